Source: an optimization exercise on an open RTL-to-GDS flow (aim: small area). Production flows keep margins and buffers that such runs may drop. Function was checked by simulation only, so behaviour that the tests miss may differ from the original. The runs stand in the order in which they began. Some may have run side by side, so a run need not build on the results above it, and the first need not be the original design. Not every run is shown, and edits may drop behaviour that the tests do not exercise. Power figures rest on the tool's default switching activity, not on a simulated workload.

[run.sh]
#!/bin/bash
# synth_recipe.tcl (not shown) runs the flow's synth.tcl, then flattens the netlist and writes it again
# the make line also repeats each setting of config.mk as NAME=value (left out here)
make -C /OpenROAD-flow-scripts/flow DESIGN_CONFIG=/design/flow/config.mk WORK_HOME=/design/flow/orfs CLKGATE_MAP_FILE= SYNTH_SCRIPT=/design/flow/synth_recipe.tcl finish
[design.v]
`default_nettype none
package host_map_pkg;
    typedef logic [31:0] word_t;
    typedef logic [11:0] host_addr_t;
    typedef logic [5:0]  region_offset_t;
    typedef enum logic [1:0] {
        region_none,
        region_input,
        region_config,
        region_output
    } host_region_e;
    localparam host_addr_t INPUT_BASE  = 12'h000;
    localparam host_addr_t CONFIG_BASE = 12'h100;
    localparam host_addr_t OUTPUT_BASE = 12'h200;
    typedef struct packed {
        logic       wr;
        logic       rd;
        host_addr_t addr;
        word_t      wdata;
    } host_req_t;
    typedef struct packed {
        logic           wr;
        logic           rd;
        host_region_e   region;
        region_offset_t offset;
        word_t          wdata;
    } host_acc_t;
endpackage
`default_nettype wire
`default_nettype none
package dma_cfg_pkg;
    typedef enum logic [1:0] {
        mode_idle = 2'd0,
        mode_push = 2'd1,
        mode_pull = 2'd2
    } mode_e;
    typedef logic [7:0]  xfer_len_t;
    typedef logic [31:0] mem_addr_t;
    localparam int MODE_LSB = 0;
    localparam int LEN_LSB  = 24;
    localparam int MODE_W   = 2;
    localparam int LEN_W    = 8;
    localparam int CFG_CTRL = 0;
    localparam int CFG_SRC  = 1;
    localparam int CFG_DST  = 2;
    typedef struct packed {
        xfer_len_t len;
        mem_addr_t src_addr;
        mem_addr_t dst_addr;
    } dma_cfg_t;
    typedef struct packed {
        logic      write;
        mem_addr_t addr;
        xfer_len_t len;
    } mem_cmd_t;
endpackage
`default_nettype wire
`default_nettype none
module host_decode (
    input  wire                     clk,
    input  wire                     rst_n,
    input  wire host_map_pkg::host_req_t req,
    output host_map_pkg::host_acc_t acc
);
    host_map_pkg::host_region_e   region_d;
    host_map_pkg::host_region_e   region_q;
    host_map_pkg::region_offset_t offset_q;
    host_map_pkg::word_t          wdata_q;
    logic                         wr_q;
    logic                         rd_q;
    always_comb begin
        case (req.addr[11:8])
            host_map_pkg::INPUT_BASE[11:8]:  region_d = host_map_pkg::region_input;
            host_map_pkg::CONFIG_BASE[11:8]: region_d = host_map_pkg::region_config;
            host_map_pkg::OUTPUT_BASE[11:8]: region_d = host_map_pkg::region_output;
            default:                         region_d = host_map_pkg::region_none;
        endcase
    end
    always_ff @(posedge clk) begin
        if (!rst_n) begin
            wr_q <= 1'b0;
            rd_q <= 1'b0;
        end else begin
            wr_q <= req.wr;
            rd_q <= req.rd;
        end
    end
    always_ff @(posedge clk) begin
        region_q <= region_d;
        offset_q <= req.addr[7:2];
        wdata_q  <= req.wdata;
    end
    assign acc = {wr_q, rd_q, region_q, offset_q, wdata_q};
endmodule
`default_nettype wire
`default_nettype none
module cfg_regs (
    input  wire                      clk,
    input  wire                      rst_n,
    input  wire host_map_pkg::host_acc_t acc,
    input  wire                      busy,
    output dma_cfg_pkg::dma_cfg_t    cfg,
    output logic                     start,
    output dma_cfg_pkg::mode_e       start_mode,
    output host_map_pkg::word_t      cfg_rdata
);
    host_map_pkg::word_t ctrl_q;
    host_map_pkg::word_t src_q;
    host_map_pkg::word_t dst_q;
    logic                cfg_wr;
    assign cfg_wr = acc.wr && (acc.region == host_map_pkg::region_config);
    assign start_mode = dma_cfg_pkg::mode_e'(
        ctrl_q[dma_cfg_pkg::MODE_LSB +: dma_cfg_pkg::MODE_W]);
    assign start = (start_mode != dma_cfg_pkg::mode_idle) && !busy;
    always_ff @(posedge clk) begin
        if (!rst_n) begin
            ctrl_q <= '0;
            src_q  <= '0;
            dst_q  <= '0;
        end else begin
            if (start) begin
                ctrl_q[dma_cfg_pkg::MODE_LSB +: dma_cfg_pkg::MODE_W] <=
                    dma_cfg_pkg::mode_idle;
            end
            if (cfg_wr) begin
                case (acc.offset)
                    dma_cfg_pkg::CFG_CTRL: ctrl_q <= acc.wdata;
                    dma_cfg_pkg::CFG_SRC:  src_q  <= acc.wdata;
                    dma_cfg_pkg::CFG_DST:  dst_q  <= acc.wdata;
                    default: ;
                endcase
            end
        end
    end
    assign cfg = {
        ctrl_q[dma_cfg_pkg::LEN_LSB +: dma_cfg_pkg::LEN_W],
        src_q,
        dst_q
    };
    always_comb begin
        case (acc.offset)
            dma_cfg_pkg::CFG_CTRL: cfg_rdata = ctrl_q;
            dma_cfg_pkg::CFG_SRC:  cfg_rdata = src_q;
            dma_cfg_pkg::CFG_DST:  cfg_rdata = dst_q;
            default:               cfg_rdata = '0;
        endcase
    end
endmodule
`default_nettype wire
`default_nettype none
module xfer_engine #(
    parameter int BUF_DEPTH = 32
) (
    input  wire                          clk,
    input  wire                          rst_n,
    input  wire dma_cfg_pkg::dma_cfg_t   cfg,
    input  wire                          start,
    input  wire dma_cfg_pkg::mode_e      start_mode,
    output logic [$clog2(BUF_DEPTH)-1:0] in_idx,
    input  wire host_map_pkg::word_t     in_word,
    output dma_cfg_pkg::mem_cmd_t        mem_cmd,
    output logic                         mem_cmd_valid,
    output host_map_pkg::word_t          mem_wdata,
    output logic                         mem_wvalid,
    output logic                         mem_wlast,
    input  wire host_map_pkg::word_t     mem_rdata,
    input  wire                          mem_rvalid,
    output logic                         out_we,
    output logic [$clog2(BUF_DEPTH)-1:0] out_idx,
    output host_map_pkg::word_t          out_word,
    output logic                         busy,
    output logic                         xfer_done
);
    localparam int IDX_W = $clog2(BUF_DEPTH);
    typedef enum logic [1:0] {
        st_idle,
        st_cmd,
        st_push,
        st_pull
    } state_e;
    state_e                 state;
    dma_cfg_pkg::dma_cfg_t  cfg_q;
    dma_cfg_pkg::mode_e     mode_q;
    dma_cfg_pkg::xfer_len_t count;
    logic                   is_push;
    logic                   beat;
    logic                   last_beat;
    assign is_push = (mode_q == dma_cfg_pkg::mode_push);
    assign beat      = (state == st_push) || ((state == st_pull) && mem_rvalid);
    assign last_beat = beat && (count == cfg_q.len);
    always_ff @(posedge clk) begin
        if (!rst_n) begin
            state     <= st_idle;
            mode_q    <= dma_cfg_pkg::mode_idle;
            count     <= '0;
            xfer_done <= 1'b0;
        end else begin
            xfer_done <= 1'b0;
            case (state)
                st_idle: begin
                    if (start) begin
                        state  <= st_cmd;
                        mode_q <= start_mode;
                        count  <= '0;
                    end
                end
                st_cmd: begin
                    state <= is_push ? st_push : st_pull;
                end
                default: begin
                    if (beat) begin
                        count <= count + 1'b1;
                    end
                    if (last_beat) begin
                        state     <= st_idle;
                        xfer_done <= 1'b1;
                    end
                end
            endcase
        end
    end
    always_ff @(posedge clk) begin
        if ((state == st_idle) && start) begin
            cfg_q <= cfg;
        end
    end
    assign busy          = (state != st_idle);
    assign mem_cmd_valid = (state == st_cmd);
    assign mem_cmd = {
        is_push,
        is_push ? cfg_q.dst_addr : cfg_q.src_addr,
        cfg_q.len
    };
    assign in_idx  = IDX_W'(((cfg_q.src_addr >> 2) + count) % BUF_DEPTH);
    assign out_idx = IDX_W'(((cfg_q.dst_addr >> 2) + count) % BUF_DEPTH);
    assign mem_wvalid = (state == st_push);
    assign mem_wlast  = mem_wvalid && last_beat;
    assign mem_wdata  = in_word;
    assign out_we   = (state == st_pull) && mem_rvalid;
    assign out_word = mem_rdata;
endmodule
`default_nettype wire
`default_nettype none
module local_buffers #(
    parameter int BUF_DEPTH = 32
) (
    input  wire                          clk,
    input  wire                          rst_n,
    input  wire host_map_pkg::host_acc_t acc,
    input  wire host_map_pkg::word_t     cfg_rdata,
    input  wire [$clog2(BUF_DEPTH)-1:0]  in_idx,
    output host_map_pkg::word_t          in_word,
    input  wire                          out_we,
    input  wire [$clog2(BUF_DEPTH)-1:0]  out_idx,
    input  wire host_map_pkg::word_t     out_word,
    output host_map_pkg::word_t          host_rdata,
    output logic                         host_rvalid
);
    localparam int IDX_W = $clog2(BUF_DEPTH);
    host_map_pkg::word_t in_buf  [BUF_DEPTH];
    host_map_pkg::word_t out_buf [BUF_DEPTH];
    logic [IDX_W-1:0]    host_idx;
    host_map_pkg::word_t rd_mux;
    assign host_idx = IDX_W'(acc.offset % BUF_DEPTH);
    always_ff @(posedge clk) begin
        if (!rst_n) begin
            for (int i = 0; i < BUF_DEPTH; i++) begin
                in_buf[i]  <= '0;
                out_buf[i] <= '0;
            end
        end else begin
            if (acc.wr && (acc.region == host_map_pkg::region_input)) begin
                in_buf[host_idx] <= acc.wdata;
            end
            if (out_we) begin
                out_buf[out_idx] <= out_word;
            end
        end
    end
    assign in_word = in_buf[in_idx];
    always_comb begin
        case (acc.region)
            host_map_pkg::region_input:  rd_mux = in_buf[host_idx];
            host_map_pkg::region_config: rd_mux = cfg_rdata;
            host_map_pkg::region_output: rd_mux = out_buf[host_idx];
            default:                     rd_mux = '0;
        endcase
    end
    always_ff @(posedge clk) begin
        if (!rst_n) begin
            host_rvalid <= 1'b0;
        end else begin
            host_rvalid <= acc.rd;
        end
    end
    always_ff @(posedge clk) begin
        if (acc.rd) begin
            host_rdata <= rd_mux;
        end
    end
endmodule
`default_nettype wire
`default_nettype none
module dma_top #(
    parameter int BUF_DEPTH = 32
) (
    input  wire                          clk,
    input  wire                          rst_n,
    input  wire                          host_wr,
    input  wire                          host_rd,
    input  wire [11:0]                   host_addr,
    input  wire [31:0]                   host_wdata,
    output logic [31:0]                  host_rdata,
    output logic                         host_rvalid,
    output logic                         mem_cmd_write,
    output logic [31:0]                  mem_cmd_addr,
    output logic [7:0]                   mem_cmd_len,
    output logic                         mem_cmd_valid,
    output logic [31:0]                  mem_wdata,
    output logic                         mem_wvalid,
    output logic                         mem_wlast,
    input  wire [31:0]                   mem_rdata,
    input  wire                          mem_rvalid,
    output logic                         busy,
    output logic                         xfer_done
);
    host_map_pkg::host_req_t        host_req;
    dma_cfg_pkg::mem_cmd_t          mem_cmd;
    host_map_pkg::host_acc_t        acc;
    dma_cfg_pkg::dma_cfg_t          cfg;
    logic                           start;
    dma_cfg_pkg::mode_e             start_mode;
    host_map_pkg::word_t            cfg_rdata;
    logic [$clog2(BUF_DEPTH)-1:0]   in_idx;
    host_map_pkg::word_t            in_word;
    logic                           out_we;
    logic [$clog2(BUF_DEPTH)-1:0]   out_idx;
    host_map_pkg::word_t            out_word;
    assign host_req = {host_wr, host_rd, host_addr, host_wdata};
    assign {mem_cmd_write, mem_cmd_addr, mem_cmd_len} = mem_cmd;
    host_decode host_decode_i (
        .clk (clk),
        .rst_n (rst_n),
        .req (host_req),
        .acc (acc)
    );
    cfg_regs cfg_regs_i (
        .clk        (clk),
        .rst_n      (rst_n),
        .acc        (acc),
        .busy       (busy),
        .cfg        (cfg),
        .start      (start),
        .start_mode (start_mode),
        .cfg_rdata  (cfg_rdata)
    );
    xfer_engine #(
        .BUF_DEPTH (BUF_DEPTH)
    ) xfer_engine_i (
        .clk           (clk),
        .rst_n         (rst_n),
        .cfg           (cfg),
        .start         (start),
        .start_mode    (start_mode),
        .in_idx        (in_idx),
        .in_word       (in_word),
        .mem_cmd       (mem_cmd),
        .mem_cmd_valid (mem_cmd_valid),
        .mem_wdata     (mem_wdata),
        .mem_wvalid    (mem_wvalid),
        .mem_wlast     (mem_wlast),
        .mem_rdata     (mem_rdata),
        .mem_rvalid    (mem_rvalid),
        .out_we        (out_we),
        .out_idx       (out_idx),
        .out_word      (out_word),
        .busy          (busy),
        .xfer_done     (xfer_done)
    );
    local_buffers #(
        .BUF_DEPTH (BUF_DEPTH)
    ) local_buffers_i (
        .clk         (clk),
        .rst_n       (rst_n),
        .acc         (acc),
        .cfg_rdata   (cfg_rdata),
        .in_idx      (in_idx),
        .in_word     (in_word),
        .out_we      (out_we),
        .out_idx     (out_idx),
        .out_word    (out_word),
        .host_rdata  (host_rdata),
        .host_rvalid (host_rvalid)
    );
endmodule
`default_nettype wire
[constraint.sdc]
create_clock -name core_clock -period 6.0 [get_ports {clk}]
set_input_delay 1.2000 -clock core_clock [delete_from_list [all_inputs] [get_ports {clk}]]
set_output_delay 1.2000 -clock core_clock [all_outputs]
set_load 0.01 [all_outputs]
[config.mk]
export PLATFORM = sky130hd
export DESIGN_NAME = dma_top
export DESIGN_NICKNAME = dma_top
export VERILOG_FILES = /design/flow/design.v
export SDC_FILE = /design/flow/constraint.sdc
export NUM_CORES = 4
export LEC_CHECK = 0
export CAP_MARGIN = 20
export CORE_MARGIN = 2
export CORE_UTILIZATION = 35
export PLACE_DENSITY = 0.55
export SLEW_MARGIN = 20
==> results of run 1 <==
==> placed cells by master, fill, tap and decap left out, drive strengths merged, types with 9 or more instances in the layout <==
master         count
mux2              64
buf              332
nor4             160
mux2i           1248
a21oi            168
diode             19
inv               14
nand3              9
nand2b            40
clkinv            84
dfxtp            152
a211o             32
clkdlybuf4s50    181
nand2            242
xnor2             17
o22ai            512
edfxtp          2152
clkbuf           344
nor2             106
bufinv            11
and2            2053
mux4             256
o21ai             31
ha                 9
==> per-layer routing <==
metal | up-vias | track usage (%) | wire length [µm]
li1 | 29967 | - | -
met1 | 37193 | 32.4 | 163000
met2 | 3809 | 40.8 | 195000
met3 | 1042 | 5.09 | 36700
met4 | 30 | 13.3 | 24300
met5 | - | 0 | 197
==> power by group through the flow <==
stage          Clock [W]  Sequential, W  Combinational [W]
2_1_floorplan          0         0.0184            0.00110
3_3_place_gp           0         0.0185            0.00213
3_5_place_dp           0         0.0185            0.00215
4_1_cts           0.0158         0.0182            0.00215
5_1_grt           0.0165         0.0182            0.00222
6_report          0.0157         0.0182            0.00218
==> logic make-up after synthesis <==
kind of cell	Yosys count	share of synthesized area (%)
mux	1568	17.1
xor+xnor	25	0.218
fa+ha+maj	11	0.138
flops	2304	61.1
compound gates	751	4.11
simple gates	2660	14.5
buf+inv	790	2.83
==> per-stage QoR <==
stage / instances / util (%)
floorplan: 8109 / -
global placement: 11986 / 37.8
detailed placement: 11991 / 37.8
CTS: 12446 / 40.4
global route: 12456 / 40.5
finish: 12470 / 40.5
==> registers in the layout, indices dropped and copies added (netlist names) <==
| signal | flops |
|---|---|
| host_decode_i.wr_q | 1 |
| local_buffers_i.host_rvalid | 1 |
| host_decode_i.wdata_q | 32 |
| host_decode_i.offset_q | 6 |
| local_buffers_i.host_rdata | 32 |
| xfer_engine_i.count | 8 |
| local_buffers_i.in_buf | 1024 |
| cfg_regs_i.dst_q | 32 |
| local_buffers_i.out_buf | 1024 |
| cfg_regs_i.ctrl_q | 32 |
| xfer_engine_i.state | 2 |
| host_decode_i.region_q | 2 |
| host_decode_i.rd_q | 1 |
| xfer_engine_i.xfer_done | 1 |
| xfer_engine_i.cfg_q | 72 |
| cfg_regs_i.src_q | 32 |
| xfer_engine_i.mode_q | 2 |
==> critical path, stage by stage, from the launching register on <==
cell	delay, ns
dfxtp_1	0.42
ha_4	0.23
fa_4	0.50
a21o_1	0.18
a21oi_1	0.39
xnor2_4	0.27
buf_4	0.54
mux2i_1	0.39
mux2_2	0.25
clkdlybuf4s50_1	0.54
==> how the worst min path moves through the flow <==
stage                                       start                                  to  slack [ns]  cells past startpoint
2_1_floorplan  cfg_regs_i.ctrl_q[24]$_SDFFE_PN0P_   xfer_engine_i.cfg_q[64]$_DFFE_PP_        0.43                      0
3_3_place_gp    cfg_regs_i.src_q[26]$_SDFFE_PN0P_   xfer_engine_i.cfg_q[58]$_DFFE_PP_        0.44                      0
3_5_place_dp    cfg_regs_i.src_q[13]$_SDFFE_PN0P_   xfer_engine_i.cfg_q[45]$_DFFE_PP_        0.44                      0
4_1_cts        cfg_regs_i.ctrl_q[20]$_SDFFE_PN0P_  cfg_regs_i.ctrl_q[20]$_SDFFE_PN0P_        0.45                      2
5_1_grt         cfg_regs_i.dst_q[18]$_SDFFE_PN0P_   xfer_engine_i.cfg_q[18]$_DFFE_PP_        0.46                      0
6_report         cfg_regs_i.src_q[6]$_SDFFE_PN0P_   xfer_engine_i.cfg_q[38]$_DFFE_PP_        0.45                      0
==> final cells by class <==
cell class | instances | area [µm²] | share of cell area (%)
Timing Repair Buffer | 513 | 5170 | 4.06
Clock buffer | 344 | 7280 | 5.71
Antenna cell | 19 | 47.5 | 0.0373
Inverter | 4 | 16.3 | 0.0128
Tap cell | 4160 | 5200 | 4.08
Clock inverter | 111 | 883 | 0.693
Multi-Input combinational cell | 5015 | 41200 | 32.3
Sequential cell | 2304 | 67700 | 53.1
==> run_results.csv, run 1 <==
group,metric,value,unit
setup_path,setup.worst_path.end_class,"primary output",
floorplanning,core-area,0.315,mm²
timing,max_freq,171,MHz
timing,fin_ws,0.166,ns
logic_synthesis,synth_cell_types,46,
clock_network,path_clk_slew,0.07,ns
grt,grt_overflow,0,
setup_path,reg2reg_to,"local_buffers_i.out_buf[22][3]$_SDFFCE_PN0P_",
logic_synthesis,ys_ff_latch,2304,
logic_synthesis,synth_edf_count,2152,
grt,grt_pass1_vias,71583,
timing,finClkSkew,0.0570,ns
logic_synthesis,syn_area,0.111,mm²
timing,hold_viol_final,0,
grt,grt_max_degree,92,
flow_run,drv_cap,0,
detailed_routing,wl_per_cell,33.6,µm
detailed_routing,via_per_inst,5.78,
setup_path,crit_arrival,4.63,ns
timing,whs,0.450,ns
logic_synthesis,synthTopCellsByArea,"edfxtp_1 (58%), and2_1 (12%), mux2i_1 (11%)",
placed_design,place_hpwl,245000,µm
pwr,power_density,283,mW/mm²
pwr,p_sw_share,23.5,%
clock_network,holdBufCountCts,0,
floorplanning,die_x,567,µm
clock_network,cts_made_buffers,266,
cells_and_area,syn_to_final_growth,15.1,%
placed_design,post_dp_cell_area,0.119,mm²
pwr,combPwrFrac,6.0,%
setup_path,crit_path_start_kind,"flop",
pwr,p_seq_share,50.4,%
cells_and_area,fin_area,0.127,mm²
detailed_routing,vias,72041,
cells_and_area,n_fill_cell,28798,
timing,slew_headroom,18.8,%
pwr,ir_worst_vdd,0.227,mV
detailed_routing,postRouteAntennaNets,0,
floorplanning,die_area,0.321,mm²
setup_path,endpoint,"mem_wdata[23]",
pwr,p_switching,0.00849,W
logic_synthesis,netlist_top_cells_count,"edfxtp_1 (2152), and2_1 (2053), mux2i_1 (1248)",
setup_path,rrSetupSlack,1.40,ns
placed_design,pre_cts_ws,0.917,ns
logic_synthesis,syn_inst,8109,
status,outcome,"complete, no violations",
pwr,p_int,0.0276,W
logic_synthesis,ys.flop_type,"edfxtp_1",
cells_and_area,drive_above_1_share,14.3,%
clock_network,clockRootBuffer,"clkbuf_16",
logic_synthesis,yosysWarnings,4,
logic_synthesis,syn_nets,8201,
logic_synthesis,yosys.area.top_type_share,58.4,%
clock_network,post_cts_buffers,0,
setup_path,reg2reg_depth,10,
timing,fin_crit,5.83,ns
timing,finalCritPeriodShare,97.2,%
logic_synthesis,synth.most_common_cell,"edfxtp_1",
timing,maxSlewViolCount,0,
timing,setup_violations,0,
detailed_routing,drc,0,
grt,grt_util_all_layers,25.4,%
pwr,clkPwrFrac,43.6,%
setup_path,path_max_fanout,20,
floorplanning,rows,206,
setup_path,reg2reg_from,"xfer_engine_i.count[0]$_SDFFE_PN0P_",
detailed_routing,drt_first_pass_iters,6,
pwr,p_leak,47.9,nW
detailed_routing,drtIter0Drc,8620,
setup_path,worstSetupStartpoint,"xfer_engine_i.count[0]$_SDFFE_PN0P_",
clock_network,cts_resized,0,
setup_path,critPathKind,"flop to primary output",
floorplanning,io_pins,192,
timing,worst-slew-pin-transition,1.22,ns
pwr,p_total,0.0361,W
logic_synthesis,synthArstFlopShare,0,%
cells_and_area,layout.nets,8196,
hold_path,hold_path.class,"flop to flop",
floorplanning,die_h,567,µm
clock_network,clk_path_buf_depth,4,
clock_network,clk_latency,0.87,ns
placed_design,place.gp.congestion,0.847,
timing,rsz0062_at_grt,"no",
clock_network,cts_tree,"built",
logic_synthesis,yosys.area.top_type,"edfxtp_1",
detailed_routing,drt_wl_total,419000,µm
placed_design,port_buffers,189,
logic_synthesis,ys_seq_area_share,61.1,%
logic_synthesis,syn_avg_cell_area,13.7,µm²
clock_network,cts.sinks,2304,
grt,grt_pass1_wl,574000,µm
setup_path,required,4.80,ns
clock_network,htreeDepth,5,
timing,setup_tns,0,ns
grt,antenna_found_initial,50,
floorplanning,initial_core_util,35.2,%
==> inputs of run 2 (changes only) <==
==> design.v (replaced) <==
`default_nettype none
module dma_top (
    input  wire         clk,
    input  wire         rst_n,
    input  wire         host_wr,
    input  wire         host_rd,
    input  wire [11:0]  host_addr,
    input  wire [31:0]  host_wdata,
    output logic [31:0] host_rdata,
    output logic        host_rvalid,
    output logic        mem_cmd_write,
    output logic [31:0] mem_cmd_addr,
    output logic [7:0]  mem_cmd_len,
    output logic        mem_cmd_valid,
    output logic [31:0] mem_wdata,
    output logic        mem_wvalid,
    output logic        mem_wlast,
    input  wire [31:0]  mem_rdata,
    input  wire         mem_rvalid,
    output logic        busy,
    output logic        xfer_done
);
    logic        wr_q, rd_q;
    logic [1:0]  region_q;    
    logic [5:0]  offset_q;
    logic [31:0] wdata_q;
    always_ff @(posedge clk) begin
        if (!rst_n) begin
            wr_q <= 1'b0;
            rd_q <= 1'b0;
        end else begin
            wr_q <= host_wr;
            rd_q <= host_rd;
        end
    end
    always_ff @(posedge clk) begin
        region_q <= (host_addr[11:10] != 2'b00 || host_addr[9:8] == 2'b11) ? 2'd3
                                                                             : host_addr[9:8];
        offset_q <= host_addr[7:2];
        wdata_q  <= host_wdata;
    end
    logic [31:0] wd;
    assign wd = rst_n ? wdata_q : 32'd0;
    logic wr_in, wr_cfg;
    assign wr_in  = wr_q && (region_q == 2'd0);
    assign wr_cfg = wr_q && (region_q == 2'd1);
    logic [31:0] ctrl_q, src_q, dst_q;
    logic        start;
    logic        wr_ctrl, wr_src, wr_dst;
    assign wr_ctrl = wr_cfg && (offset_q == 6'd0);
    assign wr_src  = wr_cfg && (offset_q == 6'd1);
    assign wr_dst  = wr_cfg && (offset_q == 6'd2);
    always_ff @(posedge clk) begin
        if (!rst_n || wr_ctrl) ctrl_q[31:2] <= wd[31:2];
        if (!rst_n || wr_ctrl || start) ctrl_q[1:0] <= wr_ctrl ? wd[1:0] : 2'd0;
        if (!rst_n || wr_src) src_q <= wd;
        if (!rst_n || wr_dst) dst_q <= wd;
    end
    logic       cmd_q;       
    logic       push_q;      
    logic [7:0] rem_q;       
    logic [4:0] idx_q;       
    logic       beat, last;
    logic       start_push;
    assign start      = (ctrl_q[1:0] != 2'd0) && !busy;
    assign start_push = (ctrl_q[1:0] == 2'd1);
    assign beat       = busy && !cmd_q && (push_q || mem_rvalid);
    assign last       = beat && (rem_q == 8'd0);
    always_ff @(posedge clk) begin
        if (!rst_n) begin
            busy      <= 1'b0;
            cmd_q     <= 1'b0;
            xfer_done <= 1'b0;
        end else begin
            busy      <= start || (busy && !last);
            cmd_q     <= start;
            xfer_done <= last;
        end
    end
    always_ff @(posedge clk) begin
        if (start) begin
            push_q <= start_push;
            rem_q  <= ctrl_q[31:24];
            idx_q  <= start_push ? src_q[6:2] : dst_q[6:2];
        end else if (beat) begin
            rem_q  <= rem_q - 8'd1;
            idx_q  <= idx_q + 5'd1;
        end
    end
    always_ff @(posedge clk) begin
        mem_cmd_addr <= start_push ? dst_q : src_q;
    end
    assign mem_cmd_valid = cmd_q;
    assign mem_cmd_write = push_q;
    assign mem_cmd_len   = rem_q;
    assign mem_wvalid    = busy && !cmd_q && push_q;
    assign mem_wlast     = mem_wvalid && (rem_q == 8'd0);
    logic [31:0] in_buf  [32];
    logic [31:0] out_buf [32];
    logic        pull_we;
    logic [31:0] rd_wd;
    assign pull_we = busy && !cmd_q && !push_q && mem_rvalid;
    assign rd_wd   = rst_n ? mem_rdata : 32'd0;
    always_ff @(posedge clk) begin
        for (int i = 0; i < 32; i++) begin
            if (!rst_n || (wr_in && offset_q[4:0] == 5'(i))) in_buf[i] <= wd;
            if (!rst_n || (pull_we && idx_q == 5'(i)))       out_buf[i] <= rd_wd;
        end
    end
    assign mem_wdata = in_buf[idx_q];
    logic [31:0] rd_mux;
    always_comb begin
        case (region_q)
            2'd0: rd_mux = in_buf[offset_q[4:0]];
            2'd1: case (offset_q)
                      6'd0:    rd_mux = ctrl_q;
                      6'd1:    rd_mux = src_q;
                      6'd2:    rd_mux = dst_q;
                      default: rd_mux = 32'd0;
                  endcase
            2'd2: rd_mux = out_buf[offset_q[4:0]];
            default: rd_mux = 32'd0;
        endcase
    end
    always_ff @(posedge clk) begin
        if (!rst_n) host_rvalid <= 1'b0;
        else        host_rvalid <= rd_q;
        host_rdata <= rd_mux;
    end
endmodule
`default_nettype wire
==> run 2 against run 1 <==
Compared with the run above: power is 6.8% higher; clock-buffer cell count fell by 60; worst hold slack about the same; now fails the layout checks on negative setup slack; routed wire length increased by 3.2%; highest routed layer unchanged; combinational power is 130% higher.
==> run_results.csv, run 2 <==
group,metric,value,unit
status,outcome,"failed layout checks",
status,so_faults,"negative setup slack",
grt,antenna_found_initial,47,
timing,slew_headroom,12.7,%
timing,maxSlewViolCount,0,
logic_synthesis,synth_edf_count,2158,
floorplanning,die_h,507,µm
placed_design,pre_cts_ws,0.863,ns
placed_design,place.gp.congestion,0.944,
pwr,power_density,366,mW/mm²
timing,rsz0062_at_grt,"yes",
grt,grt_overflow,0,
logic_synthesis,yosys.area.top_type_share,73.3,%
logic_synthesis,synthArstFlopShare,0,%
detailed_routing,drt_wl_total,432000,µm
floorplanning,rows,184,
setup_path,crit_arrival,4.85,ns
timing,hold_viol_final,0,
placed_design,port_buffers,189,
detailed_routing,wl_per_cell,45.7,µm
detailed_routing,drc,0,
timing,fin_ws,-0.0521,ns
cells_and_area,fin_area,0.105,mm²
logic_synthesis,syn_area,0.0884,mm²
floorplanning,die_area,0.257,mm²
timing,finClkSkew,0.0339,ns
timing,whs,0.449,ns
detailed_routing,vias,66186,
cells_and_area,layout_common_cells,"edfxtp_1 (2158), a22oi_1 (734), buf_4 (343)",
setup_path,crit_path_start_kind,"flop",
cells_and_area,reg_top3,"in_buf: 1024 flops, out_buf: 1024 flops",
logic_synthesis,ys_seq_area_share,75.8,%
logic_synthesis,syn_inst,5479,
grt,grt_max_degree,83,
logic_synthesis,netlist_top_cells_count,"edfxtp_1 (2158), a22oi_1 (734), a221oi_1 (271)",
floorplanning,core-area,0.251,mm²
timing,setup_violations,2,
clock_network,cts_made_buffers,220,
floorplanning,initial_core_util,35.2,%
logic_synthesis,ys.flop_type,"edfxtp_1",
cells_and_area,multi_input_area,0.0210,mm²
logic_synthesis,syn_avg_cell_area,16.1,µm²
clock_network,path_clk_slew,0.07,ns
logic_synthesis,yosys.area.top_type,"edfxtp_1",
logic_synthesis,yosysWarnings,3,
setup_path,path_max_fanout,18,
clock_network,clk_path_buf_depth,3,
setup_path,setup.worst_path.end_class,"primary output",
detailed_routing,via_per_inst,7.00,
placed_design,post_dp_cell_area,0.0978,mm²
grt,grt_pass1_vias,61367,
clock_network,htreeDepth,4,
pwr,ir_worst_vdd,0.363,mV
cells_and_area,regArea,0.0670,mm²
cells_and_area,n_fill_cell,22331,
setup_path,critPathKind,"flop to primary output",
timing,setup_tns,-0.0745,ns
clock_network,holdBufCountCts,0,
timing,worst-slew-pin-transition,1.31,ns
cells_and_area,mostFrequentLayoutCell,"edfxtp_1",
pwr,p_leak,35.0,nW
clock_network,cts_tree,"built",
clock_network,clockRootBuffer,"clkbuf_16",
grt,grt_pass1_wl,564000,µm
cells_and_area,syn_to_final_growth,19.2,%
clock_network,cts.sinks,2268,
clock_network,clk_latency,0.90,ns
grt,grt_util_all_layers,32.5,%
timing,max_freq,165,MHz
cells_and_area,drive_above_1_share,15.7,%
detailed_routing,postRouteAntennaNets,0,
placed_design,place_hpwl,240000,µm
floorplanning,io_pins,192,
logic_synthesis,ys_ff_latch,2268,
detailed_routing,drtIter0Drc,15275,
floorplanning,die_x,507,µm
logic_synthesis,synthTopCellsByArea,"edfxtp_1 (73%), a22oi_1 (6.2%), a221oi_1 (2.7%)",
setup_path,required,4.80,ns
detailed_routing,drt_first_pass_iters,9,
hold_path,hold_path.class,"flop to flop",
cells_and_area,layout.nets,5979,
logic_synthesis,syn_nets,5567,
logic_synthesis,synth_cell_types,67,
timing,fin_crit,6.05,ns
flow_run,drv_cap,0,
timing,finalCritPeriodShare,101,%
logic_synthesis,synth.most_common_cell,"edfxtp_1",
==> run 2: cell types whose count changed after synthesis, sizes merged, moves of 66 or more <==
| cell | before | now |
|---|---|---|
| a21oi | 168 | 102 |
| a221oi | 0 | 272 |
| a22o | 0 | 269 |
| a22oi | 0 | 734 |
| and2 | 2053 | 73 |
| clkbuf | 612 | 197 |
| mux2i | 1248 | 66 |
| mux4 | 256 | 0 |
| nand3 | 9 | 102 |
| nand4 | 5 | 161 |
| nor4 | 160 | 24 |
| o21ai | 31 | 98 |
| o22ai | 512 | 8 |
==> run 2: through the flow <==
step / power, W / utilization [%] / instances
floorplan: 0.0213 / - / 5479
global placement: 0.0243 / 38.9 / 8991
finish: 0.0386 / 42.0 / 9457
global route: 0.0392 / 41.9 / 9440
CTS: 0.0383 / 41.9 / 9419
detailed placement: 0.0243 / 38.9 / 8999
==> run 2: worst paths after layout <==
check                            from                     end  slack [ns]  depth (start not counted)
hold reg to reg       rd_q$_SDFF_PN0_  host_rvalid$_SDFF_PN0_        0.45                          1
hold / removal        rd_q$_SDFF_PN0_  host_rvalid$_SDFF_PN0_        0.45                          1
setup reg to reg  offset_q[4]$_DFF_P_   host_rdata[2]$_DFF_P_        1.11                         10
setup / recovery   idx_q[4]$_DFFE_PP_           mem_wdata[13]       -0.05                          8
==> run 2: worst max-delay path: stages, from the launching register on <==
cell             delay [ns]
edfxtp_1               0.80
nand2_1                0.61
nor2_4                 0.67
buf_4                  0.45
a22o_1                 0.19
a221oi_1               0.05
nand3_1                0.11
o32a_1                 0.43
clkdlybuf4s50_1        0.63
==> run 2: cell families (layout without fill, tap and decap cells) <==
kind of cell,Yosys count,count (layout),synth area share (%)
mux,86,86,1.00
buf+inv,426,1032,2.07
fa+ha+maj,7,7,0.0991
compound gates,1781,1781,15.7
simple gates,903,903,5.24
xor+xnor,8,8,0.0793
other cells,0,24,0
flops,2268,2268,75.8
==> run 2: report_power, final <==
group	internal [W]	leakage, nW	switching, W
Clock	0.00803	3.60	0.00625
Combinational	0.00155	9.11	0.00351
Sequential	0.0186	22.3	0.000571
Total	0.0282	35.0	0.0103
==> run 2: per-layer routing <==
layer	wire (µm)	global-route usage, %	up-vias
li1	-	-	23970
met4	27600	16.8	34
met1	153000	41.8	33509
met2	178000	46.1	7005
met5	538	0.704	-
met3	73400	14.5	1668
==> run 2: area by class of cell <==
cell class | count | area share [%]
clock buffer | 284 | 5.77
timing repair buffer | 594 | 5.41
clock inverter | 132 | 1.15
multi-input combinational | 2785 | 20.0
inverter | 22 | 0.0783
tap | 3348 | 3.97
sequential | 2268 | 63.6
antenna | 24 | 0.0570
==> run 2: timing repair <==
action	4_1_cts	5_1_grt
setup buffers	4	12
pin swaps	0	3
resized for setup	2	5
gates cloned	0	0
setup endpoints to repair	4	21
==> inputs of run 3 (changes only) <==
--- a/design.v
+++ b/design.v
@@ -107,20 +107,49 @@
             if (!rst_n || (pull_we && idx_q == 5'(i)))       out_buf[i] <= rd_wd;
         end
     end
-    assign mem_wdata = in_buf[idx_q];
+    logic [31:0] psel, hsel_in, hsel_out;
+    always_comb begin
+        for (int i = 0; i < 32; i++) begin
+            psel[i]     = (idx_q == 5'(i));
+            hsel_in[i]  = (region_q == 2'd0) && (offset_q[4:0] == 5'(i));
+            hsel_out[i] = (region_q == 2'd2) && (offset_q[4:0] == 5'(i));
+        end
+    end
+    logic [31:0] pg [11];
+    always_comb begin
+        for (int j = 0; j < 11; j++) begin
+            pg[j] = 32'd0;
+            for (int i = 3 * j; i < 3 * j + 3 && i < 32; i++)
+                pg[j] = pg[j] | (in_buf[i] & {32{psel[i]}});
+        end
+        mem_wdata = ((pg[0] | pg[1]) | (pg[2] | pg[3])) | ((pg[4] | pg[5]) | (pg[6] | pg[7]))
+                  | ((pg[8] | pg[9]) | pg[10]);
+    end
     logic [31:0] rd_mux;
+    logic [31:0] hw   [67];
+    logic [66:0] hsel;
+    logic [31:0] hg   [23];
     always_comb begin
-        case (region_q)
-            2'd0: rd_mux = in_buf[offset_q[4:0]];
-            2'd1: case (offset_q)
-                      6'd0:    rd_mux = ctrl_q;
-                      6'd1:    rd_mux = src_q;
-                      6'd2:    rd_mux = dst_q;
-                      default: rd_mux = 32'd0;
-                  endcase
-            2'd2: rd_mux = out_buf[offset_q[4:0]];
-            default: rd_mux = 32'd0;
-        endcase
+        for (int i = 0; i < 32; i++) begin
+            hw[2 * i]       = in_buf[i];
+            hsel[2 * i]     = hsel_in[i];
+            hw[2 * i + 1]   = out_buf[i];
+            hsel[2 * i + 1] = hsel_out[i];
+        end
+        hw[64] = ctrl_q;
+        hw[65] = src_q;
+        hw[66] = dst_q;
+        hsel[64] = (region_q == 2'd1) && (offset_q == 6'd0);
+        hsel[65] = (region_q == 2'd1) && (offset_q == 6'd1);
+        hsel[66] = (region_q == 2'd1) && (offset_q == 6'd2);
+        for (int j = 0; j < 23; j++) begin
+            hg[j] = 32'd0;
+            for (int i = 3 * j; i < 3 * j + 3 && i < 67; i++)
+                hg[j] = hg[j] | (hw[i] & {32{hsel[i]}});
+        end
+        rd_mux = (((hg[0] | hg[1]) | (hg[2] | hg[3])) | ((hg[4] | hg[5]) | (hg[6] | hg[7])))
+               | (((hg[8] | hg[9]) | (hg[10] | hg[11])) | ((hg[12] | hg[13]) | (hg[14] | hg[15])))
+               | (((hg[16] | hg[17]) | (hg[18] | hg[19])) | ((hg[20] | hg[21]) | hg[22]));
     end
     always_ff @(posedge clk) begin
         if (!rst_n) host_rvalid <= 1'b0;
==> flow/run.sh (new file) <==
#!/bin/bash
# Standard layout, with these changes:
#  - ABC maps the logic with an area-oriented script (the ORFS scripts are
#    copied and only abc_speed.script is replaced; synth_recipe.tcl is unchanged);
#  - clock tree synthesis uses clkbuf_8 in larger sink clusters and no dummy loads;
#  - the port buffers are buf_1 cells.
set -euo pipefail
rm -rf scripts_mod
cp -r "$FLOW_HOME/scripts" scripts_mod
cp flow/abc_speed.script scripts_mod/abc_speed.script
CTS="-sink_clustering_enable -repair_clock_nets -dont_use_dummy_load -buf_list sky130_fd_sc_hd__clkbuf_8 -sink_clustering_size 18 -sink_clustering_max_diameter 50"
bash standard.sh SCRIPTS_DIR="$PWD/scripts_mod" synth > synth.log 2>&1
bash standard.sh SCRIPTS_DIR="$PWD/scripts_mod" "CTS_ARGS=$CTS" \
  "BUFFER_PORTS_ARGS=-buffer_cell sky130_fd_sc_hd__buf_1" finish > layout.log 2>&1
==> flow/abc_speed.script (new file) <==
&get -n
&st
&dch
&nf -R 1000 -p -F 10 -A 10 -a
&put
topo
==> standard.sh (new file) <==
#!/bin/bash
# synth_recipe.tcl (not shown) runs the flow's synth.tcl, then flattens the netlist and writes it again
# the make line also repeats each setting of config.mk as NAME=value (left out here)
make -C /OpenROAD-flow-scripts/flow DESIGN_CONFIG=/design/flow/config.mk WORK_HOME=/design/flow/orfs CLKGATE_MAP_FILE= SYNTH_SCRIPT=/design/flow/synth_recipe.tcl "${@:-finish}"
--- a/config.mk
+++ b/config.mk
@@ -7,6 +7,7 @@
 export LEC_CHECK = 0
 export CAP_MARGIN = 20
 export CORE_MARGIN = 2
-export CORE_UTILIZATION = 35
-export PLACE_DENSITY = 0.55
+export CORE_UTILIZATION = 45
+export PLACE_DENSITY = 0.6
+export SETUP_SLACK_MARGIN = 0.2
 export SLEW_MARGIN = 20
removed: run.sh
==> run 3 against run 2 <==
Compared with the run above: the run now finishes clean; sequential cell count unchanged; clock-buffer cell count down 95; sequential share of layout area up 8.8 points; global-route usage down 1.1 points; clock power down 47%; utilization up 8.8 points; fmax up 4.1%; register-to-register slack better by 0.43 ns; critical path depth up 1; routed wire length down 30%; combinational power down 21%; critical path type unchanged; critical endpoint is now mem_wdata[9]; largest cell class unchanged.
==> run_results.csv, run 3 <==
group,metric,value,unit
cells_and_area,reg_top3,"in_buf: 1024 flops, out_buf: 1024 flops",
logic_synthesis,netlist_top_cells_count,"edfxtp_1 (2158), a222oi_1 (992), nand4_1 (261)",
timing,fin_crit,5.81,ns
timing,setup_violations,0,
placed_design,place_hpwl,191000,µm
placed_design,placed_cells,7107,
logic_synthesis,synth.most_common_cell,"edfxtp_1",
floorplanning,die_area,0.187,mm²
clock_network,clk_latency,1.02,ns
logic_synthesis,ys_ff_latch,2268,
pwr,combPwrFrac,13.0,%
floorplanning,die_h,432,µm
flow_run,drv_cap,0,
logic_synthesis,yosys.area.top_type,"edfxtp_1",
logic_synthesis,ys_seq_area_share,81.3,%
grt,grt_max_degree,54,
placed_design,port_buffers,189,
logic_synthesis,synth_edf_count,2158,
placed_design,place.gp.congestion,0.911,
timing,slew_headroom,15.9,%
detailed_routing,drtIter0Drc,13433,
timing,fin_ws,0.188,ns
setup_path,setup.worst_path.end_class,"primary output",
timing,finClkSkew,0.151,ns
floorplanning,io_pins,192,
hold_path,hold_path.class,"input pin to flop",
floorplanning,core-area,0.182,mm²
logic_synthesis,synth_cell_types,31,
timing,finalCritPeriodShare,96.9,%
hold_path,min_path_cells,1,
pwr,p_int,0.0223,W
logic_synthesis,ys.flop_type,"edfxtp_1",
grt,antenna_found_initial,21,
clock_network,clockRootBuffer,"clkbuf_8",
detailed_routing,wl_per_cell,41.3,µm
logic_synthesis,syn_inst,4257,
pwr,p_seq_share,62.3,%
floorplanning,die_x,432,µm
logic_synthesis,synthTopCellsByArea,"edfxtp_1 (79%), a222oi_1 (12%), dfxtp_1 (2.7%)",
cells_and_area,finalNonFillerCells,7299,
pwr,p_total,0.0308,W
logic_synthesis,syn_nets,4345,
detailed_routing,vias,54670,
grt,grt_pass1_vias,52219,
clock_network,cts_tree,"built",
timing,worst-slew-pin-transition,1.25,ns
logic_synthesis,synthArstFlopShare,0,%
placed_design,pre_cts_ws,1.13,ns
setup_path,crit_arrival,4.61,ns
setup_path,reg2reg_depth,8,
pwr,power_density,332,mW/mm²
clock_network,post_cts_buffers,0,
logic_synthesis,syn_area,0.0825,mm²
timing,rsz0062_at_grt,"yes",
cells_and_area,mostFrequentLayoutCell,"edfxtp_1",
setup_path,required,4.80,ns
timing,maxSlewViolCount,0,
clock_network,holdBufCountCts,0,
placed_design,post_dp_cell_area,0.0899,mm²
clock_network,cts.sinks,2268,
detailed_routing,drt_wl_total,301000,µm
setup_path,path_max_fanout,19,
grt,grt_util_all_layers,31.5,%
clock_network,htreeDepth,4,
logic_synthesis,syn_avg_cell_area,19.4,µm²
timing,max_freq,172,MHz
setup_path,crit_path_start_kind,"flop",
timing,hold_viol_final,0,
setup_path,rrSetupSlack,1.54,ns
detailed_routing,via_per_inst,7.49,
detailed_routing,drt_first_pass_iters,21,
detailed_routing,drc,0,
cells_and_area,fin_area,0.0926,mm²
cells_and_area,drive_above_1_share,13.5,%
cells_and_area,layout_common_cells,"edfxtp_1 (2158), a222oi_1 (992), buf_4 (270)",
floorplanning,rows,157,
grt,grt_overflow,0,
cells_and_area,syn_to_final_growth,12.3,%
setup_path,critPathKind,"flop to primary output",
clock_network,cts_made_buffers,189,
detailed_routing,postRouteAntennaNets,0,
pwr,p_leak,29.8,nW
pwr,p_switching,0.00852,W
clock_network,path_clk_slew,0.11,ns
logic_synthesis,yosysWarnings,6,
cells_and_area,layout.nets,5001,
grt,grt_pass1_wl,409000,µm
clock_network,clk_path_buf_depth,3,
logic_synthesis,yosys.area.top_type_share,78.6,%
timing,setup_tns,0,ns
pwr,p_sw_share,27.7,%
status,outcome,"complete, no violations",
pwr,clkPwrFrac,24.6,%
floorplanning,initial_core_util,45.2,%
pwr,ir_worst_vdd,0.215,mV
[run 3: cell families (layout without fill, tap and decap cells)]
logic type,after synthesis,in the layout,synth area share (%)
flip-flops,2268,2268,81.3
buffers and inverters,9,663,0.0410
AND/OR/NAND/NOR,761,761,4.75
adder cells (fa/ha/maj),7,7,0.106
AO/OA/AOI/OAI,1204,1204,13.8
other,0,3,0
XOR/XNOR,8,8,0.0850
[run 3: metrics by stage]
step | util, % | hold WS, ns
after detailed placement | 49.3 | 0.436
after global placement | 49.3 | 0.445
after global routing | 50.7 | 0.213
after CTS | 50.7 | 0.165
after floorplan | - | 0.413
final | 50.7 | 0.256
[run 3: critical path, stage by stage (launching register included)]
cell	delay [ns]
edfxtp_1	0.52
clkinv_1	0.15
ha_1	0.35
nand2_2	0.26
nor2_4	0.21
a222oi_1	0.45
nand4_1	0.44
nor2_1	0.48
nand4_1	0.46
buf_1	0.26
[run 3: power by group through the flow]
stage | clock network, W | logic [W] | registers [W]
3_3_place_gp | 0 | 0.00378 | 0.0195
5_1_grt | 0.00813 | 0.00408 | 0.0193
2_1_floorplan | 0 | 0.00143 | 0.0194
3_5_place_dp | 0 | 0.00383 | 0.0195
6_report | 0.00759 | 0.00401 | 0.0192
4_1_cts | 0.00764 | 0.00384 | 0.0191
[run 3: path summary, 6_finish.rpt]
check / startpoint / to
max: idx_q[0]$_DFFE_PP_ / mem_wdata[9]
min: host_wdata[19] / wdata_q[19]$_DFF_P_
max reg2reg: offset_q[0]$_DFF_P_ / host_rdata[5]$_DFF_P_
min reg2reg: rd_q$_SDFF_PN0_ / host_rvalid$_SDFF_PN0_
[run 3: area by class of cell]
type | instances | area, µm²
Tap cell | 2385 | 2980
Timing Repair Buffer | 465 | 2850
Antenna cell | 3 | 7.51
Inverter | 9 | 33.8
Sequential cell | 2268 | 67000
Fill cell | 14700 | 89900
Clock buffer | 189 | 2600
Multi-Input combinational cell | 1980 | 17100
[run 3: repair_timing]
action	in CTS	in global routing
setup endpoints to repair	20	13
pin swaps	1	4
endpoints found under the hold margin	0	0
resized for setup	9	8
[run 3: routing by layer]
metal	vias to the layer above	GRT usage (%)	part of all wire, %
met5	-	0	0.021
met4	10	11.3	4.0
met3	743	9.26	15
met2	4905	49.0	46
met1	27762	42.1	35
li1	21250	-	-
==> inputs of run 4 (changes only) <==
--- a/config.mk
+++ b/config.mk
@@ -7,7 +7,7 @@
 export LEC_CHECK = 0
 export CAP_MARGIN = 20
 export CORE_MARGIN = 2
-export CORE_UTILIZATION = 45
-export PLACE_DENSITY = 0.6
+export CORE_UTILIZATION = 52
+export PLACE_DENSITY = 0.68
 export SETUP_SLACK_MARGIN = 0.2
 export SLEW_MARGIN = 20
==> run 4 against run 3 <==
Compared with the run above: sequential cell count unchanged; register-to-register slack better by 0.13 ns; critical endpoint is now mem_wdata[31]; now fails the layout checks on negative setup slack; clock power down 4.3%; power down 0.70%; synthesized cell count unchanged; worst hold slack better by 0.070 ns; combinational power up 3%; via count up 1.6%; clock-buffer cell count down 15; routed wire length down 1.3%; largest power group unchanged; critical path depth unchanged; cell count down 4.6%; highest routed layer unchanged.
==> run_results.csv, run 4 <==
group,metric,value,unit
detailed_routing,vias,55570,
logic_synthesis,synth.most_common_cell,"edfxtp_1",
floorplanning,die_h,402,µm
timing,finClkSkew,0.112,ns
status,so_faults,"negative setup slack",
pwr,p_leak,29.6,nW
placed_design,place_hpwl,180000,µm
cells_and_area,reg_top3,"in_buf: 1024 flops, out_buf: 1024 flops",
logic_synthesis,synth_comb_area_leader,"compound AO/OA/AOI/OAI gates",
clock_network,clockRootBuffer,"clkbuf_8",
setup_path,required,4.80,ns
floorplanning,io_pins,192,
clock_network,clk_latency,0.99,ns
timing,fin_ws,-0.00353,ns
placed_design,pre_cts_ws,1.19,ns
detailed_routing,postRouteAntennaNets,0,
floorplanning,rows,146,
placed_design,place.gp.congestion,0.923,
timing,max_freq,167,MHz
floorplanning,die_x,402,µm
cells_and_area,drive_above_1_share,13.3,%
setup_path,slowest_stage,"a222oi_1",
setup_path,path_max_fanout,16,
cells_and_area,layout_common_cells,"edfxtp_1 (2158), a222oi_1 (992), nand4_1 (261)",
clock_network,htreeDepth,4,
logic_synthesis,synth_xor_area_share,0.0850,%
clock_network,cts_made_buffers,174,
hold_path,hold_path.class,"input pin to flop",
pwr,combPwrFrac,13.5,%
setup_path,critPathKind,"flop to primary output",
grt,grt_max_degree,66,
logic_synthesis,yosys.area.top_type,"edfxtp_1",
logic_synthesis,synth_cell_types,31,
setup_path,critPathMaxStageDelay,0.85,ns
grt,antenna_found_initial,18,
grt,use_met2,53.5,%
pwr,p_switching,0.00849,W
timing,setup_violations,1,
floorplanning,core-area,0.158,mm²
grt,top_usage_layer,"met2",
cells_and_area,syn_to_final_growth,11.6,%
floorplanning,die_area,0.162,mm²
clock_network,clk_path_buf_depth,3,
grt,grt_pass1_vias,53174,
grt,use_met3,14.5,%
logic_synthesis,synthTopCellsByArea,"edfxtp_1 (79%), a222oi_1 (12%), dfxtp_1 (2.7%)",
detailed_routing,via_per_inst,7.98,
timing,hold_viol_final,0,
clock_network,cts.sinks,2268,
logic_synthesis,yosys.area.top_type_share,78.6,%
grt,use_met1,46.1,%
logic_synthesis,yosysWarnings,6,
timing,maxSlewViolCount,0,
timing,whs,0.326,ns
timing,slew_headroom,12.9,%
floorplanning,initial_core_util,52.2,%
cells_and_area,layout.nets,4977,
timing,worst-slew-pin-transition,1.30,ns
pwr,p_seq_share,62.7,%
grt,grt_util_all_layers,35.6,%
logic_synthesis,synth_edf_count,2158,
pwr,ir_worst_vdd,0.262,mV
logic_synthesis,netlist_top_cells_count,"edfxtp_1 (2158), a222oi_1 (992), nand4_1 (261)",
logic_synthesis,synth_compound_area_share,13.8,%
logic_synthesis,syn_inst,4257,
cells_and_area,mostFrequentLayoutCell,"edfxtp_1",
placed_design,port_buffers,189,
setup_path,setup.worst_path.end_class,"primary output",
grt,grt_overflow,0,
detailed_routing,drc,0,
logic_synthesis,muxShareOfSynthArea,0,%
timing,rsz0062_at_grt,"yes",
logic_synthesis,ys_ff_latch,2268,
logic_synthesis,synthArstFlopShare,0,%
timing,finalCritPeriodShare,100,%
setup_path,crit_path_start_kind,"flop",
clock_network,cts_tree,"built",
setup_path,path_cells,"clkinv_1 -> ha_1 -> nand3_1 -> nor2_4 -> a222oi_1 -> nand4_1 -> nor2_4 -> nand4_1 -> buf_1",
detailed_routing,drt_wl_total,297000,µm
clock_network,path_clk_slew,0.10,ns
cells_and_area,fin_util,58.2,%
logic_synthesis,syn_nets,4345,
logic_synthesis,ys.flop_type,"edfxtp_1",
timing,fin_crit,6.00,ns
logic_synthesis,ys_seq_area_share,81.3,%
pwr,p_int,0.0221,W
pwr,clkPwrFrac,23.8,%
logic_synthesis,syn_avg_cell_area,19.4,µm²
grt,grt_pass1_wl,402000,µm
detailed_routing,drtIter0Drc,15149,
setup_path,crit_arrival,4.80,ns
logic_synthesis,syn_area,0.0825,mm²
status,outcome,"failed layout checks",
logic_synthesis,synth-simple-area-share,4.75,%
pwr,p_sw_share,27.8,%
cells_and_area,n_fill_cell,11439,
pwr,power_density,332,mW/mm²
detailed_routing,drt_first_pass_iters,11,
detailed_routing,wl_per_cell,42.7,µm
logic_synthesis,synth-adder-area-share,0.106,%
flow_run,drv_cap,0,
## run 4: cell counts after synthesis
Identical to the previous run, type by type.
## run 4: metal layers
| metal | share of wire (%) | vias up | wire length, µm |
|---|---|---|---|
| met5 | 0.057 | - | 170 |
| li1 | - | 21248 | - |
| met4 | 5.0 | 16 | 14700 |
| met3 | 19 | 928 | 56000 |
| met1 | 32 | 27434 | 95600 |
| met2 | 44 | 5944 | 131000 |
## run 4: area by class of cell
cell class | instances | area (µm²) | area share (%)
flip-flops and latches | 2268 | 67000 | 72.8
inverters | 9 | 33.8 | 0.0367
well taps | 2072 | 2590 | 2.82
diodes | 7 | 17.5 | 0.0190
multi-input cells | 1984 | 17200 | 18.7
clock buffers | 174 | 2390 | 2.60
repair buffers | 452 | 2770 | 3.01
## run 4: path summary, 6_finish.rpt
kind	from	slack (ns)	cells past startpoint	to
hold reg to reg	dst_q[24]$_DFFE_PP_	0.46	2	mem_cmd_addr[24]$_DFF_P_
hold / removal	host_wdata[11]	0.33	1	wdata_q[11]$_DFF_P_
setup reg to reg	offset_q[3]$_DFF_P_	1.67	8	host_rdata[4]$_DFF_P_
setup / recovery	idx_q[0]$_DFFE_PP_	-0.004	9	mem_wdata[31]
## run 4: worst max-delay path, delay by kind of cell, from the launching register on
| kind | cells | cell delay (ns) |
|---|---|---|
| AND/OR/NAND/NOR | 5 | 1.69 |
| flip-flops | 1 | 0.58 |
| buffers and inverters | 2 | 0.36 |
| adder cells (fa/ha/maj) | 1 | 0.32 |
| AO/OA/AOI/OAI | 1 | 0.85 |
## run 4: logic make-up after synthesis
group	Yosys count
adder cells (fa/ha/maj)	7
flip-flops	2268
AND/OR/NAND/NOR	761
buffers and inverters	9
XOR/XNOR	8
AO/OA/AOI/OAI	1204
## run 4: through the flow
| step | instance area, µm² | TNS [ns] | total power [W] | std cells |
|---|---|---|---|---|
| after CTS | 91800 | 0 | 0.0302 | 6951 |
| after global routing | 92000 | 0 | 0.0312 | 6960 |
| after global placement | 89400 | 0 | 0.0232 | 6777 |
| final | 92000 | -0.00353 | 0.0306 | 6966 |
| after floorplan | 82500 | 0 | 0.0209 | 4257 |
| after detailed placement | 89400 | 0 | 0.0233 | 6777 |
## run 4: power by group through the flow
| stage | clock, W | sequential (W) | combinational [W] |
|---|---|---|---|
| finish | 0.00726 | 0.0192 | 0.00413 |
| CTS | 0.00721 | 0.0191 | 0.00381 |
| detailed placement | 0 | 0.0195 | 0.00379 |
| global placement | 0 | 0.0194 | 0.00374 |
| global route | 0.00777 | 0.0193 | 0.00415 |
| floorplan | 0 | 0.0194 | 0.00143 |
## run 4: timing repair
| item | CTS | global route |
|---|---|---|
| pin swaps | 0 | 13 |
| cloned | 0 | 4 |
| hold buffers | 0 | 0 |
| setup buffers | 0 | 2 |
| endpoints found under the hold margin | 0 | 0 |
| setup endpoints to repair | 6 | 31 |
| gates resized for setup | 6 | 21 |
==> inputs of run 5 (changes only) <==
--- a/config.mk
+++ b/config.mk
@@ -7,7 +7,7 @@
 export LEC_CHECK = 0
 export CAP_MARGIN = 20
 export CORE_MARGIN = 2
-export CORE_UTILIZATION = 52
-export PLACE_DENSITY = 0.68
-export SETUP_SLACK_MARGIN = 0.2
+export CORE_UTILIZATION = 45
+export PLACE_DENSITY = 0.6
+export SETUP_SLACK_MARGIN = 0.5
 export SLEW_MARGIN = 20
==> run 5 against run 4 <==
Compared with the run above: now clean on timing, DRC and antenna; sequential cell count unchanged; utilization decreased by 7.1 points; clock power increased by 4.7%; setup slack improved by 0.44 ns; cell count increased by 5.4%; register-to-register slack got worse by 0.08 ns; first-iteration DRC count decreased by 11%; routed wire length increased by 3.1%; fmax increased by 7.8%; non-clock buffer count increased by 43; clock-buffer cell count increased by 15.
==> run_results.csv, run 5 <==
group,metric,value,unit
status,outcome,"complete, no violations",
pwr,power_density,334,mW/mm²
hold_path,hold-path-endpoint,"wdata_q[19]$_DFF_P_",
cells_and_area,layout_common_cells,"edfxtp_1 (2158), a222oi_1 (992), buf_4 (288)",
logic_synthesis,yosys.area.top_type_share,78.6,%
clock_network,cts_tree,"built",
logic_synthesis,ys.flop_type,"edfxtp_1",
floorplanning,rows,157,
hold_path,hold_path.startpoint,"host_wdata[19]",
pwr,ir_worst_vdd,0.217,mV
setup_path,critPathBufInv,2,
setup_path,rrSetupSlack,1.59,ns
timing,slew_headroom,19.5,%
logic_synthesis,syn_inst,4257,
clock_network,cts.sinks,2268,
cells_and_area,syn_to_final_growth,13.2,%
timing,fin_crit,5.57,ns
detailed_routing,via_per_inst,7.50,
detailed_routing,drtIter0Drc,13496,
clock_network,cts_made_buffers,189,
placed_design,place.gp.congestion,0.911,
hold_path,hold_path.class,"input pin to flop",
detailed_routing,drc,0,
timing,setup_violations,0,
timing,maxSlewViolCount,0,
logic_synthesis,synthTopCellsByArea,"edfxtp_1 (79%), a222oi_1 (12%), dfxtp_1 (2.7%)",
timing,max_freq,180,MHz
floorplanning,die_h,432,µm
timing,finalCritPeriodShare,92.8,%
setup_path,reg2reg_depth,8,
setup_path,path_max_fanout,16,
logic_synthesis,syn_nets,4345,
setup_path,setup.worst_path.end_class,"primary output",
detailed_routing,wl_per_cell,41.8,µm
setup_path,critPathKind,"flop to primary output",
logic_synthesis,yosysWarnings,6,
floorplanning,die_x,432,µm
cells_and_area,reg_top3,"in_buf: 1024 flops, out_buf: 1024 flops",
logic_synthesis,synth_cell_types,31,
floorplanning,initial_core_util,45.2,%
floorplanning,core-area,0.182,mm²
placed_design,post_dp_cell_area,0.0899,mm²
clock_network,clockRootBuffer,"clkbuf_8",
floorplanning,die_area,0.187,mm²
logic_synthesis,ys_ff_latch,2268,
grt,grt_overflow,0,
placed_design,place_hpwl,191000,µm
timing,hold_viol_final,0,
timing,worst-slew-pin-transition,1.21,ns
cells_and_area,n_fill_cell,14643,
setup_path,critPathMaxStageDelay,0.92,ns
detailed_routing,vias,55075,
grt,grt_pass1_wl,412000,µm
cells_and_area,mostFrequentLayoutCell,"edfxtp_1",
hold_path,min_path_cells,1,
placed_design,port_buffers,189,
logic_synthesis,netlist_top_cells_count,"edfxtp_1 (2158), a222oi_1 (992), nand4_1 (261)",
clock_network,holdBufCountCts,0,
floorplanning,io_pins,192,
clock_network,clk_latency,1.03,ns
grt,grt_util_all_layers,31.8,%
setup_path,crit_arrival,4.37,ns
clock_network,htreeDepth,4,
logic_synthesis,syn_avg_cell_area,19.4,µm²
flow_run,drv_cap,0,
detailed_routing,drt_first_pass_iters,14,
logic_synthesis,synth.most_common_cell,"edfxtp_1",
cells_and_area,fin_area,0.0933,mm²
setup_path,reg2reg_to,"host_rdata[5]$_DFF_P_",
logic_synthesis,syn_area,0.0825,mm²
logic_synthesis,synth_edf_count,2158,
logic_synthesis,synthArstFlopShare,0,%
logic_synthesis,ys_seq_area_share,81.3,%
timing,setup_tns,0,ns
setup_path,cp_top_family,"simple AND/OR/NAND/NOR gates",
setup_path,reg2reg_from,"offset_q[3]$_DFF_P_",
setup_path,crit_path_start_kind,"flop",
setup_path,slowest_stage,"nor2_2",
timing,finClkSkew,0.144,ns
grt,grt_pass1_vias,52499,
clock_network,path_clk_slew,0.11,ns
grt,grt_max_degree,54,
detailed_routing,postRouteAntennaNets,0,
grt,antenna_found_initial,15,
detailed_routing,drt_wl_total,306000,µm
pwr,p_leak,30.1,nW
pwr,p_total,0.0312,W
timing,rsz0062_at_grt,"yes",
clock_network,clk_path_buf_depth,3,
setup_path,required,4.80,ns
logic_synthesis,yosys.area.top_type,"edfxtp_1",
cells_and_area,layout.nets,5041,
setup_path,path_cells,"buf_4 -> nor2_2 -> nand2_8 -> nor2_2 -> a222oi_1 -> nand4_1 -> nor2_4 -> nand4_1 -> buf_1",
cells_and_area,drive_above_1_share,15.0,%
run 5: layout make-up:
class	count	area (µm²)	share of cell area [%]
Sequential cell	2268	67000	71.8
Multi-Input combinational cell	1990	17400	18.7
Timing Repair Buffer	495	3230	3.46
Tap cell	2385	2980	3.20
Clock buffer	189	2600	2.79
Inverter	9	47.5	0.0509
Antenna cell	5	12.5	0.0134
run 5: cells by family after synthesis:
logic type / share of synthesized area (%)
DFF: 81.3
AOI/OAI and AO/OA: 13.8
and+or+nand+nor: 4.75
buffers and inverters: 0.0410
xor gates and xnor gates: 0.0850
adders and majority gates: 0.106
run 5: through the flow:
step	utilization (%)	worst slack (ns)	hold slack [ns]	std cells
final	51.1	0.433	0.250	7341
after global routing	51.1	0.406	0.204	7337
after CTS	50.8	0.450	0.165	7307
after detailed placement	49.3	1.13	0.436	7107
after global placement	49.3	1.20	0.445	7107
after floorplan	-	1.11	0.413	4257
run 5: worst max-delay path by stage:
stage,startpoint,to,cells past startpoint
after global routing,idx_q[0]$_DFFE_PP_,mem_wdata[6],9
final,idx_q[2]$_DFFE_PP_,mem_wdata[7],9
after detailed placement,idx_q[0]$_DFFE_PP_,mem_wdata[2],10
after global placement,idx_q[0]$_DFFE_PP_,mem_wdata[2],10
after floorplan,mem_rvalid,out_buf[0][0]$_DFFE_PP_,2
after CTS,idx_q[0]$_DFFE_PP_,mem_wdata[2],10
run 5: what timing repair did:
action,in CTS,in global routing
gates resized for setup,54,46
endpoints found under the setup margin,32,32
setup buffers,6,23
pin swaps,27,29
gates cloned,5,6
run 5: worst reg2reg max path, stage by stage, from the launching register on:
cell	delay, ns
dfxtp_1	0.83
nor2b_1	0.26
nand3b_1	0.60
nor2_4	0.26
buf_4	0.35
a222oi_1	0.43
nand4_1	0.34
nor4_1	0.97
nand2_1	0.28
run 5: per-layer routing:
| metal | vias up | GRT usage, % | part of all wire [%] |
|---|---|---|---|
| met5 | - | 0 | 0.090 |
| met4 | 14 | 12.0 | 4.1 |
| met3 | 804 | 10.1 | 15 |
| met2 | 4912 | 49.4 | 46 |
| met1 | 27988 | 41.8 | 35 |
| li1 | 21357 | - | - |
run 5: where the power goes:
group          switching [W]  total, W  leakage [nW]  internal, W
sequential          0.000534    0.0192          22.3       0.0186
clock                0.00481   0.00760          1.36      0.00279
combinational        0.00340   0.00441          6.44      0.00101
total                0.00874    0.0312          30.1       0.0224
==> inputs of run 6 (changes only) <==
--- a/flow/run.sh
+++ b/flow/run.sh
@@ -8,7 +8,7 @@
 rm -rf scripts_mod
 cp -r "$FLOW_HOME/scripts" scripts_mod
 cp flow/abc_speed.script scripts_mod/abc_speed.script
-CTS="-sink_clustering_enable -repair_clock_nets -dont_use_dummy_load -buf_list sky130_fd_sc_hd__clkbuf_8 -sink_clustering_size 18 -sink_clustering_max_diameter 50"
+CTS="-sink_clustering_enable -repair_clock_nets -dont_use_dummy_load -buf_list sky130_fd_sc_hd__clkbuf_8 -sink_clustering_size 16 -sink_clustering_max_diameter 45"
 bash standard.sh SCRIPTS_DIR="$PWD/scripts_mod" synth > synth.log 2>&1
 bash standard.sh SCRIPTS_DIR="$PWD/scripts_mod" "CTS_ARGS=$CTS" \
   "BUFFER_PORTS_ARGS=-buffer_cell sky130_fd_sc_hd__buf_1" finish > layout.log 2>&1
==> flow/abc_speed.script (replaced) <==
&get -n
&st
&dch
&nf -R 10000 -p -F 20 -A 20 -a -C 32
&put
topo
--- a/config.mk
+++ b/config.mk
@@ -7,7 +7,7 @@
 export LEC_CHECK = 0
 export CAP_MARGIN = 20
 export CORE_MARGIN = 2
-export CORE_UTILIZATION = 45
-export PLACE_DENSITY = 0.6
+export CORE_UTILIZATION = 50
+export PLACE_DENSITY = 0.65
 export SETUP_SLACK_MARGIN = 0.5
 export SLEW_MARGIN = 20
==> run 6 against run 5 <==
Compared with the run above: sequential power hardly changed; clock skew decreased by 0.014 ns; cell area shrank 0.58%; critical path depth did not move; first-iteration DRC count rose by 15%; utilization up 5.7 points; setup slack lost 0.16 ns; die area shrank 10%; critical path type unchanged; still clean; synthesized cell count fell by 0.75%; critical endpoint is now mem_wdata[27]; worst hold slack gained 0.032 ns; power rose by 0.75%; routed wire length rose by 1.2%.
==> run_results.csv, run 6 <==
group,metric,value,unit
detailed_routing,drtIter0Drc,15467,
logic_synthesis,ys_ff_latch,2268,
logic_synthesis,netlist_top_cells_count,"edfxtp_1 (2158), a222oi_1 (1024), nand4_1 (261)",
setup_path,crit_arrival,4.53,ns
logic_synthesis,yosysWarnings,6,
placed_design,place_hpwl,184000,µm
setup_path,setup.worst_path.end_class,"primary output",
cells_and_area,syn_to_final_growth,12.7,%
logic_synthesis,syn_area,0.0823,mm²
timing,maxSlewViolCount,0,
timing,setup_violations,0,
grt,grt_pass1_vias,53950,
setup_path,reg2reg_to,"host_rdata[1]$_DFF_P_",
clock_network,cts.sinks,2268,
pwr,p_leak,29.9,nW
grt,grt_max_degree,39,
clock_network,clk_latency,1.00,ns
setup_path,critPathKind,"flop to primary output",
status,outcome,"complete, no violations",
clock_network,cts_made_buffers,202,
setup_path,path_max_fanout,11,
floorplanning,die_x,410,µm
logic_synthesis,synthArstFlopShare,0,%
logic_synthesis,yosys.area.top_type_share,78.7,%
detailed_routing,vias,56243,
grt,grt_pass1_wl,418000,µm
logic_synthesis,syn_nets,4313,
detailed_routing,wl_per_cell,43.8,µm
placed_design,port_buffers,189,
logic_synthesis,synth_edf_count,2158,
hold_path,hold_path.startpoint,"host_wdata[9]",
floorplanning,core-area,0.163,mm²
pwr,ir_worst_vdd,0.300,mV
setup_path,required,4.80,ns
detailed_routing,via_per_inst,7.93,
grt,use_met2,52.9,%
clock_network,cts_tree,"built",
logic_synthesis,ys_seq_area_share,81.4,%
detailed_routing,drc,0,
logic_synthesis,ys.flop_type,"edfxtp_1",
cells_and_area,fin_area,0.0928,mm²
timing,fin_crit,5.73,ns
timing,max_freq,175,MHz
cells_and_area,reg_top3,"in_buf: 1024 flops, out_buf: 1024 flops",
pwr,power_density,339,mW/mm²
cells_and_area,regArea,0.0670,mm²
detailed_routing,postRouteAntennaNets,0,
grt,top_usage_layer,"met2",
clock_network,htreeDepth,4,
grt,grt_overflow,0,
grt,use_met1,46.1,%
placed_design,post_dp_cell_area,0.0894,mm²
cells_and_area,layout.nets,4998,
logic_synthesis,synthTopCellsByArea,"edfxtp_1 (79%), a222oi_1 (12%), dfxtp_1 (2.7%)",
timing,finClkSkew,0.130,ns
grt,antenna_found_initial,17,
floorplanning,rows,148,
clock_network,holdBufCountCts,0,
setup_path,reg2reg_depth,7,
hold_path,hold_path.class,"input pin to flop",
hold_path,min_path_cells,1,
flow_run,drv_cap,0,
setup_path,reg2reg_from,"offset_q[2]$_DFF_P_",
setup_path,crit_path_start_kind,"flop",
logic_synthesis,yosys.area.top_type,"edfxtp_1",
grt,grt_util_all_layers,35.9,%
cells_and_area,fin_util,56.9,%
floorplanning,die_h,410,µm
logic_synthesis,synth.most_common_cell,"edfxtp_1",
clock_network,clockRootBuffer,"clkbuf_8",
cells_and_area,mostFrequentLayoutCell,"edfxtp_1",
hold_path,hold-path-endpoint,"wdata_q[9]$_DFF_P_",
grt,use_met3,16.4,%
clock_network,clk_path_buf_depth,3,
cells_and_area,multi_input_area,0.0173,mm²
detailed_routing,drt_first_pass_iters,14,
cells_and_area,drive_above_1_share,14.8,%
detailed_routing,drt_wl_total,310000,µm
clock_network,path_clk_slew,0.09,ns
timing,finalCritPeriodShare,95.5,%
floorplanning,initial_core_util,50.5,%
cells_and_area,layout_common_cells,"edfxtp_1 (2158), a222oi_1 (1024), buf_4 (270)",
timing,slew_headroom,7.79,%
cells_and_area,n_fill_cell,12294,
floorplanning,io_pins,192,
timing,rsz0062_at_grt,"yes",
timing,setup_tns,0,ns
timing,hold_viol_final,0,
logic_synthesis,synth_cell_types,30,
floorplanning,die_area,0.168,mm²
logic_synthesis,syn_avg_cell_area,19.5,µm²
setup_path,rrSetupSlack,1.36,ns
timing,worst-slew-pin-transition,1.37,ns
logic_synthesis,syn_inst,4225,
placed_design,place.gp.congestion,0.976,
run 6: changes by cell type after synthesis:
cell and delta:
a22o_1 -32, a21oi_1 -32, a222oi_1 +32
run 6: through the flow:
stage,setup WS [ns],std cells,total power [W],hold WS (ns)
floorplan,1.11,4225,0.0208,0.413
global placement,1.24,6849,0.0232,0.428
detailed placement,1.20,6850,0.0233,0.432
CTS,0.480,7059,0.0309,0.206
global route,0.445,7086,0.0320,0.246
finish,0.271,7088,0.0314,0.282
run 6: report_power, final:
group          leakage [nW]  switching [W]  internal (W)
clock                  1.45        0.00483       0.00298
sequential             22.3       0.000541        0.0186
combinational          6.17        0.00346      0.000972
run 6: logic make-up after synthesis:
| kind of cell | share of synthesized area, % |
|---|---|
| adder cells (fa/ha/maj) | 0.106 |
| XOR/XNOR | 0.0851 |
| AND/OR/NAND/NOR | 4.75 |
| flip-flops | 81.4 |
| AO/OA/AOI/OAI | 13.6 |
| buffers and inverters | 0.0410 |
run 6: how the worst max path moves through the flow:
stage	start	endpoint	depth (start not counted)	slack (ns)
detailed placement	idx_q[0]$_DFFE_PP_	mem_wdata[9]	10	1.20
floorplan	mem_rvalid	out_buf[0][0]$_DFFE_PP_	2	1.11
global route	idx_q[2]$_DFFE_PP_	mem_wdata[16]	9	0.45
CTS	idx_q[0]$_DFFE_PP_	mem_wdata[18]	11	0.48
finish	idx_q[2]$_DFFE_PP_	mem_wdata[27]	9	0.27
global placement	idx_q[0]$_DFFE_PP_	mem_wdata[24]	10	1.24
run 6: metal layers:
layer	part of all wire (%)	vias to the layer above
li1	-	21263
met1	33	27894
met2	43	6044
met3	19	1020
met4	5.0	22
met5	0.043	-
run 6: final cells by class:
cell class              count  area share (%)
multi-input cells        1957            18.6
diodes                      5          0.0135
flip-flops and latches   2268            72.2
inverters                   9          0.0391
repair buffers            472            3.21
well taps                2175            2.93
clock buffers             202            3.00
run 6: repair_timing:
item / 4_1_cts / 5_1_grt
setup buffers: 3 / 19
setup endpoints to repair: 32 / 32
pin swaps: 21 / 19
cloned: 4 / 5
gates resized for setup: 48 / 28
run 6: critical path, stage by stage (launching register included):
cell,delay (ns)
edfxtp_1,0.58
buf_4,0.23
nor2b_2,0.24
nand2_1,0.34
nor2_2,0.89
a222oi_1,0.25
nand4_1,0.38
nor2_1,0.24
nand4_1,0.20
buf_1,0.18
==> inputs of run 7 (changes only) <==
--- a/flow/run.sh
+++ b/flow/run.sh
@@ -8,7 +8,7 @@
 rm -rf scripts_mod
 cp -r "$FLOW_HOME/scripts" scripts_mod
 cp flow/abc_speed.script scripts_mod/abc_speed.script
-CTS="-sink_clustering_enable -repair_clock_nets -dont_use_dummy_load -buf_list sky130_fd_sc_hd__clkbuf_8 -sink_clustering_size 16 -sink_clustering_max_diameter 45"
+CTS="-sink_clustering_enable -repair_clock_nets -dont_use_dummy_load -buf_list sky130_fd_sc_hd__clkbuf_8 -sink_clustering_size 18 -sink_clustering_max_diameter 50"
 bash standard.sh SCRIPTS_DIR="$PWD/scripts_mod" synth > synth.log 2>&1
 bash standard.sh SCRIPTS_DIR="$PWD/scripts_mod" "CTS_ARGS=$CTS" \
   "BUFFER_PORTS_ARGS=-buffer_cell sky130_fd_sc_hd__buf_1" finish > layout.log 2>&1
--- a/config.mk
+++ b/config.mk
@@ -7,7 +7,7 @@
 export LEC_CHECK = 0
 export CAP_MARGIN = 20
 export CORE_MARGIN = 2
-export CORE_UTILIZATION = 50
-export PLACE_DENSITY = 0.65
-export SETUP_SLACK_MARGIN = 0.5
+export CORE_UTILIZATION = 45
+export PLACE_DENSITY = 0.6
+export SETUP_SLACK_MARGIN = 0.2
 export SLEW_MARGIN = 20
==> run 7 against run 6 <==
Compared with the run above: global-route usage shrank 3.7 points; still clean; cell area about the same; synthesized cell count is the same; fmax fell by 1.4%; non-clock buffer count rose by 9; critical path depth down 1; clock skew up 0.00080 ns; routed wire length shrank 0.57%; sequential share of layout area is 0.056 points higher; synthesized area stayed put; combinational power shrank 7.0%; critical path type unchanged; sequential power hardly changed.
==> run_results.csv, run 7 <==
group,metric,value,unit
logic_synthesis,syn_nets,4313,
detailed_routing,drt_wl_total,308000,µm
timing,worst-slew-pin-transition,1.23,ns
logic_synthesis,yosysWarnings,6,
setup_path,critPathKind,"flop to primary output",
pwr,p_int,0.0224,W
setup_path,reg2reg_depth,8,
cells_and_area,reg_top3,"in_buf: 1024 flops, out_buf: 1024 flops",
placed_design,place_hpwl,193000,µm
grt,top_usage_layer,"met2",
clock_network,htreeDepth,4,
pwr,clkPwrFrac,24.8,%
flow_run,drv_cap,0,
logic_synthesis,synthTopCellsByArea,"edfxtp_1 (79%), a222oi_1 (12%), dfxtp_1 (2.7%)",
clock_network,clockRootBuffer,"clkbuf_8",
detailed_routing,via_per_inst,7.53,
pwr,p_sw_share,27.8,%
grt,grt_max_degree,40,
timing,fin_crit,5.81,ns
grt,grt_util_all_layers,32.2,%
placed_design,port_buffers,189,
grt,grt_overflow,0,
logic_synthesis,netlist_top_cells_count,"edfxtp_1 (2158), a222oi_1 (1024), nand4_1 (261)",
logic_synthesis,synth_cell_types,30,
setup_path,required,4.80,ns
cells_and_area,multi_input_area,0.0170,mm²
timing,finalCritPeriodShare,96.9,%
timing,setup_violations,0,
setup_path,crit_arrival,4.61,ns
floorplanning,die_area,0.186,mm²
clock_network,cts.sinks,2268,
grt,grt_pass1_vias,52306,
clock_network,cts_made_buffers,193,
detailed_routing,wl_per_cell,42.3,µm
timing,finClkSkew,0.131,ns
cells_and_area,regArea,0.0670,mm²
clock_network,cts_tree,"built",
clock_network,clk_path_buf_depth,3,
grt,grt_pass1_wl,414000,µm
timing,hold_viol_final,0,
logic_synthesis,syn_inst,4225,
setup_path,setup.worst_path.end_class,"primary output",
hold_path,hold_path.class,"input pin to flop",
pwr,ir_worst_vdd,0.239,mV
grt,antenna_found_initial,18,
cells_and_area,drive_above_1_share,14.2,%
detailed_routing,postRouteAntennaNets,0,
cells_and_area,syn_to_final_growth,12.6,%
pwr,power_density,334,mW/mm²
status,outcome,"complete, no violations",
timing,rsz0062_at_grt,"yes",
timing,slew_headroom,17.0,%
hold_path,hold_path.startpoint,"host_wdata[10]",
grt,use_met3,10.1,%
timing,setup_tns,0,ns
logic_synthesis,ys_ff_latch,2268,
cells_and_area,layout.nets,4989,
floorplanning,die_x,432,µm
pwr,combPwrFrac,13.3,%
cells_and_area,layout_common_cells,"edfxtp_1 (2158), a222oi_1 (1024), buf_4 (284)",
pwr,p_seq_share,61.9,%
clock_network,path_clk_slew,0.10,ns
floorplanning,die_h,432,µm
cells_and_area,fin_area,0.0927,mm²
placed_design,post_dp_cell_area,0.0899,mm²
logic_synthesis,ys.flop_type,"edfxtp_1",
setup_path,reg2reg_to,"host_rdata[3]$_DFF_P_",
grt,use_met1,42.1,%
pwr,p_leak,29.8,nW
logic_synthesis,synth_edf_count,2158,
pwr,p_switching,0.00861,W
floorplanning,io_pins,192,
detailed_routing,vias,54919,
logic_synthesis,yosys.area.top_type,"edfxtp_1",
setup_path,reg2reg_from,"offset_q[4]$_DFF_P_",
logic_synthesis,syn_area,0.0823,mm²
logic_synthesis,syn_avg_cell_area,19.5,µm²
hold_path,hold-path-endpoint,"wdata_q[10]$_DFF_P_",
logic_synthesis,ys_seq_area_share,81.4,%
setup_path,path_max_fanout,31,
cells_and_area,mostFrequentLayoutCell,"edfxtp_1",
setup_path,rrSetupSlack,1.35,ns
timing,max_freq,172,MHz
detailed_routing,drc,0,
floorplanning,initial_core_util,45.1,%
grt,use_met2,50.4,%
hold_path,min_path_cells,1,
detailed_routing,drtIter0Drc,14171,
cells_and_area,fin_util,50.8,%
logic_synthesis,yosys.area.top_type_share,78.7,%
logic_synthesis,synthArstFlopShare,0,%
floorplanning,core-area,0.182,mm²
detailed_routing,drt_first_pass_iters,11,
floorplanning,rows,157,
timing,maxSlewViolCount,0,
clock_network,clk_latency,1.05,ns
setup_path,crit_path_start_kind,"flop",
logic_synthesis,synth.most_common_cell,"edfxtp_1",
placed_design,place.gp.congestion,0.923,
cells_and_area,n_fill_cell,14689,
-- run 7: worst max path at each step --
stage	startpoint	endpoint	cells after the start
after CTS	idx_q[0]$_DFFE_PP_	mem_wdata[11]	10
after global routing	idx_q[0]$_DFFE_PP_	mem_wdata[12]	10
final	idx_q[4]$_DFFE_PP_	mem_wdata[23]	8
after floorplan	mem_rvalid	out_buf[0][0]$_DFFE_PP_	2
after detailed placement	idx_q[4]$_DFFE_PP_	mem_wdata[23]	8
after global placement	idx_q[4]$_DFFE_PP_	mem_wdata[23]	8
-- run 7: worst max-delay path, cell delays in order (launching register included) --
cell,delay (ns)
edfxtp_1,0.45
clkbuf_8,0.50
nor2_4,0.25
buf_4,0.28
a222oi_1,0.53
nand4_1,0.46
nor2_1,0.44
nand4_1,0.39
buf_1,0.23
-- run 7: kinds of logic (layout without fill, tap and decap cells) --
logic type,after synthesis,in the layout,synth area share [%]
adders and majority gates,7,7,0.106
AOI/OAI and AO/OA,1172,1172,13.6
DFF,2268,2268,81.4
other,0,6,0
xor gates and xnor gates,8,8,0.0851
and+or+nand+nor,761,761,4.75
buffers and inverters,9,683,0.0410
-- run 7: metrics by stage --
stage | hold slack, ns | setup WS, ns | total power (W) | std cells
6_report | 0.245 | 0.188 | 0.0310 | 7290
5_1_grt | 0.206 | 0.145 | 0.0316 | 7285
4_1_cts | 0.182 | 0.175 | 0.0307 | 7282
3_5_place_dp | 0.423 | 1.18 | 0.0233 | 7089
3_3_place_gp | 0.415 | 1.21 | 0.0233 | 7088
2_1_floorplan | 0.413 | 1.11 | 0.0208 | 4225
-- run 7: what timing repair did --
action                                  4_1_cts  5_1_grt
gates resized for setup                       5       29
hold buffers                                  0        0
endpoints found under the setup margin        9       31
setup buffers                                 0        0
pin swaps                                     0        6
-- run 7: power groups by stage --
| stage | clock [W] | combinational [W] | sequential, W |
|---|---|---|---|
| 6_report | 0.00768 | 0.00412 | 0.0192 |
| 3_5_place_dp | 0 | 0.00385 | 0.0195 |
| 4_1_cts | 0.00771 | 0.00387 | 0.0191 |
| 5_1_grt | 0.00820 | 0.00417 | 0.0193 |
| 3_3_place_gp | 0 | 0.00384 | 0.0194 |
| 2_1_floorplan | 0 | 0.00143 | 0.0194 |
-- run 7: area by class of cell --
cell class / instances / share of cell area [%]
flip-flops and latches: 2268 / 72.3
inverters: 9 / 0.0391
diodes: 6 / 0.0162
well taps: 2385 / 3.22
multi-input cells: 1948 / 18.4
clock buffers: 193 / 2.87
repair buffers: 481 / 3.24
-- run 7: routing by layer --
metal,wire (µm),vias to the layer above
met2,141000,5061
met4,13800,2
li1,-,21243
met3,48300,758
met1,106000,27855
met5,7,-
==> inputs of run 8 (changes only) <==
--- a/design.v
+++ b/design.v
@@ -107,12 +107,10 @@
             if (!rst_n || (pull_we && idx_q == 5'(i)))       out_buf[i] <= rd_wd;
         end
     end
-    logic [31:0] psel, hsel_in, hsel_out;
+    logic [31:0] psel;
     always_comb begin
         for (int i = 0; i < 32; i++) begin
             psel[i]     = (idx_q == 5'(i));
-            hsel_in[i]  = (region_q == 2'd0) && (offset_q[4:0] == 5'(i));
-            hsel_out[i] = (region_q == 2'd2) && (offset_q[4:0] == 5'(i));
         end
     end
     logic [31:0] pg [11];
@@ -125,31 +123,30 @@
         mem_wdata = ((pg[0] | pg[1]) | (pg[2] | pg[3])) | ((pg[4] | pg[5]) | (pg[6] | pg[7]))
                   | ((pg[8] | pg[9]) | pg[10]);
     end
-    logic [31:0] rd_mux;
-    logic [31:0] hw   [67];
-    logic [66:0] hsel;
-    logic [31:0] hg   [23];
+    logic [31:0] osel;
+    logic [31:0] rd_in, rd_out, rd_cfg, rd_mux;
+    logic [31:0] ig [11];
+    logic [31:0] og [11];
+    logic        csel_ctrl, csel_src, csel_dst;
     always_comb begin
-        for (int i = 0; i < 32; i++) begin
-            hw[2 * i]       = in_buf[i];
-            hsel[2 * i]     = hsel_in[i];
-            hw[2 * i + 1]   = out_buf[i];
-            hsel[2 * i + 1] = hsel_out[i];
+        for (int i = 0; i < 32; i++) osel[i] = (offset_q[4:0] == 5'(i));
+        for (int j = 0; j < 11; j++) begin
+            ig[j] = 32'd0;
+            og[j] = 32'd0;
+            for (int i = 3 * j; i < 3 * j + 3 && i < 32; i++) begin
+                ig[j] = ig[j] | (in_buf[i]  & {32{osel[i]}});
+                og[j] = og[j] | (out_buf[i] & {32{osel[i]}});
+            end
         end
-        hw[64] = ctrl_q;
-        hw[65] = src_q;
-        hw[66] = dst_q;
-        hsel[64] = (region_q == 2'd1) && (offset_q == 6'd0);
-        hsel[65] = (region_q == 2'd1) && (offset_q == 6'd1);
-        hsel[66] = (region_q == 2'd1) && (offset_q == 6'd2);
-        for (int j = 0; j < 23; j++) begin
-            hg[j] = 32'd0;
-            for (int i = 3 * j; i < 3 * j + 3 && i < 67; i++)
-                hg[j] = hg[j] | (hw[i] & {32{hsel[i]}});
-        end
-        rd_mux = (((hg[0] | hg[1]) | (hg[2] | hg[3])) | ((hg[4] | hg[5]) | (hg[6] | hg[7])))
-               | (((hg[8] | hg[9]) | (hg[10] | hg[11])) | ((hg[12] | hg[13]) | (hg[14] | hg[15])))
-               | (((hg[16] | hg[17]) | (hg[18] | hg[19])) | ((hg[20] | hg[21]) | hg[22]));
+        rd_in  = ((ig[0] | ig[1]) | (ig[2] | ig[3])) | ((ig[4] | ig[5]) | (ig[6] | ig[7]))
+               | ((ig[8] | ig[9]) | ig[10]);
+        rd_out = ((og[0] | og[1]) | (og[2] | og[3])) | ((og[4] | og[5]) | (og[6] | og[7]))
+               | ((og[8] | og[9]) | og[10]);
+        csel_ctrl = (region_q == 2'd1) && (offset_q == 6'd0);
+        csel_src  = (region_q == 2'd1) && (offset_q == 6'd1);
+        csel_dst  = (region_q == 2'd1) && (offset_q == 6'd2);
+        rd_cfg = (ctrl_q & {32{csel_ctrl}}) | (src_q & {32{csel_src}}) | (dst_q & {32{csel_dst}});
+        rd_mux = (rd_in & {32{region_q == 2'd0}}) | (rd_out & {32{region_q == 2'd2}}) | rd_cfg;
     end
     always_ff @(posedge clk) begin
         if (!rst_n) host_rvalid <= 1'b0;
==> flow/abc_speed.script (replaced) <==
&get -n
&st
&dch
&nf -R 1000 -p -F 10 -A 10 -a
&put
topo
==> run 8 against run 7 <==
Compared with the run above: critical endpoint is now mem_wdata[5]; cell area decreased by 0.49%; synthesized cell count increased by 0.57%; largest cell class unchanged; synthesized area increased by 0.25%.
==> run_results.csv, run 8 <==
group,metric,value,unit
setup_path,crit_path_start_kind,"flop",
setup_path,crit_arrival,4.44,ns
detailed_routing,drt_wl_total,288000,µm
clock_network,cts.sinks,2268,
setup_path,critPathKind,"flop to primary output",
logic_synthesis,syn_nets,4338,
flow_run,drv_cap,0,
grt,antenna_found_initial,12,
timing,rsz0062_at_grt,"no",
clock_network,cts_resized,0,
grt,top_usage_layer,"met2",
logic_synthesis,syn_inst,4249,
grt,grt_util_all_layers,30.1,%
logic_synthesis,ys_seq_area_share,81.2,%
logic_synthesis,muxShareOfSynthArea,0,%
timing,setup_tns,0,ns
logic_synthesis,synthArstFlopShare,0,%
timing,finalCritPeriodShare,94.0,%
logic_synthesis,synthTopCellsByArea,"edfxtp_1 (78%), a222oi_1 (12%), dfxtp_1 (2.7%)",
placed_design,place.gp.congestion,0.862,
clock_network,clk_path_buf_depth,3,
setup_path,setup.worst_path.end_class,"primary output",
detailed_routing,wl_per_cell,39.4,µm
logic_synthesis,synth_compound_area_share,13.9,%
detailed_routing,postRouteAntennaNets,0,
timing,fin_crit,5.64,ns
placed_design,port_buffers,189,
detailed_routing,drc,0,
detailed_routing,vias,53932,
logic_synthesis,yosys.area.top_type,"edfxtp_1",
timing,hold_viol_final,0,
cells_and_area,reg_top3,"in_buf: 1024 flops, out_buf: 1024 flops",
logic_synthesis,syn_area,0.0826,mm²
grt,use_met3,6.98,%
timing,slew_headroom,23.3,%
logic_synthesis,yosysWarnings,6,
clock_network,htreeDepth,4,
clock_network,holdBufCountCts,0,
clock_network,cts_tree,"built",
timing,max_freq,177,MHz
floorplanning,die_x,432,µm
setup_path,required,4.80,ns
logic_synthesis,synth_comb_area_leader,"compound AO/OA/AOI/OAI gates",
timing,setup_violations,0,
logic_synthesis,synth.most_common_cell,"edfxtp_1",
grt,grt_pass1_wl,394000,µm
cells_and_area,mostFrequentLayoutCell,"edfxtp_1",
clock_network,cts_made_buffers,185,
pwr,power_density,330,mW/mm²
clock_network,path_clk_slew,0.10,ns
cells_and_area,layout_common_cells,"edfxtp_1 (2158), a222oi_1 (964), buf_4 (263)",
floorplanning,die_h,432,µm
grt,grt_max_degree,67,
logic_synthesis,syn_avg_cell_area,19.4,µm²
logic_synthesis,synth-simple-area-share,4.67,%
logic_synthesis,netlist_top_cells_count,"edfxtp_1 (2158), a222oi_1 (964), nand4_1 (237)",
timing,finClkSkew,0.129,ns
grt,use_met1,38.3,%
grt,use_met2,47.9,%
clock_network,clk_latency,1.02,ns
floorplanning,initial_core_util,45.2,%
clock_network,clockRootBuffer,"clkbuf_8",
logic_synthesis,yosys.area.top_type_share,78.5,%
status,outcome,"complete, no violations",
logic_synthesis,synth_edf_count,2158,
placed_design,placed_cells,7109,
grt,grt_overflow,0,
cells_and_area,syn_to_final_growth,11.8,%
logic_synthesis,synth-adder-area-share,0.121,%
placed_design,place_hpwl,168000,µm
cells_and_area,layout.nets,5001,
grt,grt_pass1_vias,52422,
logic_synthesis,synth_cell_types,30,
floorplanning,rows,157,
timing,whs,0.277,ns
detailed_routing,drt_first_pass_iters,15,
pwr,ir_worst_vdd,0.268,mV
floorplanning,io_pins,192,
detailed_routing,drtIter0Drc,12851,
setup_path,path_max_fanout,20,
timing,maxSlewViolCount,0,
cells_and_area,finalNonFillerCells,7300,
clock_network,post_cts_buffers,0,
hold_path,hold_path.class,"input pin to flop",
floorplanning,die_area,0.187,mm²
detailed_routing,via_per_inst,7.39,
logic_synthesis,synth_xor_area_share,0.0849,%
floorplanning,core-area,0.183,mm²
pwr,p_leak,29.8,nW
timing,worst-slew-pin-transition,1.15,ns
cells_and_area,drive_above_1_share,12.6,%
pwr,p_total,0.0304,W
logic_synthesis,ys.flop_type,"edfxtp_1",
logic_synthesis,ys_ff_latch,2268,
## run 8: cells by family after synthesis
| group | count (synthesis) |
|---|---|
| flip-flops | 2268 |
| AO/OA/AOI/OAI | 1218 |
| AND/OR/NAND/NOR | 739 |
| XOR/XNOR | 8 |
| buffers and inverters | 8 |
| adder cells (fa/ha/maj) | 8 |
## run 8: through the flow
stage | utilization, % | setup WS, ns | instance area (µm²)
finish | 50.5 | 0.361 | 92300
global route | 50.5 | 0.279 | 92200
CTS | 50.5 | 0.413 | 92200
detailed placement | 49.1 | 1.52 | 89700
global placement | 49.0 | 1.53 | 89600
floorplan | - | -0.419 | 82600
## run 8: final timing paths
| kind | start | to | slack (ns) | cells after the start |
|---|---|---|---|---|
| hold reg to reg | rd_q$_SDFF_PN0_ | host_rvalid$_SDFF_PN0_ | 0.43 | 1 |
| hold / removal | host_wdata[27] | wdata_q[27]$_DFF_P_ | 0.28 | 1 |
| setup reg to reg | offset_q[0]$_DFF_P_ | host_rdata[25]$_DFF_P_ | 1.79 | 7 |
| setup / recovery | idx_q[0]$_DFFE_PP_ | mem_wdata[5] | 0.36 | 10 |
## run 8: routing by layer
layer  part of all wire, %  routed length (µm)
met1                    35              100000
met5                 0.016                  47
met4                   5.9               17000
met3                    13               36500
met2                    47              134000
## run 8: critical path: stages (launching register included)
cell      delay [ns]
edfxtp_1        0.48
clkinv_1        0.14
ha_1            0.26
nand2_1         0.35
nor2_4          0.20
buf_4           0.39
a222oi_1        0.41
nand4_1         0.19
nor2_1          0.55
nand4_1         0.27
buf_1           0.19
## run 8: final cells by class
| class | count | area (µm²) |
|---|---|---|
| fillers | 14836 | 90400 |
| flip-flops and latches | 2268 | 67000 |
| multi-input cells | 1973 | 16500 |
| inverters | 8 | 30.0 |
| diodes | 5 | 12.5 |
| repair buffers | 476 | 3150 |
| clock buffers | 185 | 2550 |
| well taps | 2385 | 2980 |
## run 8: power by group
group / switching (W) / total, W / internal (W)
logic: 0.00287 / 0.00380 / 0.000934
clock network: 0.00475 / 0.00749 / 0.00274
registers: 0.000496 / 0.0191 / 0.0186
total: 0.00812 / 0.0304 / 0.0223

static timing again, ports no longer ideal:
The results above use ideal ports. As a check the final layouts listed here were re-extracted and re-timed, cells and wires unchanged. Step 1, drivers: a clkbuf_16 drives clk and a buf_2 each remaining input, both assumed. Step 2 moves the port delays by t, midway between the first and last clock arrival at a register: inputs arrive t later, outputs are due t later. That takes back most of the time a late clock gives input paths. Three values: ideal ports, drivers, drivers and shift; two values: the first two.
run	t (ns)	setup WS [ns]	worst register clock-pin slew, ns
run 1	0.946	0.166 / 0.065 / 1.010	0.07 / 0.07
run 2	0.983	-0.052 / -0.152 / 0.832	0.07 / 0.07
run 3	1.027	0.188 / 0.111 / 1.138	0.12 / 0.12
run 4	1.004	-0.004 / -0.077 / 0.928	0.11 / 0.11
run 5	1.034	0.433 / 0.357 / 1.391	0.12 / 0.12
run 6	1.026	0.271 / 0.191 / 1.217	0.11 / 0.11
run 7	1.058	0.188 / 0.111 / 1.169	0.11 / 0.11
run 8	1.030	0.361 / 0.277 / 1.307	0.12 / 0.12
